This is an optimization exercise on Yosys and OpenROAD, whose aim is a short achievable clock period and few clock cycles, not a production implementation.
The RTL was checked by simulation tests, not by an equivalence proof against the original design.
Order is by start time. A run may have started before the one above it ended, and the first run may already hold edits.
Not every run is shown, and edits may drop behaviour that the tests do not exercise.

File: config.mk
export PLATFORM = sky130hd
export DESIGN_NAME = cpu_top
export DESIGN_NICKNAME = cpu_top
export VERILOG_FILES = /design/flow/design.v
export SDC_FILE = /design/flow/constraint.sdc
export NUM_CORES = 4
export LEC_CHECK = 0
export CAP_MARGIN = 20
export CELL_PAD_IN_SITES_DETAIL_PLACEMENT = 2
export CELL_PAD_IN_SITES_GLOBAL_PLACEMENT = 2
export CORE_MARGIN = 2
export CORE_UTILIZATION = 30
export SLEW_MARGIN = 20
File: constraint.sdc
create_clock -name core_clock -period 11.0 [get_ports {clock}]
set_input_delay 2.2000 -clock core_clock [delete_from_list [all_inputs] [get_ports {clock}]]
set_output_delay 2.2000 -clock core_clock [all_outputs]
set_load 0.01 [all_outputs]
File: design.v
`timescale 1ns/100ps
package cpu_pkg;
    typedef logic [31:0] word_t;
    typedef logic [4:0]  reg_index_t;
    typedef enum logic [1:0] {
        SIZE_BYTE = 2'd0,
        SIZE_HALF = 2'd1,
        SIZE_WORD = 2'd2
    } mem_size_t;
    typedef enum logic [4:0] {
        OPC_LOAD   = 5'b00000,
        OPC_OP_IMM = 5'b00100,
        OPC_AUIPC  = 5'b00101,
        OPC_STORE  = 5'b01000,
        OPC_OP     = 5'b01100,
        OPC_LUI    = 5'b01101,
        OPC_BRANCH = 5'b11000,
        OPC_JALR   = 5'b11001,
        OPC_JAL    = 5'b11011
    } opcode_t;
    typedef struct packed {
        logic add;     
        logic slt;     
        logic xor_;
        logic or_;
        logic and_;
        logic sll;
        logic srl;     
        logic imm;     
        logic tgt;     
        logic link;    
    } result_sel_t;
    localparam word_t INSTR_BYTES = 32'd4;
endpackage
`timescale 1ns/100ps
module instruction_decoder (
    input  cpu_pkg::word_t       instruction,
    output logic                 is_load,
    output logic                 is_store,
    output logic                 is_branch,
    output logic                 is_jal,
    output logic                 is_jalr,
    output logic                 is_op,        
    output logic                 writes_rd,    
    output cpu_pkg::result_sel_t result_sel,
    output logic                 alu_sub,      
    output logic                 alu_signed,   
    output cpu_pkg::word_t       imm_addr,     
    output cpu_pkg::word_t       imm_pc,       
    output cpu_pkg::word_t       imm_alu       
);
    cpu_pkg::opcode_t opcode;
    logic [2:0]       funct3;
    logic             valid;
    logic             is_op_imm;
    logic             is_lui;
    logic             is_auipc;
    logic             is_alu;
    cpu_pkg::word_t   imm_i;
    cpu_pkg::word_t   imm_s;
    cpu_pkg::word_t   imm_b;
    cpu_pkg::word_t   imm_u;
    cpu_pkg::word_t   imm_j;
    assign opcode = cpu_pkg::opcode_t'(instruction[6:2]);
    assign funct3 = instruction[14:12];
    assign valid  = (instruction[1:0] == 2'b11);
    assign is_op_imm = valid && opcode == cpu_pkg::OPC_OP_IMM;
    assign is_op     = valid && opcode == cpu_pkg::OPC_OP;
    assign is_lui    = valid && opcode == cpu_pkg::OPC_LUI;
    assign is_auipc  = valid && opcode == cpu_pkg::OPC_AUIPC;
    assign is_jal    = valid && opcode == cpu_pkg::OPC_JAL;
    assign is_jalr   = valid && opcode == cpu_pkg::OPC_JALR;
    assign is_branch = valid && opcode == cpu_pkg::OPC_BRANCH && funct3[2:1] != 2'b01;
    assign is_load   = valid && opcode == cpu_pkg::OPC_LOAD && funct3[1:0] != 2'b11
                       && funct3 != 3'b110;
    assign is_store  = valid && opcode == cpu_pkg::OPC_STORE && !funct3[2] && funct3[1:0] != 2'b11;
    assign is_alu    = is_op || is_op_imm;
    assign writes_rd = is_alu || is_lui || is_auipc || is_jal || is_jalr;
    assign result_sel.add  = is_alu && funct3 == 3'b000;
    assign result_sel.slt  = is_alu && funct3[2:1] == 2'b01;
    assign result_sel.xor_ = is_alu && funct3 == 3'b100;
    assign result_sel.or_  = is_alu && funct3 == 3'b110;
    assign result_sel.and_ = is_alu && funct3 == 3'b111;
    assign result_sel.sll  = is_alu && funct3 == 3'b001;
    assign result_sel.srl  = is_alu && funct3 == 3'b101;
    assign result_sel.imm  = is_lui;
    assign result_sel.tgt  = is_auipc;
    assign result_sel.link = is_jal || is_jalr;
    assign alu_sub    = is_op && instruction[30];
    assign alu_signed = funct3[2] ? instruction[30] : !funct3[0];
    assign imm_i = {{20{instruction[31]}}, instruction[31:20]};
    assign imm_s = {{20{instruction[31]}}, instruction[31:25], instruction[11:7]};
    assign imm_b = {{20{instruction[31]}}, instruction[7], instruction[30:25],
                    instruction[11:8], 1'b0};
    assign imm_u = {instruction[31:12], 12'b0};
    assign imm_j = {{12{instruction[31]}}, instruction[19:12], instruction[20],
                    instruction[30:21], 1'b0};
    assign imm_addr = (instruction[5] && !instruction[6]) ? imm_s : imm_i;  
    assign imm_pc   = instruction[6] ? (instruction[3] ? imm_j : imm_b) : imm_u;
    assign imm_alu  = instruction[5] ? imm_u : imm_i;            
endmodule
`timescale 1ns/100ps
module register_file (
    input  logic                clock,
    input  logic                reset,
    input  cpu_pkg::reg_index_t rs1,
    input  cpu_pkg::reg_index_t rs2,
    output cpu_pkg::word_t      rs1_data,
    output cpu_pkg::word_t      rs2_data,
    input  logic                write_enable,
    input  cpu_pkg::reg_index_t rd,
    input  cpu_pkg::word_t      rd_data
);
    cpu_pkg::word_t registers [1:31];  
    assign rs1_data = (rs1 == '0) ? '0 : registers[rs1];
    assign rs2_data = (rs2 == '0) ? '0 : registers[rs2];
    always_ff @(posedge clock or posedge reset) begin
        if (reset) begin
            for (int i = 1; i < 32; i++) begin
                registers[i] <= '0;
            end
        end else if (write_enable && rd != '0) begin
            registers[rd] <= rd_data;
        end
    end
endmodule
`timescale 1ns/100ps
module alu (
    input  cpu_pkg::result_sel_t sel,
    input  logic                 sub,
    input  logic                 signed_op,
    input  cpu_pkg::word_t       operand_a,
    input  cpu_pkg::word_t       operand_b,
    input  cpu_pkg::word_t       target,     
    input  cpu_pkg::word_t       link,       
    output cpu_pkg::word_t       result
);
    cpu_pkg::word_t sum;
    logic           less;
    logic [4:0]     shamt;
    cpu_pkg::word_t shl;
    cpu_pkg::word_t shr;
    assign shamt = operand_b[4:0];
    assign sum   = sub ? operand_a - operand_b : operand_a + operand_b;
    assign less  = signed_op ? ($signed(operand_a) < $signed(operand_b)) : (operand_a < operand_b);
    assign shl   = operand_a << shamt;
    assign shr   = $unsigned($signed({signed_op & operand_a[31], operand_a}) >>> shamt);
    assign result = ({32{sel.add}}  & sum)
                  | ({32{sel.slt}}  & {31'b0, less})
                  | ({32{sel.xor_}} & (operand_a ^ operand_b))
                  | ({32{sel.or_}}  & (operand_a | operand_b))
                  | ({32{sel.and_}} & (operand_a & operand_b))
                  | ({32{sel.sll}}  & shl)
                  | ({32{sel.srl}}  & shr)
                  | ({32{sel.imm}}  & operand_b)
                  | ({32{sel.tgt}}  & target)
                  | ({32{sel.link}} & link);
endmodule
`timescale 1ns/100ps
module memory_port (
    input  logic               reset,
    input  logic               memory_ready,
    output logic               memory_enable,
    input  cpu_pkg::word_t     memory_data_in,
    input  logic [2:0]         load_funct3,
    output cpu_pkg::word_t     load_data,
    input  cpu_pkg::word_t     store_value,
    input  logic [1:0]         store_size,
    output cpu_pkg::word_t     memory_data_out
);
    assign memory_enable = !(memory_ready || reset);
    always_comb begin
        case (load_funct3[1:0])
            2'b00:   load_data = {{24{!load_funct3[2] && memory_data_in[7]}}, memory_data_in[7:0]};
            2'b01:   load_data = {{16{!load_funct3[2] && memory_data_in[15]}}, memory_data_in[15:0]};
            default: load_data = memory_data_in;
        endcase
    end
    always_comb begin
        case (store_size)
            cpu_pkg::SIZE_BYTE: memory_data_out = {24'b0, store_value[7:0]};
            cpu_pkg::SIZE_HALF: memory_data_out = {16'b0, store_value[15:0]};
            default:            memory_data_out = store_value;
        endcase
    end
endmodule
`timescale 1ns/100ps
module control_unit #(
    parameter cpu_pkg::word_t RESET_ADDRESS = 32'h0
) (
    input  logic                clock,
    input  logic                reset,
    input  logic                memory_ready,
    input  cpu_pkg::word_t      memory_data_in,
    output cpu_pkg::word_t      memory_address,
    output cpu_pkg::mem_size_t  memory_data_size,
    output logic                memory_operation,
    output cpu_pkg::word_t      store_value,
    output logic [2:0]          load_funct3,
    input  cpu_pkg::word_t      load_data,
    output cpu_pkg::reg_index_t rs1,
    output cpu_pkg::reg_index_t rs2,
    input  cpu_pkg::word_t      rs1_data,
    input  cpu_pkg::word_t      rs2_data,
    output logic                write_enable,
    output cpu_pkg::reg_index_t rd,
    output cpu_pkg::word_t      rd_data,
    output cpu_pkg::word_t      instruction,
    input  logic                is_load,
    input  logic                is_store,
    input  logic                is_branch,
    input  logic                is_jal,
    input  logic                is_jalr,
    input  logic                is_op,
    input  logic                writes_rd,
    input  cpu_pkg::result_sel_t result_sel,
    input  logic                alu_sub,
    input  logic                alu_signed,
    input  cpu_pkg::word_t      imm_addr,
    input  cpu_pkg::word_t      imm_pc,
    input  cpu_pkg::word_t      imm_alu,
    output cpu_pkg::result_sel_t ex_sel,
    output logic                ex_sub,
    output logic                ex_signed,
    output cpu_pkg::word_t      ex_a,
    output cpu_pkg::word_t      ex_b,
    output cpu_pkg::word_t      ex_target,
    output cpu_pkg::word_t      ex_link,
    input  cpu_pkg::word_t      ex_result
);
    typedef enum logic [2:0] {
        FETCH_REQ, FETCH_WAIT, EXECUTE, DATA_REQ, DATA_WAIT
    } state_t;
    state_t          state;
    cpu_pkg::word_t  addr_q;       
    cpu_pkg::word_t  eff_q;        
    logic            mem_q;        
    logic            load_q;
    logic            jalr_q;
    logic            redirect_q;   
    logic            wr_q;         
    cpu_pkg::reg_index_t rd_q;
    logic [2:0]      funct3_q;
    logic            op_q;         
    cpu_pkg::mem_size_t size_q;    
    logic            fetched;
    logic            equal;
    logic            less;
    logic            taken;
    cpu_pkg::word_t  exec_address;
    assign instruction = memory_data_in;
    assign rs1         = memory_data_in[19:15];
    assign rs2         = memory_data_in[24:20];
    assign fetched     = (state == FETCH_WAIT) && memory_ready;
    assign equal = (rs1_data == rs2_data);
    assign less  = memory_data_in[13] ? (rs1_data < rs2_data)
                                      : ($signed(rs1_data) < $signed(rs2_data));
    always_comb begin
        case (memory_data_in[14:12])
            3'b000:  taken = equal;
            3'b001:  taken = !equal;
            3'b100,
            3'b110:  taken = less;
            3'b101,
            3'b111:  taken = !less;
            default: taken = 1'b0;
        endcase
    end
    always_comb begin
        if (mem_q || jalr_q)  exec_address = {eff_q[31:1], eff_q[0] && mem_q};
        else if (redirect_q)  exec_address = ex_target;
        else                  exec_address = ex_link;
    end
    assign memory_address   = (state == EXECUTE) ? exec_address : addr_q;
    assign memory_data_size = size_q;
    assign memory_operation = op_q;
    assign store_value      = ex_b;
    assign load_funct3      = funct3_q;
    assign rd           = rd_q;
    assign write_enable = ((state == EXECUTE) && wr_q) ||
                          ((state == DATA_WAIT) && memory_ready && load_q);
    assign rd_data      = (state == DATA_WAIT) ? load_data : ex_result;
    always_ff @(posedge clock or posedge reset) begin
        if (reset) begin
            state  <= FETCH_REQ;
            addr_q <= RESET_ADDRESS;
            size_q <= cpu_pkg::SIZE_WORD;
            op_q   <= 1'b0;
            mem_q  <= 1'b0;
            load_q <= 1'b0;
            wr_q   <= 1'b0;
        end else begin
            case (state)
                FETCH_REQ: if (!memory_ready) state <= FETCH_WAIT;
                FETCH_WAIT: begin
                    if (memory_ready) begin
                        state  <= EXECUTE;
                        mem_q  <= is_load || is_store;
                        load_q <= is_load;
                        wr_q   <= writes_rd;
                        op_q   <= is_store;
                        size_q <= (is_load || is_store) ? cpu_pkg::mem_size_t'(memory_data_in[13:12])
                                                        : cpu_pkg::SIZE_WORD;
                    end
                end
                EXECUTE: begin
                    addr_q <= exec_address;
                    if (mem_q) state <= memory_ready ? DATA_REQ : DATA_WAIT;
                    else       state <= memory_ready ? FETCH_REQ : FETCH_WAIT;
                end
                DATA_REQ: if (!memory_ready) state <= DATA_WAIT;
                default: begin  
                    if (memory_ready) begin
                        state  <= FETCH_REQ;
                        addr_q <= ex_link;
                        size_q <= cpu_pkg::SIZE_WORD;
                        op_q   <= 1'b0;
                    end
                end
            endcase
        end
    end
    always_ff @(posedge clock) begin
        if (fetched) begin
            eff_q      <= rs1_data + imm_addr;
            jalr_q     <= is_jalr;
            redirect_q <= is_jal || is_jalr || (is_branch && taken);
            rd_q       <= memory_data_in[11:7];
            funct3_q   <= memory_data_in[14:12];
            ex_sel     <= result_sel;
            ex_sub     <= alu_sub;
            ex_signed  <= alu_signed;
            ex_a       <= rs1_data;
            ex_b       <= (is_op || is_store) ? rs2_data : imm_alu;
            ex_target  <= addr_q + imm_pc;
            ex_link    <= addr_q + cpu_pkg::INSTR_BYTES;
        end
    end
endmodule
`timescale 1ns/100ps
module cpu_top #(
    parameter cpu_pkg::word_t RESET_ADDRESS = 32'h0
) (
    input  logic               clock,
    input  logic               reset,
    output cpu_pkg::word_t     memory_address,
    input  cpu_pkg::word_t     memory_data_in,
    output cpu_pkg::word_t     memory_data_out,
    output cpu_pkg::mem_size_t memory_data_size,
    output logic               memory_enable,
    output logic               memory_operation,  
    input  logic               memory_ready
);
    cpu_pkg::word_t       instruction;
    logic                 is_load;
    logic                 is_store;
    logic                 is_branch;
    logic                 is_jal;
    logic                 is_jalr;
    logic                 is_op;
    logic                 writes_rd;
    cpu_pkg::result_sel_t result_sel;
    logic                 alu_sub;
    logic                 alu_signed;
    cpu_pkg::word_t       imm_addr;
    cpu_pkg::word_t       imm_pc;
    cpu_pkg::word_t       imm_alu;
    cpu_pkg::reg_index_t  rs1;
    cpu_pkg::reg_index_t  rs2;
    cpu_pkg::word_t       rs1_data;
    cpu_pkg::word_t       rs2_data;
    logic                 write_enable;
    cpu_pkg::reg_index_t  rd;
    cpu_pkg::word_t       rd_data;
    cpu_pkg::result_sel_t ex_sel;
    logic                 ex_sub;
    logic                 ex_signed;
    cpu_pkg::word_t       ex_a;
    cpu_pkg::word_t       ex_b;
    cpu_pkg::word_t       ex_target;
    cpu_pkg::word_t       ex_link;
    cpu_pkg::word_t       ex_result;
    cpu_pkg::word_t       store_value;
    logic [2:0]           load_funct3;
    cpu_pkg::word_t       load_data;
    control_unit #(.RESET_ADDRESS(RESET_ADDRESS)) u_control_unit (
        .clock, .reset, .memory_ready, .memory_data_in, .memory_address, .memory_data_size,
        .memory_operation, .store_value, .load_funct3, .load_data,
        .rs1, .rs2, .rs1_data, .rs2_data, .write_enable, .rd, .rd_data,
        .instruction, .is_load, .is_store, .is_branch, .is_jal, .is_jalr, .is_op, .writes_rd,
        .result_sel, .alu_sub, .alu_signed, .imm_addr, .imm_pc, .imm_alu,
        .ex_sel, .ex_sub, .ex_signed, .ex_a, .ex_b, .ex_target, .ex_link, .ex_result
    );
    instruction_decoder u_instruction_decoder (
        .instruction, .is_load, .is_store, .is_branch, .is_jal, .is_jalr, .is_op, .writes_rd,
        .result_sel, .alu_sub, .alu_signed, .imm_addr, .imm_pc, .imm_alu
    );
    register_file u_register_file (
        .clock, .reset, .rs1, .rs2, .rs1_data, .rs2_data, .write_enable, .rd, .rd_data
    );
    alu u_alu (
        .sel(ex_sel), .sub(ex_sub), .signed_op(ex_signed), .operand_a(ex_a), .operand_b(ex_b),
        .target(ex_target), .link(ex_link), .result(ex_result)
    );
    memory_port u_memory_port (
        .reset, .memory_ready, .memory_enable, .memory_data_in, .load_funct3, .load_data,
        .store_value, .store_size(memory_data_size), .memory_data_out
    );
endmodule
File: run.sh
#!/bin/bash
# synth_recipe.tcl (not shown) runs the flow's synth.tcl, then flattens the netlist and writes it again
# the make line also repeats each setting of config.mk as NAME=value (left out here)
make -C /OpenROAD-flow-scripts/flow DESIGN_CONFIG=/design/flow/config.mk WORK_HOME=/design/flow/orfs CLKGATE_MAP_FILE= SYNTH_SCRIPT=/design/flow/synth_recipe.tcl finish
==> notes.md, run 1 <==
- The maximum fanout encountered on the critical timing path is 13.
- The routed wirelength normalized by instance count is 42.6 um.
- Setup repair after global routing left no endpoint under its margin.
- After global routing, the most crowded layer is met2.
- The leading cell type in the layout, fill and taps excluded is dfrtp_1.
- The most used flip-flop cell after synthesis is dfrtp_1.
- Entering global routing, the biggest net connects 169 pins.
- The startpoint identified for the worst register-to-register timing path is u_control_unit.ex_a[11].
- In the routed design, unresolved DRC markers number 0.
- For flop-to-flop paths, the worst setup slack is around 5500 ps.
- TritonCTS built the clock tree.
- The cell area after synthesis is approximately 71000 um2.
- The worst setup skew after layout is between 60 and 70 ps.
- The post-synthesis cell type count is 94.
- Setup violations remaining at the end of the flow were counted as 0.
- The layout has approximately 25000 filler cells.
- In the synthesized netlist the async set-or-reset flop fraction comes to 85.1%.
- The clock-pin slew on the worst setup and hold paths is roughly 60 ps.
- The capturing point of the worst reg2reg path is u_register_file.registers[18][0].
- Synthesis inferred around 1200 register bits.
- The synthesized instance count is slightly above 7000.
- The met3 layer usage reported by global route is 8.63%.
- The area growth from synthesis to layout is 15.3%.
- Detailed routing inserted a total of 69038 vias.
- Prior to clock tree synthesis, the placed netlist has a worst setup slack of between 1500 and 2000 ps.
- After legalization and detailed placement, the total HPWL measured between 300000 and 400000 um.
- The number of H-tree branching levels is 4.
- The number of global-route vias before repair came to 70803.
- The first global-routing pass estimated approximately 600000 um of wire.
- The total number of nets in the final design is ~7400.
- In this run the tightest slew margin relative to its limit is a little under 7%.
- The required time of the worst setup path is approximately 12000 ps.
- The worst hold path begins at u_control_unit.op_q.
- The met2 track demand over resource in global routing is between 50% and 60%.
- The final antenna-violating net count is 0.
- The proportion of layout cells with a drive suffix above 1 is between 10% and 20%.
- The routability congestion estimate from global placement is between 0.9 and 1.
- Once the clock tree was built, the setup fixing pass inserted 0 buffers.
- The worst setup path is captured at a register.
- Sequential elements use roughly 44% of the synthesized area.
- The number of cells on the worst hold path is 1.
- The number of pins with negative max-slew slack in the final report came to 0.
- The critical setup path kind is in2reg.
- The number of cells on the worst reg-to-reg path is 14.
- The post-layout minimum cycle time is 8580 ps.
- The clock latency at the later pin of the worst-skew pair is 880 ps.
- The count of maximum capacitance violations is 0.
- The clock passes through at most 3 buffers.
- The initialized floorplan defines 178 standard-cell rows.
- The synthesized net count is about 7500.
- STA classifies the critical path startpoint as an input port.
- The flow ran to the end and the layout has no timing, DRC or antenna violations.
- The first-pass iteration count of the detailed router is 10.
- In this run the count of I/O pins placed on the die edge is a little over 100.
- The global-route track usage on met1 is 45.4%.
- The tree built by TritonCTS fans out to roughly 1200 sinks.
- At the worst endpoint, the arrival time is 9160 ps.
- In this run, post-CTS hold repair placed 0 buffers.
- For this configuration, the core starts out at a cell density of 30.1%.
- Summed over all layers, the routed wires come to between 400000 and 500000 um.
- The number of DRC markers after the initial detailed-route iteration is just over 9000.
- The post-cts resize count is 0.
- In the layout the commonest cells are 1032 x dfrtp_1, 896 x nand2_1, 524 x o21ai_0.
- The tree is rooted in a clkbuf_16.
- For the pin with the worst max-slew slack, the measured transition is around 1400 ps.
- The leftover overflow at the end of global routing is 0.
- The hold violation total from the final report was 0.
- The floorplan step defined a die boundary enclosing around 240000 um2.
- The floorplan step defined a core boundary enclosing between 200000 and 250000 um2.
- After layout, the worst setup slack is 2420 ps.
- The terminating pin of the worst hold path is u_control_unit.op_q.
- The Yosys step of the flow raised 4 warnings.
- The top achievable clock speed is between 100 and 150 MHz.
- Using the TritonRoute via totals, the vias-per-cell ratio works out to 6.63.
- Averaged over all synthesized cells, the footprint is 9.72 um2.
- The number of synthesized flops with an enable pin is ~180.
- The CTS buffer count is 149.
- The number of antenna violations at the first check in global routing came to 22.
- The horizontal extent of the die is 489 um.
- The path category of the worst min-delay check is reg2reg.
- The combined global-route utilization of all metal layers is 36.4%.
- The die outline height is between 400 and 500 um.
- Input and output buffers added on the ports amount to 102.
- In the finished design, the share of the clock period the worst path needs comes to between 70% and 80%.
[worst max-delay path by stage]
stage / to / startpoint / slack, ps / cells past startpoint
5_1_grt: u_control_unit.eff_q[27] / memory_data_in[17] / 2440 / 22
3_5_place_dp: u_control_unit.eff_q[27] / memory_data_in[17] / 1850 / 22
3_3_place_gp: u_control_unit.eff_q[27] / memory_data_in[17] / 1950 / 22
2_1_floorplan: u_control_unit.addr_q[0] / reset / -5440 / 1
4_1_cts: u_control_unit.eff_q[27] / memory_data_in[17] / 2710 / 22
6_report: u_control_unit.eff_q[27] / memory_data_in[17] / 2420 / 22
[cell families (layout without fill, tap and decap cells)]
group | Yosys count | after routing | share of synthesized area [%]
multiplexers | 635 | 635 | 10.5
other | 0 | 7 | 0
XOR/XNOR | 101 | 101 | 1.25
AND/OR/NAND/NOR | 1874 | 1874 | 11.8
AO/OA/AOI/OAI | 2403 | 2403 | 24.0
buffers and inverters | 837 | 838 | 4.64
flip-flops | 1214 | 1214 | 44.3
adder cells (fa/ha/maj) | 196 | 196 | 3.51
[through the flow]
stage | utilization, % | hold slack [ps] | TNS (ps) | instance area [um2] | instances
detailed placement | 32.5 | 482 | 0 | 76300 | 10136
floorplan | - | 447 | -5614410 | 70600 | 7260
finish | 34.7 | 517 | 0 | 81400 | 10418
CTS | 34.7 | 512 | 0 | 81300 | 10409
global route | 34.7 | 529 | 0 | 81400 | 10413
global placement | 32.5 | 458 | 0 | 76200 | 10132
[final cells by class]
cell class / count / area [um2] / share of cell area (%)
flip-flops and latches: 1214 / 31300 / 38.4
clock buffers: 207 / 4300 / 5.28
multi-input cells: 5209 / 37100 / 45.5
inverters: 166 / 627 / 0.770
repair buffers: 399 / 3450 / 4.24
clock inverters: 66 / 743 / 0.913
well taps: 3150 / 3940 / 4.84
diodes: 7 / 17.5 / 0.0215
[Yosys cell counts, drive strengths merged (10+ instances only)]
library cell     n  area [um2]
dfrtp         1032       25800
o21ai          533        2670
nand4          148         926
mux2           503        5660
clkbuf         556        2090
and2            19         119
o21a            18         135
nand2b          34         213
buf            115         568
xnor2           72         631
or3             23         144
nand2          919        3450
a221oi         309        2710
a22oi          346        2600
a31oi           45         282
a21o            74         556
nor2b           38         238
a211oi          19         153
and3            24         150
inv            162         608
mux2i           97         971
nor3            79         395
o311ai          10         103
o211ai          61         458
o22ai           20         125
edfxtp         181        5440
xor2            29         254
a222oi          63         631
a21oi          317        1590
o21bai          17         128
a211o           14         123
nand3          150         751
mux4            35         788
nor2           379        1430
o31ai          232        1770
ha             191        2390
a22o           244        2140
nor4            14         109
[worst max-delay path, stage by stage]
cell	delay, ps
clkdlybuf4s50_1	870
nor2b_1	610
nand2b_1	350
nor2_4	880
buf_4	430
a22o_1	180
a221oi_1	50
nand3_1	110
nor2_1	60
a22oi_1	590
buf_4	280
ha_1	240
a21oi_1	300
nor2_1	80
a21o_1	220
nor4_4	210
o31ai_4	140
a41oi_2	380
nor3_1	100
or4_1	520
a21oi_1	230
xnor2_1	90
[per-layer routing]
metal  up-vias  part of all wire (%)
met5         -                 0.092
met4        18                   8.4
met3      1500                   8.5
met2      4140                    44
met1     36229                    39
li1      27151                     -
[state kept, by name, indices dropped and copies added, names as in the netlist, 3 cells and up]
name	count
u_control_unit.ex_a	32
u_control_unit.ex_b	32
u_register_file.registers	992
u_control_unit.ex_target	31
u_control_unit.addr_q	32
u_control_unit.ex_link	32
u_control_unit.eff_q	32
u_control_unit.state	3
u_control_unit.rd_q	5
u_control_unit.ex_sel	10
u_control_unit.funct3_q	3
Testbench counts, summed over its fixed seeds: cycles 30,252.
Power of run 1 is not shown: the default activity estimate is doubtful for this run.
==> run 2: changes to the inputs <==
--- a/config.mk
+++ b/config.mk
@@ -7,2 +7,3 @@
 export LEC_CHECK = 0
+export ABC_CLOCK_PERIOD_IN_PS = 4000
 export CAP_MARGIN = 20
@@ -12,2 +13,3 @@
 export CORE_UTILIZATION = 30
+export SETUP_SLACK_MARGIN = 5
 export SLEW_MARGIN = 20
==> notes.md, run 2 <==
- The number of antenna violations at the first check in global routing came to 25 (+14%).
- dfrtp_1 is the most common cell in the netlist.
- The number of vias per cell is 6.59 (-0.50%).
- The number of failing setup endpoints in the final timing report is 0 (unchanged).
- The number of cells on the worst reg-to-reg path is 14 (unchanged).
- The tree is rooted in a clkbuf_16.
- The routed wirelength normalized by instance count is 43.3 um (+1.6%).
- The number of cells on the worst hold path was 0 (-1).
- The sequential area share after synthesis is 44.3% (unchanged).
- The flow ran to the end and the layout has no timing, DRC or antenna violations.
- The number of pins with negative max-slew slack in the final report is 0 (unchanged).
- The horizontal extent of the die was 489 um (unchanged).
- The first-pass iteration count of the detailed router is 7 (-3).
- The CTS buffer count was 153 (+2.7%).
- The clock latency at the later pin of the worst-skew pair is 860 ps (-20 ps).
- The proportion of layout cells with a drive suffix above 1 is 21.4% (+4.2 points).
- The initial cell density of the core is 30.1% (unchanged).
- After synthesis, the cell types taking the most area are dfrtp_1 37%, mux2_2 8.0%, edfxtp_1 7.7%.
- The count of port buffers added during placement was 102 (unchanged).
- The die footprint is 239000 um2 (unchanged).
- The most frequently used flop master after synthesis is dfrtp_1.
- The top cell type by total area after synthesis is dfrtp_1.
- The maximum clock path buffer count is 3 (unchanged).
- The number of DRC markers after the initial detailed-route iteration is 9481 (+2.9%).
- The average instance area after synthesis is 9.72 um2 (unchanged).
- The share of synthesized registers carrying an async set or reset is 85.1% (unchanged).
- The number of register bits inferred by synthesis is 1214 (unchanged).
- The worst setup skew after layout is 61.1 ps (-5.69 ps).
- Setup repair after global routing could not meet its margin everywhere.
- The worst path buffer plus inverter count is 3 (unchanged).
- The synthesis warning total is 4 (unchanged).
- The flip-flop count of the largest register, all copies and words added is 992 (unchanged).
- The maximum fanout encountered on the critical timing path came to 33 (+20).
- The required time of the worst setup path is 11580 ps (about the same).
- The period utilization is 55.9% (-22 points).
- The leading cell type in the layout, fill and taps excluded is dfrtp_1.
- The area used by multi-input combinational logic is 38300 um2 (+3.3%).
- The minimum setup slack after placement was 2090 ps (+249 ps).
- Compared with the post-synthesis result, the final layout area differs by 20.7%.
- The sequential standard cell area is 31300 um2 (unchanged).
- The share of the synthesized area in the top cell type was 36.6% (unchanged).
- The largest incremental delay on the critical path is 540 ps (-340 ps).
- The number of global-route vias before repair is 70990 (+0.26%).
- After synthesis, the most frequently instantiated cells are 1032 x dfrtp_1, 919 x nand2_1, 556 x clkbuf_1.
- The most repeated library cell on the critical path is nand4_1.
- The total via count in the routed design is 70022 (+1.4%).
- The floorplan core area is 235000 um2 (unchanged).
- The post-layout minimum cycle time came to 6150 ps (-2430 ps).
- Traced cell by cell, the critical path runs through buf_6 -> buf_4 -> nor4_2 -> buf_12 -> a21oi_1 -> nand4_1 -> nor2_1 -> a21oi_2 -> ha_1 -> nand4_1 -> nor2_2 -> and3_4 -> nand4_1 -> nor3_4 -> xnor2_1 -> a31oi_1 -> o21ai_1.
- The critical setup path kind is in2reg.
- The tightest min-delay check is of the reg2reg type.
- The post-synthesis cell type count is 94 (unchanged).
- The clock tree from TritonCTS is done.
- The fill cell instance count of the final layout is 24939 (-1.5%).
- The synthesized instance count is 7260 (unchanged).
- The leftover overflow at the end of global routing came to 0 (unchanged).
- On the critical path the largest part of the delay comes from simple AND/OR/NAND/NOR gates.
- The count of maximum capacitance violations is 0 (unchanged).
- The total number of nets in the final design was 7567 (+2.7%).
- The number of ports placed on the die boundary is 103 (unchanged).
- The post-placement cell area is 76300 um2 (about the same).
- The number of clock sinks is 1214 (unchanged).
- The post-route worst setup slack is 4850 ps (+2430 ps).
- The wire length of the first global-routing pass is 618000 um (+1.7%).
- The number of H-tree branching levels is 4 (unchanged).
- The measured slew at the worst slew-check pin was 1280 ps (-111 ps).
- The top achievable clock speed was 163 MHz (+40%).
- The HPWL after detailed placement is 301000 um (+0.14%).
- The routed wire length is 459000 um (+3.6%).
- The combined global-route utilization of all metal layers is 37.3% (+0.83 points).
- The final cell area excluding filler cells was 85200 um2 (+4.7%).
- STA classifies the critical path startpoint as an input port.
- The endpoint arrival time on the critical path is 6730 ps (-2430 ps).
- The routability congestion estimate from global placement came to 0.951 (-0.96%).
- The synthesized net count was 7490 (unchanged).
- In the layout the commonest cells are 1032 x dfrtp_1, 889 x nand2_1, 515 x o21ai_0.
- The final antenna-violating net count is 0 (unchanged).
- The pin count of the biggest net entering global routing is 166 (-1.8%).
- The count of cell instances traversed by the critical path is 17 (-23%).
- The number of synthesized flops with an enable pin was 181 (unchanged).
- The total DRC errors in the routed layout is 0 (unchanged).
- STA classifies the critical path endpoint as a register.
- The remaining max-slew budget at the tightest pin is 14.1% (+7.3 points).
- The count of standard-cell rows is 178 (unchanged).
- The hold violation total from the final report is 0 (unchanged).
- The clock-pin slew on the worst setup and hold paths is 60 ps (about the same).
- The standard cell with the maximum stage delay on the critical path is a21oi_2.
- The cell area after synthesis is 70600 um2 (unchanged).
- The die outline height is 489 um (unchanged).
[run 2: cell counts after synthesis]
Identical to the previous run, type by type.
[run 2: area by class of cell]
type                    instances  share of cell area [%]
multi-input cells            5210                    44.9
diodes                         11                  0.0323
clock inverters                54                   0.810
well taps                    3150                    4.62
repair buffers                592                    6.88
flip-flops and latches       1214                    36.7
clock buffers                 223                    5.29
inverters                     166                   0.737
[run 2: routing by layer]
metal | routed length [um] | up-vias | GRT usage (%)
met3 | 41900 | 1430 | 9.37
met4 | 37300 | 12 | 26.0
met1 | 180000 | 36754 | 46.6
met5 | 269 | - | 0.201
met2 | 200000 | 4267 | 56.2
li1 | - | 27559 | -
[run 2: final timing paths]
path                                               start                                 to  slack [ps]
worst max-delay path                  memory_data_in[18]          u_control_unit.redirect_q        4850
worst min-delay path            u_control_unit.addr_q[0]          u_control_unit.ex_link[0]         480
worst max register to register    u_control_unit.ex_b[0]  u_register_file.registers[13][17]        5530
worst min register to register  u_control_unit.addr_q[0]          u_control_unit.ex_link[0]         480
max in group asynchronous                          reset   u_register_file.registers[2][10]        6780
min in group asynchronous                          reset          u_control_unit.addr_q[10]        1910
[run 2: logic make-up after synthesis]
group,share of synthesized area [%]
mux,10.5
fa+ha+maj,3.51
buf+inv,4.64
simple gates,11.8
flops,44.3
compound gates,24.0
xor+xnor,1.25
[run 2: stage by stage]
step | utilization (%) | setup TNS, ps | hold slack [ps] | instances
after floorplan | - | -5614410 | 447 | 7260
after global placement | 32.5 | 0 | 457 | 10122
after detailed placement | 32.5 | 0 | 474 | 10123
after CTS | 35.7 | 0 | 480 | 10539
after global routing | 36.3 | 0 | 500 | 10610
final | 36.3 | 0 | 479 | 10620
[run 2: what timing repair did]
action / 4_1_cts / 5_1_grt
hold buffers: 0 / 0
pin swaps: 80 / 106
setup buffers: 138 / 64
setup endpoints to repair: 63 / 37
gates resized for setup: 226 / 168
gates cloned: 1 / 6
Power of run 2 is not shown: the default activity estimate is doubtful for this run.
==> run 3: changes to the inputs <==
--- a/design.v
+++ b/design.v
@@ -161,2 +161,3 @@
     input  logic               reset,
+    input  logic               want,
     input  logic               memory_ready,
@@ -170,3 +171,3 @@
 );
-    assign memory_enable = !(memory_ready || reset);
+    assign memory_enable = want && !(memory_ready || reset);
     always_comb begin
@@ -194,2 +195,3 @@
     input  cpu_pkg::word_t      memory_data_in,
+    output logic                want,
     output cpu_pkg::word_t      memory_address,
@@ -230,89 +232,324 @@
 );
-    typedef enum logic [2:0] {
-        FETCH_REQ, FETCH_WAIT, EXECUTE, DATA_REQ, DATA_WAIT
-    } state_t;
-    state_t          state;
-    cpu_pkg::word_t  addr_q;       
-    cpu_pkg::word_t  eff_q;        
-    logic            mem_q;        
-    logic            load_q;
-    logic            jalr_q;
-    logic            redirect_q;   
-    logic            wr_q;         
+    localparam int IDX      = 5;              
+    localparam int LINES    = 1 << IDX;
+    localparam int PF_AHEAD = 96;             
+    typedef enum logic [1:0] {BUS_IDLE, BUS_REQ, BUS_WAIT} bus_state_t;
+    bus_state_t          bus_state;
+    bus_state_t          bus_next;
+    logic                bus_data;      
+    logic                bus_data_next;
+    logic                bus_idle_q;    
+    logic                fetch_wait_q;  
+    logic                data_wait_q;   
+    logic                bus_pf;        
+    logic                bus_pf_next;
+    cpu_pkg::word_t      pf_addr;       
+    cpu_pkg::word_t      pf_addr_next;
+    logic                pf_ok_q;       
+    logic                pf_done;
+    logic                pf_go;
+    logic                e_nobus_q;     
+    logic                e_demand;      
+    logic                nobus_next;
+    logic                hit_next;
+    logic                seq_hit;
+    logic                seq_snoop;
+    logic                btb_hit_q;
+    cpu_pkg::word_t      btb_instr_q;
+    logic [IDX-1:0]      btb_index;
+    logic                btb_update;
+    logic                fill;
+    logic [IDX-1:0]      fill_index;
+    logic                nb_r_q;
+    logic                nb_n_q;
+    logic                jump_q;        
+    logic                want_t;
+    logic                want_n;
+    cpu_pkg::word_t      addr_q;
+    cpu_pkg::mem_size_t  size_q;
+    logic                op_q;
+    cpu_pkg::word_t      sdata_q;
+    logic                m_load;
+    cpu_pkg::reg_index_t m_rd;
+    logic [2:0]          m_funct3;
+    logic                fetch_after;   
+    logic                e_valid;
+    cpu_pkg::word_t      e_pc;
+    cpu_pkg::word_t      eff;           
+    logic                mem_q;
+    logic                load_q;
+    logic                store_q;
+    logic                jalr_q;
+    logic                jal_q;
+    logic                branch_q;
+    logic [3:0]          lt_q;          
+    logic [3:0]          eq_q;          
+    logic [7:0]          sum0_q [4];    
+    logic [7:0]          sum1_q [1:3];  
+    logic [2:0]          gen_q;         
+    logic [2:0]          prop_q;        
+    logic [3:1]          carry;
+    logic [7:0]          tsum0_q [4];   
+    logic [7:0]          tsum1_q [1:3];  
+    logic [2:0]          tgen_q;
+    logic [2:0]          tprop_q;
+    logic [3:1]          tcarry;
+    logic [8:0]          tbyte_sum0 [4];
+    logic [8:0]          tbyte_sum1 [4];
+    logic [9:0]          tbyte_sum1_x [4];
+    logic [8:0]          byte_sum0 [4];
+    logic [8:0]          byte_sum1 [4];
+    logic [9:0]          byte_sum1_x [4];
+    logic [3:0]          byte_lt;
+    logic [3:0]          byte_eq;
+    logic [7:0]          byte_a [4];
+    logic [7:0]          byte_b [4];
+    logic                branch_taken;
+    cpu_pkg::word_t      static_address;
+    logic                redirect;      
+    logic                back_q;        
+    logic                wr_q;          
     cpu_pkg::reg_index_t rd_q;
-    logic [2:0]      funct3_q;
-    logic            op_q;         
-    cpu_pkg::mem_size_t size_q;    
-    logic            fetched;
-    logic            equal;
-    logic            less;
-    logic            taken;
-    cpu_pkg::word_t  exec_address;
-    assign instruction = memory_data_in;
-    assign rs1         = memory_data_in[19:15];
-    assign rs2         = memory_data_in[24:20];
-    assign fetched     = (state == FETCH_WAIT) && memory_ready;
-    assign equal = (rs1_data == rs2_data);
-    assign less  = memory_data_in[13] ? (rs1_data < rs2_data)
-                                      : ($signed(rs1_data) < $signed(rs2_data));
-    always_comb begin
-        case (memory_data_in[14:12])
-            3'b000:  taken = equal;
-            3'b001:  taken = !equal;
-            3'b100,
-            3'b110:  taken = less;
-            3'b101,
-            3'b111:  taken = !less;
-            default: taken = 1'b0;
+    logic [2:0]          funct3_q;
+    logic                pred_q;        
+    cpu_pkg::word_t      c_instr;
+    logic                c_hit;
+    cpu_pkg::word_t      c_pc;
+    logic [IDX-1:0]      seq_index;     
+    logic                seq_wrap;      
+    logic [31:IDX+2]     seq_tag;       
+    logic [31:IDX+2]     b_tag_plus1;
+    logic [31:IDX+2]     lookup_tag;
+    logic                sel_eq_q;      
+    logic                sel_ne_q;
+    logic                sel_lt_q;
+    logic                sel_ge_q;
+    logic                e_demand_q;    
+    logic                snoop;         
+    logic                btb_valid;
+    cpu_pkg::word_t      btb_pc;
+    cpu_pkg::word_t      btb_target;
+    cpu_pkg::word_t      line_data  [LINES];
+    logic [31:IDX+2]     line_tag   [LINES];
+    logic [LINES-1:0]    line_valid;
+    logic                bus_idle;
+    logic                fetch_wait;
+    logic                e_exec;
+    logic                c_ok;
+    logic                need_bus;
+    logic                b_fire;
+    logic                c_fire;
+    logic                fetched;
+    cpu_pkg::word_t      b_instr;
+    cpu_pkg::word_t      b_pc;
+    logic                sign_flip;
+    logic                equal;
+    logic                less;
+    logic                taken;
+    cpu_pkg::word_t      exec_address;
+    logic                use_btb;
+    cpu_pkg::word_t      lookup_pc;
+    logic [IDX-1:0]      lookup_index;
+    logic                c_valid_op;
+    logic                c_use1;
+    logic                c_use2;
+    logic                c_alu;
+    logic                c_dep_e1;
+    logic                c_dep_e2;
+    logic                c_dep_m;
+    logic                hazard;
+    logic                fwd1;
+    logic                fwd2;
+    assign bus_idle   = bus_idle_q;
+    assign fetch_wait = fetch_wait_q;
+    always_comb begin
+        bus_next      = bus_state;
+        bus_data_next = bus_data;
+        bus_pf_next   = bus_pf;
+        case (bus_state)
+            BUS_IDLE: begin
+                if (e_exec && need_bus) begin
+                    bus_next      = memory_ready ? BUS_REQ : BUS_WAIT;
+                    bus_data_next = mem_q;
+                    bus_pf_next   = 1'b0;
+                end else if (pf_go) begin
+                    bus_next      = memory_ready ? BUS_REQ : BUS_WAIT;
+                    bus_data_next = 1'b0;
+                    bus_pf_next   = 1'b1;
+                end
+            end
+            BUS_REQ: if (!memory_ready) bus_next = BUS_WAIT;
+            default: begin  
+                if (memory_ready) begin
+                    if (bus_data && fetch_after) begin
+                        bus_next      = BUS_REQ;
+                        bus_data_next = 1'b0;
+                        bus_pf_next   = 1'b0;
+                    end else begin
+                        bus_next      = BUS_IDLE;
+                    end
+                end
+            end
         endcase
     end
+    assign e_exec   = e_valid && (bus_idle || (bus_pf && e_nobus_q));
+    assign e_demand = e_demand_q;
+    assign nobus_next = !(is_load || is_store || is_jal || is_jalr || is_branch) && hit_next && !use_btb;
+    assign pf_go    = bus_idle && pf_ok_q && !e_demand;
+    assign pf_done  = (bus_state == BUS_WAIT) && bus_pf && memory_ready;
+    always_comb begin
+        if (pf_done)                             pf_addr_next = pf_addr + cpu_pkg::INSTR_BYTES;
+        else if (fetch_wait && addr_q >= pf_addr) pf_addr_next = addr_q + cpu_pkg::INSTR_BYTES;
+        else                                     pf_addr_next = pf_addr;
+    end
+    assign c_ok     = redirect ? (c_hit && pred_q && !jalr_q) : (c_hit && !pred_q);
+    assign need_bus = (jump_q || branch_taken) ? nb_r_q : nb_n_q;
+    assign want_t   = !bus_idle || pf_go || (e_valid && nb_r_q);
+    assign want_n   = !bus_idle || pf_go || (e_valid && (jump_q ? nb_r_q : nb_n_q));
+    assign want     = branch_taken ? want_t : want_n;
+    assign c_valid_op = (c_instr[1:0] == 2'b11);
+    assign c_use1 = c_valid_op && (c_instr[6:2] == 5'b00100 || c_instr[6:2] == 5'b01100 ||
+                                   c_instr[6:2] == 5'b11001 || c_instr[6:2] == 5'b11000 ||
+                                   c_instr[6:2] == 5'b00000 || c_instr[6:2] == 5'b01000);
+    assign c_use2 = c_valid_op && (c_instr[6:2] == 5'b01100 || c_instr[6:2] == 5'b11000 ||
+                                   c_instr[6:2] == 5'b01000);
+    assign c_alu  = c_valid_op && (c_instr[6:2] == 5'b00100 || c_instr[6:2] == 5'b01100);
+    assign c_dep_e1 = c_use1 && c_instr[19:15] == rd_q && rd_q != '0;
+    assign c_dep_e2 = c_use2 && c_instr[24:20] == rd_q && rd_q != '0;
+    assign c_dep_m  = m_load && m_rd != '0 &&
+                      ((c_use1 && c_instr[19:15] == m_rd) || (c_use2 && c_instr[24:20] == m_rd));
+    assign hazard = (e_valid && (c_dep_e1 || c_dep_e2) && (load_q || (wr_q && !c_alu))) ||
+                    (!bus_idle && bus_data && c_dep_m);
+    assign c_fire = !fetch_wait && c_ok && !hazard && (!e_valid || e_exec);
+    assign fwd1   = e_valid && wr_q && c_dep_e1;
+    assign fwd2   = e_valid && wr_q && c_dep_e2;
+    assign fetched = fetch_wait && memory_ready;
+    assign b_fire  = fetched || c_fire;
+    assign b_instr = fetch_wait ? memory_data_in : c_instr;
+    assign b_pc    = fetch_wait ? addr_q : c_pc;
+    assign instruction = b_instr;
+    assign rs1         = b_instr[19:15];
+    assign rs2         = b_instr[24:20];
+    assign sign_flip = !instruction[13];
+    assign equal     = &eq_q;
+    assign less      = lt_q[3] || (eq_q[3] && lt_q[2]) || (eq_q[3] && eq_q[2] && lt_q[1]) ||
+                       (eq_q[3] && eq_q[2] && eq_q[1] && lt_q[0]);
+    assign taken        = (sel_eq_q && equal) || (sel_ne_q && !equal) ||
+                          (sel_lt_q && less) || (sel_ge_q && !less);
+    assign branch_taken = taken;
+    assign redirect     = jal_q || jalr_q || branch_taken;
+    assign carry[1] = gen_q[0];
+    assign carry[2] = gen_q[1] || (prop_q[1] && gen_q[0]);
+    assign carry[3] = gen_q[2] || (prop_q[2] && (gen_q[1] || (prop_q[1] && gen_q[0])));
+    assign eff = {carry[3] ? sum1_q[3] : sum0_q[3],
+                  carry[2] ? sum1_q[2] : sum0_q[2],
+                  carry[1] ? sum1_q[1] : sum0_q[1],
+                  sum0_q[0]};
     always_comb begin
-        if (mem_q || jalr_q)  exec_address = {eff_q[31:1], eff_q[0] && mem_q};
-        else if (redirect_q)  exec_address = ex_target;
-        else                  exec_address = ex_link;
-    end
-    assign memory_address   = (state == EXECUTE) ? exec_address : addr_q;
-    assign memory_data_size = size_q;
-    assign memory_operation = op_q;
-    assign store_value      = ex_b;
-    assign load_funct3      = funct3_q;
-    assign rd           = rd_q;
-    assign write_enable = ((state == EXECUTE) && wr_q) ||
-                          ((state == DATA_WAIT) && memory_ready && load_q);
-    assign rd_data      = (state == DATA_WAIT) ? load_data : ex_result;
+        for (int k = 0; k < 4; k++) begin
+            byte_sum0[k] = {1'b0, rs1_data[8*k +: 8]} + {1'b0, imm_addr[8*k +: 8]};
+            byte_sum1_x[k] = {1'b0, rs1_data[8*k +: 8], 1'b1} + {1'b0, imm_addr[8*k +: 8], 1'b1};
+            byte_sum1[k] = byte_sum1_x[k][9:1];   
+            tbyte_sum0[k] = {1'b0, b_pc[8*k +: 8]} + {1'b0, imm_pc[8*k +: 8]};
+            tbyte_sum1_x[k] = {1'b0, b_pc[8*k +: 8], 1'b1} + {1'b0, imm_pc[8*k +: 8], 1'b1};
+            tbyte_sum1[k] = tbyte_sum1_x[k][9:1];
+            byte_a[k]    = rs1_data[8*k +: 8];
+            byte_b[k]    = rs2_data[8*k +: 8];
+        end
+        byte_a[3][7] = rs1_data[31] ^ sign_flip;
+        byte_b[3][7] = rs2_data[31] ^ sign_flip;
+        for (int k = 0; k < 4; k++) begin
+            byte_lt[k] = byte_a[k] < byte_b[k];
+            byte_eq[k] = rs1_data[8*k +: 8] == rs2_data[8*k +: 8];
+        end
+    end
+    assign use_btb      = btb_valid && (b_pc == btb_pc);
+    assign lookup_pc    = use_btb ? btb_target : b_pc + cpu_pkg::INSTR_BYTES;
+    assign lookup_index = seq_index;
+    assign seq_index    = b_pc[IDX+1:2] + 1'b1;
+    assign seq_wrap     = &b_pc[IDX+1:2];
+    assign b_tag_plus1  = b_pc[31:IDX+2] + 1'b1;
+    assign seq_tag      = seq_wrap ? b_tag_plus1 : b_pc[31:IDX+2];
+    assign lookup_tag   = seq_tag;
+    assign seq_snoop    = pf_done && (b_pc + cpu_pkg::INSTR_BYTES) == addr_q;
+    assign snoop        = seq_snoop;
+    assign seq_hit      = line_valid[seq_index] && line_tag[seq_index] == seq_tag;
+    assign hit_next     = use_btb ? btb_hit_q : (seq_hit || seq_snoop);
+    assign fill         = fetched || pf_done;
+    assign fill_index   = addr_q[IDX+1:2];
+    assign btb_index    = btb_target[IDX+1:2];
+    assign btb_update   = e_exec && redirect && back_q && !jalr_q;
+    assign tcarry[1] = tgen_q[0];
+    assign tcarry[2] = tgen_q[1] || (tprop_q[1] && tgen_q[0]);
+    assign tcarry[3] = tgen_q[2] || (tprop_q[2] && (tgen_q[1] || (tprop_q[1] && tgen_q[0])));
+    assign ex_target = {tcarry[3] ? tsum1_q[3] : tsum0_q[3],
+                        tcarry[2] ? tsum1_q[2] : tsum0_q[2],
+                        tcarry[1] ? tsum1_q[1] : tsum0_q[1],
+                        tsum0_q[0]};
+    always_comb begin
+        if (mem_q || jalr_q)  static_address = {eff[31:1], eff[0] && mem_q};
+        else if (jal_q)       static_address = ex_target;
+        else                  static_address = ex_link;
+    end
+    assign exec_address = branch_taken ? ex_target : static_address;
+    assign memory_address   = (bus_idle && e_demand && branch_taken) ? ex_target
+                                  : ((bus_idle && e_demand) ? static_address : addr_q);
+    assign memory_data_size = (bus_idle && e_demand) ? (mem_q ? cpu_pkg::mem_size_t'(funct3_q[1:0])
+                                                              : cpu_pkg::SIZE_WORD)
+                                                     : size_q;
+    assign memory_operation = (bus_idle && e_demand) ? store_q : op_q;
+    assign store_value      = (bus_idle && e_demand) ? ex_b : sdata_q;
+    assign load_funct3      = m_funct3;
+    assign rd           = data_wait_q ? m_rd : rd_q;
+    assign write_enable = (e_exec && wr_q) || (data_wait_q && memory_ready && m_load);
+    assign rd_data      = data_wait_q ? load_data : ex_result;
     always_ff @(posedge clock or posedge reset) begin
         if (reset) begin
-            state  <= FETCH_REQ;
-            addr_q <= RESET_ADDRESS;
-            size_q <= cpu_pkg::SIZE_WORD;
-            op_q   <= 1'b0;
-            mem_q  <= 1'b0;
-            load_q <= 1'b0;
-            wr_q   <= 1'b0;
+            bus_state   <= BUS_REQ;
+            bus_data    <= 1'b0;
+            bus_idle_q  <= 1'b0;
+            fetch_wait_q <= 1'b0;
+            data_wait_q <= 1'b0;
+            bus_pf      <= 1'b0;
+            pf_addr     <= RESET_ADDRESS + cpu_pkg::INSTR_BYTES;
+            pf_ok_q     <= 1'b0;
+            addr_q      <= RESET_ADDRESS;
+            size_q      <= cpu_pkg::SIZE_WORD;
+            op_q        <= 1'b0;
+            m_load      <= 1'b0;
+            fetch_after <= 1'b0;
+            e_valid     <= 1'b0;
+            c_hit       <= 1'b0;
+            e_demand_q  <= 1'b0;
+            btb_valid   <= 1'b0;
+            btb_hit_q   <= 1'b0;
+            line_valid  <= '0;
         end else begin
-            case (state)
-                FETCH_REQ: if (!memory_ready) state <= FETCH_WAIT;
-                FETCH_WAIT: begin
-                    if (memory_ready) begin
-                        state  <= EXECUTE;
-                        mem_q  <= is_load || is_store;
-                        load_q <= is_load;
-                        wr_q   <= writes_rd;
-                        op_q   <= is_store;
-                        size_q <= (is_load || is_store) ? cpu_pkg::mem_size_t'(memory_data_in[13:12])
-                                                        : cpu_pkg::SIZE_WORD;
+            bus_state    <= bus_next;
+            bus_data     <= bus_data_next;
+            bus_idle_q   <= (bus_next == BUS_IDLE);
+            fetch_wait_q <= (bus_next == BUS_WAIT) && !bus_data_next && !bus_pf_next;
+            data_wait_q  <= (bus_next == BUS_WAIT) && bus_data_next;
+            bus_pf       <= bus_pf_next;
+            pf_addr      <= pf_addr_next;
+            pf_ok_q      <= (pf_addr - e_pc) <= PF_AHEAD;
+            case (bus_state)
+                BUS_IDLE: begin
+                    if (e_exec && need_bus) begin
+                        addr_q      <= exec_address;
+                        size_q      <= memory_data_size;
+                        op_q        <= store_q;
+                        m_load      <= load_q;
+                        fetch_after <= mem_q && !c_ok;
                     end
                 end
-                EXECUTE: begin
-                    addr_q <= exec_address;
-                    if (mem_q) state <= memory_ready ? DATA_REQ : DATA_WAIT;
-                    else       state <= memory_ready ? FETCH_REQ : FETCH_WAIT;
-                end
-                DATA_REQ: if (!memory_ready) state <= DATA_WAIT;
+                BUS_REQ: ;
                 default: begin  
                     if (memory_ready) begin
-                        state  <= FETCH_REQ;
-                        addr_q <= ex_link;
-                        size_q <= cpu_pkg::SIZE_WORD;
-                        op_q   <= 1'b0;
+                        if (bus_data && fetch_after) begin
+                            addr_q    <= ex_link;
+                            size_q    <= cpu_pkg::SIZE_WORD;
+                            op_q      <= 1'b0;
+                        end
+                        m_load <= 1'b0;
                     end
@@ -320,2 +557,91 @@
             endcase
+            if (bus_next == BUS_IDLE) begin
+                addr_q <= pf_addr_next;
+                size_q <= cpu_pkg::SIZE_WORD;
+                op_q   <= 1'b0;
+            end
+            if (b_fire)      e_valid <= 1'b1;
+            else if (e_exec) e_valid <= 1'b0;
+            if (b_fire) c_hit <= hit_next;
+            if (b_fire)      e_demand_q <= !nobus_next;
+            else if (e_exec) e_demand_q <= 1'b0;
+            btb_hit_q <= btb_valid && line_valid[btb_index] && line_tag[btb_index] == btb_target[31:IDX+2]
+                         && !(fill && fill_index == btb_index) && !btb_update;
+            if (btb_update) begin
+                btb_valid  <= 1'b1;
+                btb_pc     <= e_pc;
+                btb_target <= ex_target;
+            end
+            if (fetched || pf_done) line_valid[addr_q[IDX+1:2]] <= 1'b1;
+        end
+    end
+    always_ff @(posedge clock or posedge reset) begin
+        if (reset)                 c_pc <= '0;
+        else if (b_fire)           c_pc <= lookup_pc;
+    end
+    always_ff @(posedge clock or posedge reset) begin
+        if (reset) begin
+            pred_q    <= 1'b0;
+            nb_r_q    <= 1'b0;
+            nb_n_q    <= 1'b0;
+            jump_q    <= 1'b0;
+            e_nobus_q <= 1'b0;
+            e_pc      <= '0;
+            for (int k = 0; k < 4; k++) sum0_q[k] <= '0;
+            for (int k = 1; k < 4; k++) sum1_q[k] <= '0;
+            gen_q     <= '0;
+            prop_q    <= '0;
+            lt_q      <= '0;
+            eq_q      <= '0;
+            mem_q     <= 1'b0;
+            store_q   <= 1'b0;
+            jal_q     <= 1'b0;
+            jalr_q    <= 1'b0;
+            branch_q  <= 1'b0;
+            sel_eq_q  <= 1'b0;
+            sel_ne_q  <= 1'b0;
+            sel_lt_q  <= 1'b0;
+            sel_ge_q  <= 1'b0;
+            back_q    <= 1'b0;
+            wr_q      <= 1'b0;
+            rd_q      <= '0;
+            funct3_q  <= '0;
+            ex_b      <= '0;
+            for (int k = 0; k < 4; k++) tsum0_q[k] <= '0;
+            for (int k = 1; k < 4; k++) tsum1_q[k] <= '0;
+            tgen_q    <= '0;
+            tprop_q   <= '0;
+            ex_link   <= '0;
+        end else if (b_fire) begin
+            pred_q    <= use_btb;
+            nb_r_q    <= is_load || is_store || !(hit_next && use_btb && !is_jalr);
+            nb_n_q    <= is_load || is_store || !(hit_next && !use_btb);
+            jump_q    <= is_jal || is_jalr;
+            e_pc      <= b_pc;
+            e_nobus_q <= nobus_next;
+            for (int k = 0; k < 4; k++) sum0_q[k] <= byte_sum0[k][7:0];
+            for (int k = 1; k < 4; k++) sum1_q[k] <= byte_sum1[k][7:0];
+            gen_q     <= {byte_sum0[2][8], byte_sum0[1][8], byte_sum0[0][8]};
+            prop_q    <= {byte_sum1[2][8], byte_sum1[1][8], byte_sum1[0][8]};
+            lt_q      <= byte_lt;
+            eq_q      <= byte_eq;
+            mem_q     <= is_load || is_store;
+            store_q   <= is_store;
+            jal_q     <= is_jal;
+            jalr_q    <= is_jalr;
+            branch_q  <= is_branch;
+            sel_eq_q  <= is_branch && b_instr[14:12] == 3'b000;
+            sel_ne_q  <= is_branch && b_instr[14:12] == 3'b001;
+            sel_lt_q  <= is_branch && b_instr[14] && !b_instr[12];
+            sel_ge_q  <= is_branch && b_instr[14] && b_instr[12];
+            back_q    <= imm_pc[31];
+            wr_q      <= writes_rd && b_instr[11:7] != '0;
+            rd_q      <= b_instr[11:7];
+            funct3_q  <= b_instr[14:12];
+            ex_b      <= (is_op || is_store) ? ((c_fire && fwd2) ? ex_result : rs2_data) : imm_alu;
+            for (int k = 0; k < 4; k++) tsum0_q[k] <= tbyte_sum0[k][7:0];
+            for (int k = 1; k < 4; k++) tsum1_q[k] <= tbyte_sum1[k][7:0];
+            tgen_q    <= {tbyte_sum0[2][8], tbyte_sum0[1][8], tbyte_sum0[0][8]};
+            tprop_q   <= {tbyte_sum1[2][8], tbyte_sum1[1][8], tbyte_sum1[0][8]};
+            ex_link   <= b_pc + cpu_pkg::INSTR_BYTES;
         end
@@ -323,8 +649,15 @@
     always_ff @(posedge clock) begin
-        if (fetched) begin
-            eff_q      <= rs1_data + imm_addr;
-            jalr_q     <= is_jalr;
-            redirect_q <= is_jal || is_jalr || (is_branch && taken);
-            rd_q       <= memory_data_in[11:7];
-            funct3_q   <= memory_data_in[14:12];
+        if (bus_idle && e_exec && need_bus) begin
+            sdata_q  <= ex_b;
+            m_rd     <= rd_q;
+            m_funct3 <= funct3_q;
+        end
+        if (fetched || pf_done) begin
+            line_data[addr_q[IDX+1:2]] <= memory_data_in;
+            line_tag[addr_q[IDX+1:2]]  <= addr_q[31:IDX+2];
+        end
+        btb_instr_q <= line_data[btb_index];
+        if (b_fire) begin
+            c_instr    <= use_btb ? btb_instr_q : (seq_snoop ? memory_data_in : line_data[seq_index]);
+            load_q     <= is_load;
             ex_sel     <= result_sel;
@@ -332,6 +665,3 @@
             ex_signed  <= alu_signed;
-            ex_a       <= rs1_data;
-            ex_b       <= (is_op || is_store) ? rs2_data : imm_alu;
-            ex_target  <= addr_q + imm_pc;
-            ex_link    <= addr_q + cpu_pkg::INSTR_BYTES;
+            ex_a       <= (c_fire && fwd1) ? ex_result : rs1_data;
         end
@@ -385,4 +715,5 @@
     cpu_pkg::word_t       load_data;
+    logic                 want;
     control_unit #(.RESET_ADDRESS(RESET_ADDRESS)) u_control_unit (
-        .clock, .reset, .memory_ready, .memory_data_in, .memory_address, .memory_data_size,
+        .clock, .reset, .memory_ready, .memory_data_in, .want, .memory_address, .memory_data_size,
         .memory_operation, .store_value, .load_funct3, .load_data,
@@ -405,3 +736,3 @@
     memory_port u_memory_port (
-        .reset, .memory_ready, .memory_enable, .memory_data_in, .load_funct3, .load_data,
+        .reset, .want, .memory_ready, .memory_enable, .memory_data_in, .load_funct3, .load_data,
         .store_value, .store_size(memory_data_size), .memory_data_out
--- a/config.mk
+++ b/config.mk
@@ -7,3 +7,3 @@
 export LEC_CHECK = 0
-export ABC_CLOCK_PERIOD_IN_PS = 4000
+export ABC_CLOCK_PERIOD_IN_PS = 3000
 export CAP_MARGIN = 20
@@ -15 +15,2 @@
 export SLEW_MARGIN = 20
+export TNS_END_PERCENT = 100
==> notes.md, run 3 <==
- The HPWL after detailed placement was 604000 um (+100%).
- The synthesized net count is 14808 (+98%).
- The maximum fanout encountered on the critical timing path was 4 (-88%).
- The hold violation total from the final report is 0 (unchanged).
- The total via count in the routed design is 143453 (+100%).
- The number of register bits inferred by synthesis came to 3425 (+180%).
- The remaining max-slew budget at the tightest pin is 13.9% (-0.17 points).
- The clock-pin slew on the worst setup and hold paths was 60 ps (about the same).
- The number of cells on the worst hold path is 0 (unchanged).
- The initial cell density of the core is 30.1% (about the same).
- The pin count of the biggest net entering global routing is 173 (+4.2%).
- The count of cell instances traversed by the critical path is 9 (-8).
- The kind of cell with the highest combined delay on the critical path is compound AO/OA/AOI/OAI gates.
- The first-pass iteration count of the detailed router is 10 (+3).
- The number of pins with negative max-slew slack in the final report is 0 (unchanged).
- The top cell type by total area after synthesis is edfxtp_1.
- The path category of the worst min-delay check is reg2reg.
- The total number of nets in the final design was 14816 (+96%).
- The top achievable clock speed was 163 MHz (+0.13%).
- The number of cells on the worst reg-to-reg path is 17 (+3).
- Among all flip-flop cells after synthesis, the most frequent one is edfxtp_1.
- The setup TNS was 0 ps (unchanged).
- The proportion of layout cells with a drive suffix above 1 is 21.4% (about the same).
- The die footprint was 602000 um2 (+150%).
- The leftover overflow at the end of global routing is 0 (unchanged).
- The leading cell type in the layout, fill and taps excluded is edfxtp_1.
- The clock latency at the later pin of the worst-skew pair was 1030 ps (+170 ps).
- Yosys attributes the largest share of cell area to edfxtp_1 34%, dfrtp_1 19%, mux4_2 14%.
- The routed wirelength normalized by instance count is 41.0 um (-5.2%).
- The synthesis warning total is 16 (+12).
- The combined global-route utilization of all metal layers is 30.0% (-7.3 points).
- The number of vias per cell is 6.31 (-4.2%).
- The flip-flop count of the largest register, all copies and words added was 1024 (+3.2%).
- The cell that appears most often on the critical path is a21o_1.
- The count of port buffers added during placement came to 102 (unchanged).
- The cell area after synthesis is 179000 um2 (+150%).
- The number of standard cells in the final layout excluding fillers is 22718 (+110%).
- The clock tree from TritonCTS is done.
- The start point of the critical path is u_control_unit.eq_q[1].
- The CTS buffer count is 405 (+160%).
- The final antenna-violating net count is 0 (unchanged).
- The number of DRC markers after the initial detailed-route iteration is 17968 (+90%).
- The largest incremental delay on the critical path is 660 ps (+120 ps).
- The post-layout minimum cycle time is 6140 ps (-7.93 ps).
- The number of clock sinks is 3425 (+180%).
- The total DRC errors in the routed layout is 0 (unchanged).
- The measured slew at the worst slew-check pin came to 1260 ps (-16.5 ps).
- The sequential area share after synthesis is 53.5% (+9.2 points).
- The share of the synthesized area in the top cell type is 33.7% (-2.9 points).
- The most common cell in the netlist is edfxtp_1.
- The horizontal extent of the die came to 776 um (+59%).
- The die outline height is 776 um (+59%).
- The count of standard-cell rows is 283 (+59%).
- The post-placement cell area is 191000 um2 (+150%).
- The critical setup path kind is reg2out.
- The worst path buffer plus inverter count was 2 (-1).
- The final cell area excluding filler cells was 207000 um2 (+140%).
- The post-synthesis cell type count came to 106 (+13%).
- The number of antenna violations at the first check in global routing was 66 (+160%).
- The launching point of the worst reg2reg path is u_control_unit.fetch_wait_q.
- The cell count after placement is 21848 (+120%).
- The period utilization is 55.8% (-0.072 points).
- The maximum clock path buffer count is 4 (+1).
- STA classifies the critical path endpoint as an output pin.
- The routability congestion estimate from global placement was 0.976 (+2.7%).
- The number of H-tree branching levels is 5 (+1).
- The required time of the worst setup path is 8800 ps (-2780 ps).
- The area added between synthesis and finish is 15.8%.
- The number of failing setup endpoints in the final timing report came to 0 (unchanged).
- The average instance area after synthesis is 12.3 um2 (+27%).
- The share of synthesized registers carrying an async set or reset is 40.4% (-45 points).
- The library cells used most frequently in the layout, excluding fill and tap cells, are 2004 x edfxtp_1, 1899 x nand2_1, 1359 x dfrtp_1.
- The run finished with no timing, DRC or antenna violations.
- The kind of start point of the critical path is a register.
- The worst setup skew after layout is 134 ps (+72.7 ps).
- The area used by multi-input combinational logic came to 79800 um2 (+110%).
- The fill cell instance count of the final layout is 61006 (+140%).
- The floorplan core area is 593000 um2 (+150%).
- The number of global-route vias before repair is 146095 (+110%).
- The endpoint arrival time on the critical path is 3940 ps (-2790 ps).
- The slack of the worst reg-to-reg path is 4920 ps (-610 ps).
- The number of ports placed on the die boundary was 103 (unchanged).
- The wire length of the first global-routing pass is 1270000 um (+110%).
- The standard cell with the maximum stage delay on the critical path is a311oi_4.
- The number of buffers inserted by hold repair at cts is 0 (unchanged).
- The number of synthesized flops with an enable pin is 2004 (+1000%).
- Walking the worst path, the cells encountered are a21o_1 -> a21o_1 -> a21o_1 -> buf_4 -> a2111oi_4 -> mux2i_2 -> nand2b_4 -> a311oi_4 -> buf_2.
- The capturing point of the worst reg2reg path is u_control_unit.ex_b[1].
- The tightest hold margin was 438 ps (-41.3 ps).
- The capturing element of the worst setup path is memory_enable.
- The sequential standard cell area is 95600 um2 (+210%).
- The tree is rooted in a clkbuf_16.
- The count of maximum capacitance violations is 0 (unchanged).
- Setup repair after global routing could not meet its margin everywhere.
- The routed wire length is 932000 um (+100%).
- By count the netlist is led by 2004 x edfxtp_1, 1960 x nand2_1, 1381 x dfrtp_1.
- The synthesized instance count came to 14489 (+100%).
run 3: final cells by class:
type                    instances  area share (%)
clock buffers                 559            5.52
diodes                         40          0.0484
multi-input cells            9588            38.6
clock inverters               192           0.928
flip-flops and latches       3425            46.2
well taps                    7837            4.74
repair inverters                1         0.00786
inverters                     298           0.561
repair buffers                778            3.40
run 3: routing by layer:
| layer | wire (um) | part of all wire (%) | global-route usage [%] |
|---|---|---|---|
| met2 | 412000 | 44 | 46.1 |
| met3 | 84000 | 9.0 | 6.66 |
| met4 | 53100 | 5.7 | 14.2 |
| met5 | 357 | 0.038 | 0 |
| met1 | 382000 | 41 | 40.4 |
run 3: worst min path at each step:
stage	start	end	slack (ps)
floorplan	u_control_unit.rd_q[0]	u_control_unit.m_rd[0]	420
global placement	u_control_unit.e_pc[8]	u_control_unit.btb_pc[8]	430
detailed placement	u_control_unit.e_pc[19]	u_control_unit.btb_pc[19]	430
CTS	u_control_unit.e_pc[2]	u_control_unit.btb_pc[2]	440
global route	u_control_unit.e_pc[2]	u_control_unit.btb_pc[2]	460
finish	u_control_unit.e_pc[2]	u_control_unit.btb_pc[2]	440
run 3: stage by stage:
step	setup slack, ps	utilization (%)
2_1_floorplan	-14630	-
4_1_cts	4810	34.7
5_1_grt	4840	34.9
3_3_place_gp	2180	32.2
3_5_place_dp	2650	32.2
6_report	4860	34.9
run 3: kinds of logic (layout without fill, tap and decap cells):
kind of cell             Yosys count  in the layout  synth area share (%)
adder cells (fa/ha/maj)          284            284                  2.06
AO/OA/AOI/OAI                   3603           3604                  13.2
other                              0             40                     0
buffers and inverters           1479           1828                  3.28
multiplexers                    1658           1659                  17.2
XOR/XNOR                         331            331                  1.66
AND/OR/NAND/NOR                 3709           3710                  9.10
flip-flops                      3425           3425                  53.5
run 3: repair_timing:
item,CTS,global route
setup buffers,39,26
resized for setup,281,124
cloned,7,5
pin swaps,42,29
setup endpoints to repair,261,331
hold endpoints to repair,0,0
Testbench counts for the RTL of run 3, summed over its fixed seeds: cycles 24,767.
Power of run 3 is not shown: the default activity estimate is doubtful for this run.
==> run 4: changes to the inputs <==
--- a/design.v
+++ b/design.v
@@ -256,13 +256,9 @@
     logic                seq_snoop;
-    logic                btb_hit_q;
-    cpu_pkg::word_t      btb_instr_q;
-    logic [IDX-1:0]      btb_index;
-    logic                btb_update;
     logic                fill;
     logic [IDX-1:0]      fill_index;
-    logic                nb_r_q;
     logic                nb_n_q;
-    logic                jump_q;        
     logic                want_t;
     logic                want_n;
+    logic                nbn_q;         
+    logic                fetch_next;    
     cpu_pkg::word_t      addr_q;
@@ -284,4 +280,4 @@
     logic                branch_q;
-    logic [3:0]          lt_q;          
-    logic [3:0]          eq_q;          
+    logic [1:0]          lt_q;          
+    logic [1:0]          eq_q;          
     logic [7:0]          sum0_q [4];    
@@ -309,3 +305,2 @@
     logic                redirect;      
-    logic                back_q;        
     logic                wr_q;          
@@ -313,3 +308,2 @@
     logic [2:0]          funct3_q;
-    logic                pred_q;        
     cpu_pkg::word_t      c_instr;
@@ -328,5 +322,2 @@
     logic                snoop;         
-    logic                btb_valid;
-    cpu_pkg::word_t      btb_pc;
-    cpu_pkg::word_t      btb_target;
     cpu_pkg::word_t      line_data  [LINES];
@@ -349,3 +340,2 @@
     cpu_pkg::word_t      exec_address;
-    logic                use_btb;
     cpu_pkg::word_t      lookup_pc;
@@ -374,2 +364,6 @@
                     bus_pf_next   = 1'b0;
+                end else if (fetch_next) begin
+                    bus_next      = BUS_REQ;
+                    bus_data_next = 1'b0;
+                    bus_pf_next   = 1'b0;
                 end else if (pf_go) begin
@@ -396,3 +390,3 @@
     assign e_demand = e_demand_q;
-    assign nobus_next = !(is_load || is_store || is_jal || is_jalr || is_branch) && hit_next && !use_btb;
+    assign nobus_next = !(is_load || is_store || is_jal || is_jalr || is_branch) && hit_next;
     assign pf_go    = bus_idle && pf_ok_q && !e_demand;
@@ -404,6 +398,7 @@
     end
-    assign c_ok     = redirect ? (c_hit && pred_q && !jalr_q) : (c_hit && !pred_q);
-    assign need_bus = (jump_q || branch_taken) ? nb_r_q : nb_n_q;
-    assign want_t   = !bus_idle || pf_go || (e_valid && nb_r_q);
-    assign want_n   = !bus_idle || pf_go || (e_valid && (jump_q ? nb_r_q : nb_n_q));
+    assign c_ok     = !redirect && c_hit;
+    assign need_bus = branch_taken || nbn_q;
+    assign fetch_next = e_exec && branch_q && !branch_taken && nb_n_q;
+    assign want_t   = !bus_idle || pf_go || e_valid;
+    assign want_n   = !bus_idle || pf_go || (e_valid && nbn_q);
     assign want     = branch_taken ? want_t : want_n;
@@ -433,5 +428,4 @@
     assign sign_flip = !instruction[13];
-    assign equal     = &eq_q;
-    assign less      = lt_q[3] || (eq_q[3] && lt_q[2]) || (eq_q[3] && eq_q[2] && lt_q[1]) ||
-                       (eq_q[3] && eq_q[2] && eq_q[1] && lt_q[0]);
+    assign equal     = eq_q[1] && eq_q[0];
+    assign less      = lt_q[1] || (eq_q[1] && lt_q[0]);
     assign taken        = (sel_eq_q && equal) || (sel_ne_q && !equal) ||
@@ -465,4 +459,3 @@
     end
-    assign use_btb      = btb_valid && (b_pc == btb_pc);
-    assign lookup_pc    = use_btb ? btb_target : b_pc + cpu_pkg::INSTR_BYTES;
+    assign lookup_pc    = b_pc + cpu_pkg::INSTR_BYTES;
     assign lookup_index = seq_index;
@@ -476,7 +469,5 @@
     assign seq_hit      = line_valid[seq_index] && line_tag[seq_index] == seq_tag;
-    assign hit_next     = use_btb ? btb_hit_q : (seq_hit || seq_snoop);
+    assign hit_next     = seq_hit || seq_snoop;
     assign fill         = fetched || pf_done;
     assign fill_index   = addr_q[IDX+1:2];
-    assign btb_index    = btb_target[IDX+1:2];
-    assign btb_update   = e_exec && redirect && back_q && !jalr_q;
     assign tcarry[1] = tgen_q[0];
@@ -489,9 +480,8 @@
     always_comb begin
-        if (mem_q || jalr_q)  static_address = {eff[31:1], eff[0] && mem_q};
-        else if (jal_q)       static_address = ex_target;
-        else                  static_address = ex_link;
+        if (mem_q || jalr_q)          static_address = {eff[31:1], eff[0] && mem_q};
+        else if (jal_q || branch_q)   static_address = ex_target;
+        else                          static_address = ex_link;
     end
-    assign exec_address = branch_taken ? ex_target : static_address;
-    assign memory_address   = (bus_idle && e_demand && branch_taken) ? ex_target
-                                  : ((bus_idle && e_demand) ? static_address : addr_q);
+    assign exec_address = static_address;
+    assign memory_address   = (bus_idle && e_demand) ? static_address : addr_q;
     assign memory_data_size = (bus_idle && e_demand) ? (mem_q ? cpu_pkg::mem_size_t'(funct3_q[1:0])
@@ -523,4 +513,2 @@
             e_demand_q  <= 1'b0;
-            btb_valid   <= 1'b0;
-            btb_hit_q   <= 1'b0;
             line_valid  <= '0;
@@ -543,2 +531,8 @@
                         fetch_after <= mem_q && !c_ok;
+                    end else if (fetch_next) begin
+                        addr_q      <= ex_link;
+                        size_q      <= cpu_pkg::SIZE_WORD;
+                        op_q        <= 1'b0;
+                        m_load      <= 1'b0;
+                        fetch_after <= 1'b0;
                     end
@@ -567,9 +561,2 @@
             else if (e_exec) e_demand_q <= 1'b0;
-            btb_hit_q <= btb_valid && line_valid[btb_index] && line_tag[btb_index] == btb_target[31:IDX+2]
-                         && !(fill && fill_index == btb_index) && !btb_update;
-            if (btb_update) begin
-                btb_valid  <= 1'b1;
-                btb_pc     <= e_pc;
-                btb_target <= ex_target;
-            end
             if (fetched || pf_done) line_valid[addr_q[IDX+1:2]] <= 1'b1;
@@ -583,6 +570,4 @@
         if (reset) begin
-            pred_q    <= 1'b0;
-            nb_r_q    <= 1'b0;
             nb_n_q    <= 1'b0;
-            jump_q    <= 1'b0;
+            nbn_q     <= 1'b0;
             e_nobus_q <= 1'b0;
@@ -604,3 +589,2 @@
             sel_ge_q  <= 1'b0;
-            back_q    <= 1'b0;
             wr_q      <= 1'b0;
@@ -615,6 +599,5 @@
         end else if (b_fire) begin
-            pred_q    <= use_btb;
-            nb_r_q    <= is_load || is_store || !(hit_next && use_btb && !is_jalr);
-            nb_n_q    <= is_load || is_store || !(hit_next && !use_btb);
-            jump_q    <= is_jal || is_jalr;
+            nb_n_q    <= is_load || is_store || !hit_next;
+            nbn_q     <= is_branch ? 1'b0
+                                   : (is_load || is_store || is_jal || is_jalr || !hit_next);
             e_pc      <= b_pc;
@@ -625,4 +608,4 @@
             prop_q    <= {byte_sum1[2][8], byte_sum1[1][8], byte_sum1[0][8]};
-            lt_q      <= byte_lt;
-            eq_q      <= byte_eq;
+            lt_q      <= {byte_lt[3] || (byte_eq[3] && byte_lt[2]), byte_lt[1] || (byte_eq[1] && byte_lt[0])};
+            eq_q      <= {byte_eq[3] && byte_eq[2], byte_eq[1] && byte_eq[0]};
             mem_q     <= is_load || is_store;
@@ -636,3 +619,2 @@
             sel_ge_q  <= is_branch && b_instr[14] && b_instr[12];
-            back_q    <= imm_pc[31];
             wr_q      <= writes_rd && b_instr[11:7] != '0;
@@ -658,5 +640,4 @@
         end
-        btb_instr_q <= line_data[btb_index];
         if (b_fire) begin
-            c_instr    <= use_btb ? btb_instr_q : (seq_snoop ? memory_data_in : line_data[seq_index]);
+            c_instr    <= seq_snoop ? memory_data_in : line_data[seq_index];
             load_q     <= is_load;
==> flow/run.sh (new file) <==
#!/bin/bash
# Standard layout with two changes to how it is made: the port buffers are
# buf_8 instead of the default cell, and timing repair aims 6.3 ns below the period.
set -euo pipefail
bash standard.sh "BUFFER_PORTS_ARGS=-buffer_cell sky130_fd_sc_hd__buf_8" SETUP_SLACK_MARGIN=6.3 finish > standard_make.log 2>&1
==> standard.sh (new file) <==
#!/bin/bash
# synth_recipe.tcl (not shown) runs the flow's synth.tcl, then flattens the netlist and writes it again
# the make line also repeats each setting of config.mk as NAME=value (left out here)
make -C /OpenROAD-flow-scripts/flow DESIGN_CONFIG=/design/flow/config.mk WORK_HOME=/design/flow/orfs CLKGATE_MAP_FILE= SYNTH_SCRIPT=/design/flow/synth_recipe.tcl "${@:-finish}"
--- a/config.mk
+++ b/config.mk
@@ -8,3 +8,3 @@
 export ABC_CLOCK_PERIOD_IN_PS = 3000
-export CAP_MARGIN = 20
+export CAP_MARGIN = 40
 export CELL_PAD_IN_SITES_DETAIL_PLACEMENT = 2
@@ -13,4 +13,5 @@
 export CORE_UTILIZATION = 30
+export PLACE_DENSITY = 0.45
 export SETUP_SLACK_MARGIN = 5
-export SLEW_MARGIN = 20
+export SLEW_MARGIN = 40
 export TNS_END_PERCENT = 100
removed: run.sh
==> notes.md, run 4 <==
- The number of DRC markers after the initial detailed-route iteration is 13293 (-26%).
- The top achievable clock speed was 184 MHz (+13%).
- The clock-pin slew on the worst setup and hold paths was 60 ps (about the same).
- The number of register bits inferred by synthesis is 3285 (-4.1%).
- The flip-flop count of the largest register, all copies and words added is 1024 (unchanged).
- The combined global-route utilization of all metal layers was 33.4% (+3.4 points).
- The slack of the worst reg-to-reg path is 5920 ps (+1000 ps).
- The worst setup skew after layout is 90.3 ps (-43.5 ps).
- The wire length of the first global-routing pass was 1220000 um (-4.0%).
- The required time of the worst setup path is 8800 ps (about the same).
- The remaining max-slew budget at the tightest pin was 27.1% (+13 points).
- The count of maximum capacitance violations is 0 (unchanged).
- The hold violation total from the final report is 0 (unchanged).
- The cell area after synthesis is 157000 um2 (-12%).
- STA classifies the critical path startpoint as a register.
- The measured slew at the worst slew-check pin is 1090 ps (-166 ps).
- The share of synthesized registers carrying an async set or reset is 40.9% (+0.50 points).
- TritonCTS built the clock tree.
- The worst setup path is captured at an output pin.
- The routed wire length is 912000 um (-2.1%).
- The die outline height was 727 um (-6.3%).
- The period utilization is 49.5% (-6.4 points).
- The number of clock sinks is 3285 (-4.1%).
- The number of antenna violations at the first check in global routing is 53 (-20%).
- The die footprint is 528000 um2 (-12%).
- The count of port buffers added during placement is 102 (unchanged).
- The post-synthesis cell type count came to 99 (-6.6%).
- The pin count of the biggest net entering global routing is 122 (-29%).
- The number of ports placed on the die boundary is 103 (unchanged).
- The tightest hold margin is 454 ps (+16.7 ps).
- The proportion of layout cells with a drive suffix above 1 was 25.7% (+4.3 points).
- The number of vias per cell was 6.03 (-4.4%).
- The routed wirelength normalized by instance count came to 42.5 um (+3.6%).
- Leaving out fill and tap cells, the most frequent cell in the layout is nand2_1.
- The number of H-tree branching levels was 5 (unchanged).
- edfxtp_1 takes more of the synthesized area than any other cell.
- The CTS buffer count is 396 (-2.2%).
- The synthesis warning total came to 16 (unchanged).
- The endpoint identified for the worst register-to-register timing path is u_control_unit.e_demand_q.
- The number of global-route vias before repair came to 134506 (-7.9%).
- By instance count, the leading cell after synthesis is nand2_1.
- The share of the synthesized area in the top cell type was 37.2% (+3.5 points).
- The number of cells on the worst reg-to-reg path is 22 (+5).
- The path category of the worst min-delay check is reg2reg.
- The sequential area share after synthesis came to 58.7% (+5.2 points).
- The endpoint arrival time on the critical path is 3240 ps (-700 ps).
- The leftover overflow at the end of global routing was 0 (unchanged).
- The number of failing setup endpoints in the final timing report came to 0 (unchanged).
- The tree is rooted in a clkbuf_16.
- The post-layout minimum cycle time is 5440 ps (-703 ps).
- The synthesized net count is 13754 (-7.1%).
- Ranked by instance count, the synthesized netlist is headed by 2178 x nand2_1, 1941 x edfxtp_1, 1341 x dfrtp_1.
- The number of cells on the worst hold path is 0 (unchanged).
- The number of pins with negative max-slew slack in the final report is 0 (unchanged).
- The routability congestion estimate from global placement is 0.923 (-5.4%).
- In the layout the commonest cells are 2101 x nand2_1, 1941 x edfxtp_1, 1302 x dfrtp_1.
- The first-pass iteration count of the detailed router is 8 (-2).
- The final antenna-violating net count came to 0 (unchanged).
- The most used flip-flop cell after synthesis is edfxtp_1.
- The total DRC errors in the routed layout is 0 (unchanged).
- The horizontal extent of the die was 727 um (-6.3%).
- The total via count in the routed design was 129641 (-9.6%).
- Setup repair after global routing could not meet its margin everywhere.
- The clock latency at the later pin of the worst-skew pair is 1060 ps (+30 ps).
- The count of standard-cell rows came to 265 (-6.4%).
- The floorplan core area is 521000 um2 (-12%).
- The setup TNS was 0 ps (unchanged).
- The flow ran to the end and the layout has no timing, DRC or antenna violations.
- The HPWL after detailed placement is 568000 um (-5.9%).
- The synthesized instance count was 13435 (-7.3%).
- The initial cell density of the core is 30.1% (about the same).
- The critical setup path kind is reg2out.
- The maximum fanout encountered on the critical timing path was 8 (+4).
- Ranked by total cell area, the synthesized netlist is headed by edfxtp_1 37%, dfrtp_1 21%, mux4_2 6.0%.
- The total number of nets in the final design came to 14501 (-2.1%).
- The startpoint of the worst hold path is u_control_unit.funct3_q[2].
- The fill cell instance count of the final layout is 52823 (-13%).
- The maximum clock path buffer count is 4 (unchanged).
- The startpoint identified for the worst register-to-register timing path is u_control_unit.fetch_wait_q.
- The area added between synthesis and finish is 27.9%.
- The critical path starts at u_control_unit.gen_q[0].
- The number of synthesized flops with an enable pin came to 1941 (-3.1%).
- The average instance area after synthesis came to 11.7 um2 (-5.4%).
- The terminating pin of the worst hold path is u_control_unit.m_funct3[2].
==> run 4: cell types whose count changed after synthesis, moves of 54 or more <==
cell and delta:
clkbuf_1 -94, and3_1 -56, nand2_1 +218, buf_1 -54, o21ai_0 +107, edfxtp_1 -63
mux2_2 -161, a31oi_1 -75, mux4_2 -669
==> run 4: kinds of logic after synthesis <==
kind of cell,synth area share [%]
simple gates,10.6
compound gates,15.0
flops,58.7
buf+inv,3.27
mux,8.53
fa+ha+maj,2.34
xor+xnor,1.60
==> run 4: layout make-up <==
| cell class | instances | area, um2 | area share, % |
|---|---|---|---|
| Antenna cell | 25 | 62.6 | 0.0312 |
| Clock buffer | 533 | 10900 | 5.43 |
| Clock inverter | 198 | 2180 | 1.09 |
| Inverter | 290 | 1220 | 0.608 |
| Multi-Input combinational cell | 8848 | 68100 | 34.0 |
| Sequential cell | 3285 | 92000 | 45.9 |
| Tap cell | 6942 | 8690 | 4.33 |
| Timing Repair Buffer | 1357 | 17300 | 8.61 |
| Timing Repair inverter | 4 | 37.5 | 0.0187 |
==> run 4: timing repair <==
| item | in CTS | in global routing |
|---|---|---|
| gates resized for setup | 1297 | 901 |
| pin swaps | 375 | 443 |
| hold buffers | 0 | 0 |
| cloned | 76 | 33 |
| setup buffers | 440 | 163 |
| setup endpoints to repair | 1508 | 1103 |
==> run 4: worst max-delay path, stage by stage (launching register included) <==
cell and delay (ps):
dfrtp_4 520, a21oi_2 150, buf_6 150, inv_2 50, a21oi_4 140, buf_12 180
mux2i_4 440, nor2_2 90, a21oi_4 270, o21ai_2 110, buf_8 140
==> run 4: worst max-delay path by stage <==
stage	end	slack, ps	depth (start not counted)
finish	memory_address[26]	5560	10
global route	memory_address[27]	5480	11
CTS	memory_address[19]	5450	7
detailed placement	u_control_unit.e_demand_q	3160	14
global placement	u_control_unit.lt_q[0]	2430	20
floorplan	u_control_unit.addr_q[0]	-9790	1
==> run 4: per-stage QoR <==
step,setup WS (ps),cells,cell area [um2],util (%)
6_report,5560,21482,200000,38.5
5_1_grt,5480,21458,200000,38.5
4_1_cts,5450,21255,195000,37.4
3_5_place_dp,3160,20008,170000,32.6
3_3_place_gp,2430,19965,168000,32.4
2_1_floorplan,-9790,13435,157000,-
==> run 4: metal layers <==
metal / up-vias / global-route usage [%] / part of all wire, % / wire (um)
met1: 70683 / 45.0 / 43 / 392000
li1: 52088 / - / - / -
met5: - / 0 / 0.0058 / 53
met4: 8 / 13.6 / 5.2 / 47800
met2: 5207 / 53.5 / 45 / 415000
met3: 1655 / 5.64 / 6.3 / 57700
Testbench counts for the RTL of run 4, summed over its fixed seeds: cycles 25,033.
Power of run 4 is not shown: the default activity estimate is doubtful for this run.
==> run 5: changes to the inputs <==
--- a/design.v
+++ b/design.v
@@ -234,2 +234,3 @@
     localparam int LINES    = 1 << IDX;
+    localparam int TAGW     = 32 - (IDX + 2) + 1;
     localparam int PF_AHEAD = 96;             
@@ -313,5 +314,5 @@
     logic                seq_wrap;      
-    logic [31:IDX+2]     seq_tag;       
+    logic [TAGW-1:0]     seq_tag;       
     logic [31:IDX+2]     b_tag_plus1;
-    logic [31:IDX+2]     lookup_tag;
+    logic [TAGW-1:0]     lookup_tag;
     logic                sel_eq_q;      
@@ -323,3 +324,3 @@
     cpu_pkg::word_t      line_data  [LINES];
-    logic [31:IDX+2]     line_tag   [LINES];
+    logic [TAGW-1:0]     line_tag   [LINES];
     logic [LINES-1:0]    line_valid;
@@ -388,3 +389,3 @@
     end
-    assign e_exec   = e_valid && (bus_idle || (bus_pf && e_nobus_q));
+    assign e_exec   = e_valid && (bus_idle || ((bus_pf || op_q) && e_nobus_q));
     assign e_demand = e_demand_q;
@@ -464,3 +465,3 @@
     assign b_tag_plus1  = b_pc[31:IDX+2] + 1'b1;
-    assign seq_tag      = seq_wrap ? b_tag_plus1 : b_pc[31:IDX+2];
+    assign seq_tag      = {seq_wrap ? b_tag_plus1 : b_pc[31:IDX+2], b_pc[1]};
     assign lookup_tag   = seq_tag;
@@ -492,5 +493,5 @@
     assign load_funct3      = m_funct3;
-    assign rd           = data_wait_q ? m_rd : rd_q;
+    assign rd           = (data_wait_q && m_load) ? m_rd : rd_q;
     assign write_enable = (e_exec && wr_q) || (data_wait_q && memory_ready && m_load);
-    assign rd_data      = data_wait_q ? load_data : ex_result;
+    assign rd_data      = (data_wait_q && m_load) ? load_data : ex_result;
     always_ff @(posedge clock or posedge reset) begin
@@ -638,3 +639,3 @@
             line_data[addr_q[IDX+1:2]] <= memory_data_in;
-            line_tag[addr_q[IDX+1:2]]  <= addr_q[31:IDX+2];
+            line_tag[addr_q[IDX+1:2]]  <= {addr_q[31:IDX+2], addr_q[1]};
         end
==> notes.md, run 5 <==
- On the critical path the largest part of the delay comes from buffers and inverters.
- Walking the worst path, the cells encountered are a21oi_4 -> buf_8 -> inv_4 -> a21oi_4 -> buf_12 -> mux2i_4 -> nor2_4 -> a21oi_4 -> buf_12 -> o21ai_4 -> buf_8.
- The share of the synthesized area in the top cell type is 37.2% (+0.040 points).
- The number of antenna violations at the first check in global routing was 83 (+57%).
- The number of buffers inserted by hold repair at cts came to 0 (unchanged).
- The startpoint identified for the worst register-to-register timing path is u_control_unit.fetch_wait_q.
- The worst path buffer plus inverter count is 5 (+1).
- The number of H-tree branching levels is 5 (unchanged).
- The wire length of the first global-routing pass is 1270000 um (+4.5%).
- The number of cells on the worst reg-to-reg path is 22 (unchanged).
- The count of port buffers added during placement is 102 (unchanged).
- The routability congestion estimate from global placement is 0.933 (+1.1%).
- In this design, the critical path's most frequently occurring cell is a21oi_4.
- The post-layout minimum cycle time was 5430 ps (-7.65 ps).
- The CTS buffer count is 394 (-0.51%).
- The number of register bits inferred by synthesis came to 3317 (+0.97%).
- The period utilization is 49.4% (-0.070 points).
- The synthesis warning total is 16 (unchanged).
- The floorplan core area is 528000 um2 (+1.5%).
- The number of synthesized flops with an enable pin is 1973 (+1.6%).
- The simple-gate share of the synthesized area came to 10.5% (-0.11 points).
- After synthesis, the cell types taking the most area are edfxtp_1 37%, dfrtp_1 21%, mux4_2 5.7%.
- The post-synthesis share of cell area spent on xor and xnor gates is 1.50% (-0.093 points).
- Setup repair after global routing could not meet its margin everywhere.
- By count the netlist is led by 2119 x nand2_1, 1973 x edfxtp_1, 1341 x dfrtp_1.
- The kind of start point of the critical path is a register.
- The number of pins with negative max-slew slack in the final report is 0 (unchanged).
- The routed wirelength normalized by instance count is 43.9 um (+3.4%).
- The die footprint came to 536000 um2 (+1.5%).
- The average instance area after synthesis is 11.7 um2 (about the same).
- Leaving out fill and tap cells, the most frequent cells in the layout are 2011 x nand2_1, 1973 x edfxtp_1, 1307 x dfrtp_1.
- The number of vias per cell is 6.13 (+1.6%).
- The measured slew at the worst slew-check pin is 1030 ps (-62.5 ps).
- By area, the combinational part of the netlist is dominated by compound AO/OA/AOI/OAI gates.
- The area added between synthesis and finish is 28.2%.
- The flip-flop count of the largest register, all copies and words added is 1024 (unchanged).
- The sequential area share after synthesis is 58.4% (-0.29 points).
- The most common cell in the netlist is nand2_1.
- The post-synthesis cell type count came to 94 (-5.1%).
- The multiplexer share of the synthesized area is 9.05% (+0.52 points).
- The number of DRC markers after the initial detailed-route iteration is 15306 (+15%).
- The path category of the worst min-delay check is reg2reg.
- The clock-pin slew on the worst setup and hold paths was 60 ps (about the same).
- The pin count of the biggest net entering global routing is 129 (+5.7%).
- The top achievable clock speed came to 184 MHz (+0.14%).
- The share of synthesized registers carrying an async set or reset is 40.5% (-0.39 points).
- The setup TNS is 0 ps (unchanged).
- The slack of the worst reg-to-reg path is 5830 ps (-90 ps).
- The synthesized net count is 13968 (+1.6%).
- The initial cell density of the core came to 30.1% (about the same).
- The HPWL after detailed placement is 596000 um (+4.9%).
- The total via count in the routed design came to 133921 (+3.3%).
- TritonCTS built the clock tree.
- The combined global-route utilization of all metal layers came to 34.5% (+1.1 points).
- The die outline height is 732 um (+0.76%).
- The critical path in this run is classified as reg2out.
- The number of global-route vias before repair was 136561 (+1.5%).
- The final cell utilization of the core is 38.6% (+0.082 points).
- The routed wire length is 959000 um (+5.1%).
- The hold violation total from the final report is 0 (unchanged).
- The required time of the worst setup path is 8800 ps (about the same).
- The number of clock sinks is 3317 (+0.97%).
- The number of failing setup endpoints in the final timing report is 0 (unchanged).
- The proportion of layout cells with a drive suffix above 1 is 25.3% (-0.43 points).
- The total DRC errors in the routed layout is 0 (unchanged).
- The cell area after synthesis came to 159000 um2 (+1.5%).
- The count of standard-cell rows is 267 (+0.75%).
- The synthesized instance count is 13649 (+1.6%).
- The final antenna-violating net count is 0 (unchanged).
- The first-pass iteration count of the detailed router came to 6 (-2).
- The startpoint of the worst hold path is u_control_unit.funct3_q[2].
- Leaving out fill and tap cells, the most frequent cell in the layout is nand2_1.
- The worst setup skew after layout was 111 ps (+21.0 ps).
- The leftover overflow at the end of global routing came to 0 (unchanged).
- For this run, the leading register cell type out of synthesis is edfxtp_1.
- The number of cells on the worst hold path came to 0 (unchanged).
- The maximum fanout encountered on the critical timing path is 6 (-2).
- The maximum clock path buffer count is 4 (unchanged).
- The count of maximum capacitance violations is 0 (unchanged).
- The largest incremental delay on the critical path is 510 ps (about the same).
- The total number of nets in the final design is 14818 (+2.2%).
- For hold timing, the worst endpoint is u_control_unit.m_funct3[2].
- The endpoint arrival time on the critical path is 3230 ps (about the same).
- The flow ran to the end and the layout has no timing, DRC or antenna violations.
- The worst setup path is captured at an output pin.
- The compound-gate portion of the synthesized area came to 14.9% (-0.060 points).
- The number of ports placed on the die boundary is 103 (unchanged).
- The remaining max-slew budget at the tightest pin came to 31.0% (+3.8 points).
- The capturing point of the worst reg2reg path is u_control_unit.gen_q[0].
- The horizontal extent of the die is 732 um (+0.76%).
- The clock latency at the later pin of the worst-skew pair is 1090 ps (+30 ps).
- The post-synthesis adder-cell area fraction is 2.31% (-0.036 points).
- The largest individual stage delay along the critical path comes from the cell dfrtp_4.
- The top cell type by total area after synthesis is edfxtp_1.
- The clock tree root buffer cell is clkbuf_16.
run 5: cell count changes in the layout (fill, tap and decap cells not counted), sizes merged, moves of 34 or more:
cell | previous run | this run
buf | 1287 | 1438
mux2i | 288 | 378
a21oi | 612 | 684
nand2 | 2179 | 2121
o21ai | 1291 | 1240
mux2 | 95 | 141
nor3 | 130 | 176
o31ai | 84 | 39
a22oi | 392 | 432
nand2b | 43 | 77
run 5: cell families (layout without fill, tap and decap cells):
| logic type | count (synthesis) | in the layout |
|---|---|---|
| AND/OR/NAND/NOR | 3866 | 3869 |
| AO/OA/AOI/OAI | 3646 | 3648 |
| flip-flops | 3317 | 3317 |
| buffers and inverters | 1346 | 2503 |
| multiplexers | 919 | 919 |
| adder cells (fa/ha/maj) | 284 | 284 |
| XOR/XNOR | 271 | 271 |
| other | 0 | 35 |
run 5: layout make-up:
type / instances / area [um2]
fill: 53284 / 325000
sequential: 3317 / 92900
multi-input combinational: 8991 / 69000
timing repair buffer: 1497 / 19300
clock buffer: 543 / 10900
tap: 6994 / 8750
clock inverter: 165 / 1670
inverter: 297 / 1250
antenna: 35 / 87.6
timing repair inverter: 1 / 8.76
run 5: worst max path at each step:
stage / start / end / slack (ps) / cells past startpoint
detailed placement: memory_data_in[15] / u_control_unit.sum1_q[2][7] / 3150 / 21
CTS: u_control_unit.gen_q[0] / memory_address[25] / 5410 / 11
finish: u_control_unit.gen_q[0] / memory_address[25] / 5570 / 11
global placement: memory_data_in[20] / u_control_unit.lt_q[1] / 2720 / 20
floorplan: reset / u_control_unit.addr_q[0] / -9790 / 1
global route: u_control_unit.gen_q[0] / memory_address[25] / 5440 / 11
run 5: per-stage QoR:
| stage | std cells | worst slack, ps | cell area [um2] | hold slack, ps |
|---|---|---|---|---|
| after global routing | 21810 | 5440 | 204000 | 434 |
| after CTS | 21597 | 5410 | 199000 | 409 |
| after floorplan | 13649 | -9790 | 159000 | 423 |
| final | 21840 | 5570 | 204000 | 412 |
| after detailed placement | 20236 | 3150 | 172000 | 444 |
| after global placement | 20207 | 2720 | 171000 | 433 |
run 5: worst register-to-register path: cells and delay by family, from the launching register on:
kind / cells / cell delay (ps)
compound gates: 7 / 1590
simple gates: 9 / 1610
flops: 1 / 440
buf+inv: 4 / 900
fa+ha+maj: 2 / 560
run 5: per-layer routing:
metal | vias to the layer above | routed length, um | track usage [%] | share of wire (%)
met5 | - | 245 | 0 | 0.026
met4 | 30 | 43400 | 12.9 | 4.5
met3 | 1669 | 68700 | 5.78 | 7.2
met2 | 6036 | 425000 | 53.2 | 44
met1 | 73085 | 421000 | 48.8 | 44
li1 | 53101 | - | - | -
run 5: timing repair:
| action | in CTS | in global routing |
|---|---|---|
| resized for setup | 1514 | 550 |
| gates cloned | 78 | 16 |
| pin swaps | 342 | 335 |
| endpoints found under the setup margin | 1277 | 730 |
| setup buffers | 575 | 184 |
Testbench counts for the RTL of run 5, summed over its fixed seeds: cycles 24,823.
Power of run 5 is not shown: the default activity estimate is doubtful for this run.
==> run 6: changes to the inputs <==
--- a/design.v
+++ b/design.v
@@ -389,3 +389,3 @@
     end
-    assign e_exec   = e_valid && (bus_idle || ((bus_pf || op_q) && e_nobus_q));
+    assign e_exec   = e_valid && (bus_idle || (bus_pf && e_nobus_q));
     assign e_demand = e_demand_q;
@@ -493,5 +493,5 @@
     assign load_funct3      = m_funct3;
-    assign rd           = (data_wait_q && m_load) ? m_rd : rd_q;
+    assign rd           = data_wait_q ? m_rd : rd_q;
     assign write_enable = (e_exec && wr_q) || (data_wait_q && memory_ready && m_load);
-    assign rd_data      = (data_wait_q && m_load) ? load_data : ex_result;
+    assign rd_data      = data_wait_q ? load_data : ex_result;
     always_ff @(posedge clock or posedge reset) begin
==> notes.md, run 6 <==
- The synthesized instance count came to 13936 (+2.1%).
- The hold violation total from the final report was 0 (unchanged).
- The setup TNS was 0 ps (unchanged).
- The maximum fanout encountered on the critical timing path is 8 (+2).
- The CTS buffer count is 405 (+2.8%).
- The number of clock sinks is 3317 (unchanged).
- The HPWL after detailed placement is 609000 um (+2.2%).
- The final antenna-violating net count is 0 (unchanged).
- The pin count of the biggest net entering global routing came to 183 (+42%).
- The post-synthesis share of cell area spent on xor and xnor gates is 1.42% (-0.080 points).
- The endpoint type of the worst setup path is an output pin.
- The compound-gate portion of the synthesized area is 15.0% (+0.13 points).
- The worst setup skew after layout is 109 ps (-2.56 ps).
- The first-pass iteration count of the detailed router was 8 (+2).
- The number of ports placed on the die boundary was 103 (unchanged).
- The main combinational cell family by area after synthesis is compound AO/OA/AOI/OAI gates.
- The worst setup path is launched from a register.
- The most critical setup path has its startpoint at u_control_unit.tgen_q[0].
- The count of standard-cell rows is 269 (+0.75%).
- The initial cell density of the core is 30.1% (about the same).
- In this design, the largest share of critical-path delay is due to compound AO/OA/AOI/OAI gates.
- The die footprint is 544000 um2 (+1.5%).
- The count of maximum capacitance violations was 0 (unchanged).
- The share of synthesized registers carrying an async set or reset is 40.5% (unchanged).
- The flip-flop count of the largest register, all copies and words added was 1024 (unchanged).
- The count of port buffers added during placement is 102 (unchanged).
- Walking the worst path, the cells encountered are a21oi_2 -> buf_6 -> inv_2 -> a21oi_2 -> buf_8 -> mux2_4 -> mux2_2 -> a21oi_4 -> o21ai_4 -> buf_8.
- The clock latency at the later pin of the worst-skew pair is 1070 ps (-20 ps).
- The remaining max-slew budget at the tightest pin is 30.0% (-1.0 points).
- The required time of the worst setup path is 8800 ps (about the same).
- The post-layout minimum cycle time was 5540 ps (+107 ps).
- The multiplexer share of the synthesized area was 9.56% (+0.51 points).
- The combined global-route utilization of all metal layers is 35.0% (+0.48 points).
- The number of antenna violations at the first check in global routing is 69 (-17%).
- The routed wire length came to 982000 um (+2.4%).
- In the layout the commonest cells are 2086 x nand2_1, 1973 x edfxtp_1, 1311 x dfrtp_1.
- The leftover overflow at the end of global routing is 0 (unchanged).
- The average instance area after synthesis is 11.6 um2 (-0.58%).
- The path category of the worst min-delay check is reg2reg.
- Sorting the synthesized cells by area gives the leading types as edfxtp_1 37%, dfrtp_1 21%, mux4_2 5.8%.
- The routed wirelength normalized by instance count is 44.0 um (+0.14%).
- The measured slew at the worst slew-check pin came to 1050 ps (+20.3 ps).
- The number of pins with negative max-slew slack in the final report is 0 (unchanged).
- The proportion of layout cells with a drive suffix above 1 was 24.9% (-0.38 points).
- The number of register bits inferred by synthesis was 3317 (unchanged).
- The capturing point of the worst reg2reg path is u_control_unit.e_demand_q.
- The number of cells on the worst reg-to-reg path was 18 (-18%).
- The count of cell instances traversed by the critical path is 10 (-1).
- The number of cells on the worst hold path is 1 (+1).
- The number of synthesized flops with an enable pin is 1973 (unchanged).
- The routability congestion estimate from global placement is 0.932 (-0.18%).
- The slack of the worst reg-to-reg path is 5900 ps (+70 ps).
- The largest incremental delay on the critical path is 490 ps (-20 ps).
- The total DRC errors in the routed layout is 0 (unchanged).
- The cell area after synthesis was 161000 um2 (+1.5%).
- The root buffer cell chosen for the clock tree is clkbuf_16.
- The number of DRC markers after the initial detailed-route iteration is 16697 (+9.1%).
- The startpoint identified for the worst hold timing path is u_control_unit.line_valid[20].
- The floorplan core area came to 536000 um2 (+1.5%).
- The share of the synthesized area in the top cell type is 36.7% (-0.55 points).
- The standard cell with the maximum stage delay on the critical path is dfrtp_4.
- The synthesis warning total came to 16 (unchanged).
- The most common cell in the synthesized netlist is nand2_1.
- The synthesized net count is 14255 (+2.1%).
- The number of buffers inserted by hold repair at cts came to 0 (unchanged).
- The post-synthesis cell type count came to 91 (-3.2%).
- The top achievable clock speed is 181 MHz (-1.9%).
- The total number of nets in the final design was 15079 (+1.8%).
- The period utilization came to 50.4% (+0.97 points).
- Setup repair after global routing could not meet its margin everywhere.
- The number of H-tree branching levels was 5 (unchanged).
- The horizontal extent of the die is 738 um (+0.75%).
- The maximum clock path buffer count was 4 (unchanged).
- The number of failing setup endpoints in the final timing report is 0 (unchanged).
- The die outline height is 738 um (+0.75%).
- The area added between synthesis and finish is 27.6%.
- The run finished with no timing, DRC or antenna violations.
- The worst path buffer plus inverter count was 4 (-1).
- Summed over all instances, the cell type with the most area after synthesis is edfxtp_1.
- The fill cell instance count of the final layout is 54512 (+2.3%).
- The most frequently used flop master after synthesis is edfxtp_1.
- TritonCTS built the clock tree.
- The library cell used most frequently in the layout, excluding fill and tap cells, is nand2_1.
- The clock-pin slew on the worst setup and hold paths is 70 ps (about the same).
- The simple-gate share of the synthesized area is 10.9% (+0.37 points).
- The post-synthesis adder-cell area fraction is 2.28% (-0.034 points).
- The path with the worst hold slack has its endpoint at u_control_unit.line_valid[20].
- The worst register-to-register path begins at u_control_unit.fetch_wait_q.
- The critical setup path kind is reg2out.
- The endpoint arrival time on the critical path is 3340 ps (+110 ps).
- The number of vias per cell is 6.17 (+0.63%).
- The total via count in the routed design was 137780 (+2.9%).
- The number of global-route vias before repair is 141738 (+3.8%).
- Counting instances in the post-synthesis netlist gives the leading cell types as 2143 x nand2_1, 1973 x edfxtp_1, 1341 x dfrtp_1.
- The sequential area share after synthesis is 57.5% (-0.87 points).
- The wire length of the first global-routing pass is 1310000 um (+2.6%).
-- run 6: changes by cell type after synthesis, sizes merged, moves of 37 or more --
cell,previous run,this run
a221oi,243,295
a31oi,83,194
and3,68,105
mux2,141,209
nor2,645,804
o21ai,1240,964
o31ai,39,102
-- run 6: final cells by class --
cell class	count	area, um2	area share [%]
antenna	39	97.6	0.0474
clock inverter	186	2030	0.984
inverter	299	1230	0.599
sequential	3317	92900	45.1
clock buffer	569	11300	5.50
multi-input combinational	9253	70400	34.2
timing repair inverter	3	26.3	0.0128
timing repair buffer	1481	18900	9.18
tap	7181	8980	4.36
-- run 6: stage by stage --
| step | std cells | worst slack, ps | cell area, um2 | hold slack (ps) | utilization, % |
|---|---|---|---|---|---|
| 6_report | 22328 | 5460 | 206000 | 458 | 38.4 |
| 5_1_grt | 22293 | 5380 | 206000 | 477 | 38.4 |
| 4_1_cts | 22108 | 5300 | 202000 | 462 | 37.6 |
| 3_5_place_dp | 20789 | 3030 | 176000 | 445 | 32.7 |
| 3_3_place_gp | 20744 | 2890 | 174000 | 431 | 32.5 |
| 2_1_floorplan | 13936 | -9790 | 161000 | 423 | - |
-- run 6: routing by layer --
| metal | GRT usage, % | vias to the layer above | wire length [um] |
|---|---|---|---|
| met5 | 0.0961 | - | 139 |
| met4 | 13.8 | 14 | 47300 |
| met3 | 7.06 | 1956 | 75000 |
| met2 | 54.4 | 6539 | 438000 |
| met1 | 48.0 | 74874 | 422000 |
| li1 | - | 54397 | - |
-- run 6: how the worst max path moves through the flow --
stage,to
2_1_floorplan,u_control_unit.addr_q[0]
6_report,memory_address[27]
3_3_place_gp,u_control_unit.lt_q[1]
4_1_cts,memory_address[27]
3_5_place_dp,u_control_unit.nbn_q
5_1_grt,memory_address[25]
-- run 6: worst register-to-register path: stages, from the launching register on --
cell and delay [ps]:
dfrtp_4 500, buf_12 160, buf_12 160, mux2_4 350
ha_4 240, xnor2_4 170, buf_12 160, buf_8 150
buf_8 140, buf_12 140, mux2i_2 150, mux4_2 540
nor2_2 150, nor4_2 60, xnor2_1 140, or4_4 570
or4_4 510, o41ai_4 500, a21oi_1 130
-- run 6: timing repair --
item / CTS / global route
setup endpoints to repair: 1688 / 785
cloned: 78 / 18
pin swaps: 273 / 283
setup buffers: 486 / 158
gates resized for setup: 1309 / 441
-- run 6: cells by family after synthesis --
logic type	Yosys count
buffers and inverters	1371
XOR/XNOR	257
AO/OA/AOI/OAI	3647
multiplexers	994
adder cells (fa/ha/maj)	284
AND/OR/NAND/NOR	4066
flip-flops	3317
Testbench counts for the RTL of run 6, summed over its fixed seeds: cycles 25,033.
Power of run 6 is not shown: the default activity estimate is doubtful for this run.

[static timing again, ports no longer ideal]
Ports are ideal in the flow. The routed layouts listed here were re-timed in OpenROAD. Step 1 assumes that a clkbuf_16 drives the clock port and a buf_2 every other input. Step 2 moves the port delays by t, midway between the first and last clock arrival at a register: inputs arrive t later, outputs are due t later. That takes back most of the time a late clock gives input paths. Slacks: ideal ports / drivers / drivers and shift; pairs: ideal ports / drivers.
run | t, ns | setup WS [ns] | worst data-port slew with drivers (ns) | pins driven straight from the clock port
run 1 | 0.939 | 2.419 / 2.489 / 1.550 | 0.15 | 1
run 2 | 0.918 | 4.849 / 4.908 / 3.990 | 0.10 | 1
run 3 | 1.104 | 4.857 / 4.735 / 3.850 | 0.24 | 1
run 4 | 1.137 | 5.560 / 5.433 / 4.608 | 0.36 | 1
run 5 | 1.171 | 5.568 / 5.433 / 4.442 | 0.29 | 1
run 6 | 1.157 | 5.461 / 5.316 / 4.588 | 0.49 | 1
After both steps setup and hold are still met in every run listed. For run 5, which loses most, drivers alone change the setup slack by -0.135 ns; drivers and shift together by -1.126 ns.
